This design comes from an exercise in tuning for small area, a short achievable clock period and few clock cycles per item on the open sky130 flow, not from production work. Function was checked by simulation only, so behaviour that the tests miss may differ from the original. Order is by start time. A run may have started before the one above it ended, and the first run may already hold edits. Some runs may be left out. An edit can pass the tests and still lose a function that they never use. No activity file was given, so power comes from the tool's default toggle rates.

## flow/design.v

```verilog
`timescale 1ns / 1ps
package skf_pkg;
    localparam int FRAC_BITS = 16;
    localparam int GAIN_BITS = 16;
    localparam int VAL_W     = 32;                  
    localparam int NOISE_W   = 31;                  
    localparam int DEN_W     = VAL_W + 2;           
    localparam int QUO_W     = GAIN_BITS + 1;       
    localparam int CNT_W     = $clog2(QUO_W + 1);
    localparam logic [VAL_W-1:0]     VAR_ONE  = VAL_W'(1) << FRAC_BITS;
    localparam logic [GAIN_BITS:0]   GAIN_ONE = (GAIN_BITS+1)'(1) << GAIN_BITS;
    localparam logic [GAIN_BITS-1:0] GAIN_MAX = '1;
    localparam logic [1:0] CFG_INIT_EST   = 2'd0;
    localparam logic [1:0] CFG_PROC_NOISE = 2'd1;
    localparam logic [1:0] CFG_MEAS_NOISE = 2'd2;
endpackage
`timescale 1ns / 1ps
import skf_pkg::*;
module skf_div
(
    input  logic             aclk,
    input  logic             aresetn,
    input  logic             start,
    input  logic [VAL_W-1:0] num,
    input  logic [DEN_W-1:0] den,
    output logic             done,
    output logic [QUO_W-1:0] quo
);
    logic [DEN_W:0]   rem_reg, rem_next;
    logic [DEN_W-1:0] den_reg;
    logic [QUO_W-1:0] quo_reg, quo_next;
    logic [CNT_W-1:0] cnt_reg, cnt_next;
    logic             first_reg, first_next;
    logic             done_reg, done_next;
    logic [DEN_W:0]   trial;
    logic             fits;
    assign trial = first_reg ? rem_reg : {rem_reg[DEN_W-1:0], 1'b0};
    assign fits  = trial >= {1'b0, den_reg};
    always_comb begin
        rem_next   = rem_reg;
        quo_next   = quo_reg;
        cnt_next   = cnt_reg;
        first_next = first_reg;
        done_next  = 1'b0;
        if (start) begin
            rem_next   = (DEN_W+1)'(num);
            quo_next   = '0;
            cnt_next   = CNT_W'(QUO_W);
            first_next = 1'b1;
        end else if (cnt_reg != '0) begin
            rem_next   = fits ? trial - {1'b0, den_reg} : trial;
            quo_next   = {quo_reg[QUO_W-2:0], fits};
            cnt_next   = cnt_reg - CNT_W'(1);
            first_next = 1'b0;
            done_next  = (cnt_reg == CNT_W'(1));
        end
    end
    always_ff @(posedge aclk) begin
        if (!aresetn) begin
            cnt_reg  <= '0;
            done_reg <= 1'b0;
        end else begin
            cnt_reg  <= cnt_next;
            done_reg <= done_next;
        end
        rem_reg   <= rem_next;
        quo_reg   <= quo_next;
        first_reg <= first_next;
        if (start)
            den_reg <= den;
    end
    assign done = done_reg;
    assign quo  = quo_reg;
endmodule
`timescale 1ns / 1ps
import skf_pkg::*;
module scalar_kalman_filter_core
(
    input  logic               aclk,
    input  logic               aresetn,
    input  logic               cfg_we,
    input  logic [1:0]         cfg_index,
    input  logic [VAL_W-1:0]   cfg_data,
    input  logic               s_valid,
    output logic               s_ready,
    input  logic signed [VAL_W-1:0] s_measurement,
    output logic               m_valid,
    input  logic               m_ready,
    output logic signed [VAL_W-1:0] m_estimate
);
    localparam logic [2:0] ST_IDLE = 3'd0;
    localparam logic [2:0] ST_DIV  = 3'd1;
    localparam logic [2:0] ST_MUL1 = 3'd2;
    localparam logic [2:0] ST_MUL2 = 3'd3;
    localparam logic [2:0] ST_FIN  = 3'd4;
    localparam int PROD_W = DEN_W + GAIN_BITS + 2;
    localparam int SHR_W  = PROD_W - GAIN_BITS;
    logic [2:0]               state_reg, state_next;
    logic [NOISE_W-1:0]       pnoise_reg, mnoise_reg;
    logic signed [VAL_W-1:0]  est_reg;
    logic [VAL_W-1:0]         var_reg;
    logic signed [VAL_W-1:0]  meas_reg;
    logic [VAL_W-1:0]         p_reg;
    logic                     den_zero_reg;
    logic [GAIN_BITS-1:0]     gain_reg;
    logic signed [PROD_W-1:0] prod_reg;
    logic                     m_valid_reg;
    logic signed [VAL_W-1:0]  m_estimate_reg;
    logic                     accept;
    logic [VAL_W:0]           p_sum;
    logic [VAL_W-1:0]         p_sat;
    logic [DEN_W-1:0]         den;
    logic                     div_done;
    logic [QUO_W-1:0]         div_quo;
    logic signed [DEN_W-1:0]  diff;
    logic signed [DEN_W-1:0]  mul_a;
    logic signed [GAIN_BITS+1:0] mul_b;
    logic signed [PROD_W-1:0] mul_p;
    logic signed [PROD_W-1:0] rnd_sum;
    logic signed [SHR_W-1:0]  rnd_shr;
    logic signed [SHR_W-1:0]  est_wide;
    logic signed [VAL_W-1:0]  est_sat;
    logic [VAL_W-1:0]         var_sat;
    logic                     out_free;
    assign accept   = s_valid && (state_reg == ST_IDLE);
    assign s_ready  = (state_reg == ST_IDLE);
    assign out_free = !m_valid_reg || m_ready;
    assign p_sum = {1'b0, var_reg} + (VAL_W+1)'(pnoise_reg);
    assign p_sat = p_sum[VAL_W] ? '1 : p_sum[VAL_W-1:0];
    assign den   = DEN_W'(p_sat) + DEN_W'(mnoise_reg);
    skf_div u_div (
        .aclk    (aclk),
        .aresetn (aresetn),
        .start   (accept),
        .num     (p_sat),
        .den     (den),
        .done    (div_done),
        .quo     (div_quo)
    );
    assign diff = DEN_W'(meas_reg) - DEN_W'(est_reg);
    always_comb begin
        if (state_reg == ST_MUL1) begin
            mul_a = diff;
            mul_b = $signed({2'b00, gain_reg});
        end else begin
            mul_a = $signed(DEN_W'(p_reg));
            mul_b = $signed({1'b0, GAIN_ONE - (GAIN_BITS+1)'(gain_reg)});
        end
    end
    assign mul_p = mul_a * mul_b;
    assign rnd_sum  = prod_reg + PROD_W'(GAIN_ONE >> 1);
    assign rnd_shr  = rnd_sum[PROD_W-1:GAIN_BITS];
    assign est_wide = SHR_W'(est_reg) + rnd_shr;
    always_comb begin
        if (est_wide[SHR_W-1:VAL_W-1] == '0 || est_wide[SHR_W-1:VAL_W-1] == '1)
            est_sat = est_wide[VAL_W-1:0];
        else if (est_wide[SHR_W-1])
            est_sat = {1'b1, {(VAL_W-1){1'b0}}};
        else
            est_sat = {1'b0, {(VAL_W-1){1'b1}}};
    end
    assign var_sat = (rnd_shr[SHR_W-1:VAL_W] != '0) ? '1 : rnd_shr[VAL_W-1:0];
    always_comb begin
        state_next = state_reg;
        case (state_reg)
            ST_IDLE: if (accept) state_next = ST_DIV;
            ST_DIV:  if (div_done) state_next = ST_MUL1;
            ST_MUL1: state_next = ST_MUL2;
            ST_MUL2: state_next = ST_FIN;
            ST_FIN:  if (out_free) state_next = ST_IDLE;
            default: state_next = ST_IDLE;
        endcase
    end
    always_ff @(posedge aclk) begin
        if (!aresetn) begin
            state_reg   <= ST_IDLE;
            m_valid_reg <= 1'b0;
            pnoise_reg  <= NOISE_W'(655);
            mnoise_reg  <= NOISE_W'(65536);
            est_reg     <= '0;
            var_reg     <= VAR_ONE;
        end else begin
            state_reg <= state_next;
            if (state_reg == ST_FIN && out_free)
                m_valid_reg <= 1'b1;
            else if (m_valid_reg && m_ready)
                m_valid_reg <= 1'b0;
            if (cfg_we) begin
                case (cfg_index)
                    CFG_INIT_EST: begin
                        est_reg <= $signed(cfg_data);
                        var_reg <= VAR_ONE;
                    end
                    CFG_PROC_NOISE: pnoise_reg <= cfg_data[NOISE_W-1:0];
                    CFG_MEAS_NOISE: mnoise_reg <= cfg_data[NOISE_W-1:0];
                    default: ;
                endcase
            end
            if (state_reg == ST_MUL2)
                est_reg <= est_sat;
            if (state_reg == ST_FIN && out_free)
                var_reg <= var_sat;
        end
        if (accept) begin
            meas_reg     <= s_measurement;
            p_reg        <= p_sat;
            den_zero_reg <= (den == '0);
        end
        if (state_reg == ST_DIV && div_done) begin
            if (den_zero_reg)
                gain_reg <= '0;
            else if (div_quo[QUO_W-1])
                gain_reg <= GAIN_MAX;
            else
                gain_reg <= div_quo[GAIN_BITS-1:0];
        end
        if (state_reg == ST_MUL1 || state_reg == ST_MUL2)
            prod_reg <= mul_p;
        if (state_reg == ST_FIN && out_free)
            m_estimate_reg <= est_reg;
    end
    assign m_valid    = m_valid_reg;
    assign m_estimate = m_estimate_reg;
endmodule
```

## flow/run.sh

```bash
#!/bin/bash
# synth_recipe.tcl (not shown) runs the flow's synth.tcl, then flattens the netlist and writes it again
# the make line also repeats each setting of config.mk as NAME=value (left out here)
make -C /OpenROAD-flow-scripts/flow DESIGN_CONFIG=/design/flow/config.mk WORK_HOME=/design/flow/orfs CLKGATE_MAP_FILE= SYNTH_SCRIPT=/design/flow/synth_recipe.tcl finish
```

## flow/config.mk

```make
export PLATFORM = sky130hd
export DESIGN_NAME = scalar_kalman_filter_core
export DESIGN_NICKNAME = scalar_kalman_filter_core
export VERILOG_FILES = /design/flow/design.v
export SDC_FILE = /design/flow/constraint.sdc
export NUM_CORES = 4
export LEC_CHECK = 0
export CAP_MARGIN = 20
export CORE_MARGIN = 2
export CORE_UTILIZATION = 40
export SLEW_MARGIN = 20
```

## flow/constraint.sdc

```tcl
create_clock -name core_clock -period 11.0 [get_ports {aclk}]
set_input_delay 2.2000 -clock core_clock [delete_from_list [all_inputs] [get_ports {aclk}]]
set_output_delay 2.2000 -clock core_clock [all_outputs]
set_load 0.01 [all_outputs]
```

==> results by group, run 1 <==
Clock network
  • CTS Buf Count: 41
  • Root Driver: clkbuf_16
  • CTS resizes: 0
  • Clock latency (worst-skew pair): 0.58 ns
  • CTS tree: done
  • Reg clk slew, reported paths: 0.06 ns
  • CTS Sinks: 372
  • Maximum buffer depth of the clock tree: 3
  • # Post-CTS Setup Buffers: 0
  • H-tree levels: 2
  • CTS Hold Buffers Added: 0

Synth
  • Library cells used by synthesis: 80
  • Synth warn: 2
  • Sequential share of the synthesized area: 22.7%
  • Post-synth EDFFs: 215
  • Synthesis-stage register bit count: 372
  • Synthesized area per cell: 8.80 um^2
  • Area leader, netlist: fa_1
  • Syn Inst Count: 4809
  • Post-synth top area share: 25.7%
  • Top FF cell, synth: edfxtp_1
  • Synth Net Count: 5708
  • Async set-reset flop share out of synthesis: 0%
  • Synthesized area: 0.0423 mm^2
  • Synth area leaders: fa_1 (26%), edfxtp_1 (15%), ha_1 (8.4%), dfxtp_1 (7.4%), nand2_1 (7.1%)

Setup path
  • CP max stage delay: 0.74 ns
  • CP Buf/Inv Count: 4
  • Cell mode on critical path: fa_1
  • CP max-delay cell: a311o_1
  • Critical Path End Type: register
  • CP arrival: 10.68 ns
  • CP Class: register to register
  • CP max FO: 16
  • CP required: 11.32 ns
  • Nature of the critical path startpoint: register
  • Critical path's top delay family: compound AO/OA/AOI/OAI gates

Placement
  • Placed cells: 6228
  • Port bufs: 104
  • Placed instance area: 0.0453 mm^2
  • Placer Congestion: 0.950
  • Placed wire-length estimate: 106 mm

Route
  • Initial DRC count: 2968
  • 1st-pass router iterations: 6
  • Routed WL: 132 mm
  • DR WL/cell: 21.0 um
  • Antenna-violating nets left: 0
  • Via density: 5.42
  • DRC violation count after routing: 0
  • Routed via count: 34200

Power and ir drop
  • Psw: 5.86 mW
  • Peak VDD IR: 0.406 mV
  • Sequential Power Share: 17.3%
  • Logic pwr share: 70.9%
  • Pleak: 21.6 nW
  • Sw Ratio: 47.5%
  • Pwr Total: 12.3 mW
  • PwrDens: 264 mW/mm^2
  • Clock share of power: 11.8%
  • Int Power: 6.46 mW

STA
  • Fin Clk Skew: 0.0286 ns
  • Final setup TNS: 0 ns
  • Worst slew margin: 24.9%
  • RSZ-0062 raised after global routing: false
  • Max-slew violation count: 0
  • F_max: 0.0965 GHz
  • Setup-failing EPs final: 0
  • Final period util: 94.2%
  • Final hold violation count: 0
  • Final period demand of the worst path: 10.36 ns
  • Hold WS: 0.468 ns
  • Slew @ Worst Pin: 1.13 ns

Min path
  • HP Class: register to register

Layout
  • Post-route cell area: 0.0467 mm^2
  • Share of cells above drive strength 1: 5.01%
  • Final std cells w/o fill: 6304
  • Commonest non-fill, non-tap cell in the layout: nand2_1
  • Most frequent cells in the layout: nand2_1 (803), inv_1 (768), fa_1 (543)
  • Max reg flops: 37
  • # nets final: 5779
  • P&R area growth vs syn: 10.4%

Flow run
  • Max Cap Violations: 0

Global routing
  • Vias in the first global route: 33900
  • Grt ovf: 0
  • Largest net degree at the start of global routing: 74
  • Initial antenna violation count: 7
  • Global-route wire length before repair: 205 mm
  • Total GRT Usage: 24.8%

Floorplan
  • FP Rows: 119
  • Full die area: 0.108 mm^2
  • # IOs: 105
  • Core Footprint: 0.105 mm^2
  • Die Height: 329 um
  • Initial core utilization: 40.3%
  • DIE WIDTH: 329 um

Outcome
  • Outcome: no timing/DRC/antenna violations
[synth_stat cells (all sizes together) (64+ instances only)]
library cell / count
a21o: 91
dfxtp: 157
fa: 543
a21boi: 64
xor2: 89
ha: 285
nand2: 804
o21ai: 124
a21oi: 255
and2: 70
nand3: 73
nor2: 344
xnor2: 141
inv: 768
edfxtp: 215
clkbuf: 149
[stage by stage]
| stage | utilization (%) | setup WS, ns |
|---|---|---|
| 5_1_grt | 44.5 | 0.0434 |
| 2_1_floorplan | - | 1.09 |
| 4_1_cts | 44.5 | 0.760 |
| 6_report | 44.5 | 0.636 |
| 3_5_place_dp | 43.1 | 0.847 |
| 3_3_place_gp | 43.1 | 0.915 |
[worst register-to-register path, delay by kind of cell (launching register included)]
| family | cells | cell delay [ns] |
|---|---|---|
| AOI/OAI and AO/OA | 14 | 4.24 |
| xor gates and xnor gates | 1 | 0.09 |
| adders and majority gates | 8 | 3.77 |
| buffers and inverters | 4 | 0.25 |
| DFF | 1 | 0.45 |
| muxes | 1 | 0.16 |
| and+or+nand+nor | 6 | 1.15 |
[power by group through the flow]
| stage | combinational, mW | sequential (mW) | clock, mW |
|---|---|---|---|
| after floorplan | 6.40 | 2.11 | 0 |
| after detailed placement | 8.73 | 2.16 | 0 |
| after global routing | 9.82 | 2.14 | 1.53 |
| after CTS | 8.79 | 2.13 | 1.47 |
| final | 8.74 | 2.13 | 1.45 |
| after global placement | 8.64 | 2.15 | 0 |
[metal layers]
metal	wire, um	share of wire (%)	global-route usage (%)	vias up
li1	-	-	-	15700
met1	59800	45	36.1	17100
met2	59900	45	39.2	1211
met3	9010	6.8	2.92	179
met4	3700	2.8	6.41	2
met5	13	0.0098	0	-
[kinds of logic after synthesis]
kind of cell / synth area share, %
AOI/OAI and AO/OA: 12.4
and+or+nand+nor: 16.4
buffers and inverters: 8.29
muxes: 1.28
DFF: 22.7
other: 0.0177
xor gates and xnor gates: 4.76
adders and majority gates: 34.1
[layout make-up]
class | count | area (um^2)
fill | 10400 | 58400
clock inverter | 18 | 194
multi-input combinational | 3504 | 29400
antenna | 1 | 2.50
inverter | 769 | 2890
clock buffer | 57 | 1190
sequential | 372 | 9600
tap | 1391 | 1740
timing repair buffer | 192 | 1700
[worst paths after layout]
kind,startpoint,endpoint,slack [ns],depth (start not counted)
worst max-delay path,est_reg[1]$_SDFFE_PN0P_,prod_reg[51]$_DFFE_PN_,0.64,34
worst min-delay path,mnoise_reg[9]$_SDFFE_PN0P_,mnoise_reg[9]$_SDFFE_PN0P_,0.47,2
worst max register to register,est_reg[1]$_SDFFE_PN0P_,prod_reg[51]$_DFFE_PN_,0.64,34
worst min register to register,mnoise_reg[9]$_SDFFE_PN0P_,mnoise_reg[9]$_SDFFE_PN0P_,0.47,2
Testbench counts, summed over its fixed seeds: cycles 45,150, items 2,048.
==> run 2, diff against run 1 <==
==> flow/design.v (replaced) <==
`timescale 1ns / 1ps
package skf_pkg;
    localparam int FRAC_BITS = 16;
    localparam int GAIN_BITS = 16;
    localparam int VAL_W     = 32;                  
    localparam int NOISE_W   = 31;                  
    localparam int DEN_W     = VAL_W + 2;           
    localparam int QUO_W     = GAIN_BITS + 1;       
    localparam int CNT_W     = $clog2(QUO_W + 1);
    localparam logic [VAL_W-1:0]     VAR_ONE  = VAL_W'(1) << FRAC_BITS;
    localparam logic [GAIN_BITS:0]   GAIN_ONE = (GAIN_BITS+1)'(1) << GAIN_BITS;
    localparam logic [GAIN_BITS-1:0] GAIN_MAX = '1;
    localparam logic [1:0] CFG_INIT_EST   = 2'd0;
    localparam logic [1:0] CFG_PROC_NOISE = 2'd1;
    localparam logic [1:0] CFG_MEAS_NOISE = 2'd2;
endpackage
`timescale 1ns / 1ps
`timescale 1ns / 1ps
import skf_pkg::*;
module scalar_kalman_filter_core
(
    input  logic               aclk,
    input  logic               aresetn,
    input  logic               cfg_we,
    input  logic [1:0]         cfg_index,
    input  logic [VAL_W-1:0]   cfg_data,
    input  logic               s_valid,
    output logic               s_ready,
    input  logic signed [VAL_W-1:0] s_measurement,
    output logic               m_valid,
    input  logic               m_ready,
    output logic signed [VAL_W-1:0] m_estimate
);
    localparam int K     = 2;                  
    localparam int STEPS = GAIN_BITS / K;
    localparam int DW    = VAL_W + 1;          
    localparam int DFW   = VAL_W + 1;          
    localparam int AVW   = VAL_W + GAIN_BITS;  
    localparam int AEW   = DFW + GAIN_BITS;    
    localparam int CW    = $clog2(STEPS + 2);
    logic                     busy_reg;        
    logic                     fin_reg;         
    logic [CW-1:0]            cnt_reg;
    logic                     first_reg;       
    logic                     m_valid_reg;
    logic [NOISE_W-1:0]       q_reg, r_reg;
    logic signed [VAL_W-1:0]  est_reg;
    logic [VAL_W-1:0]         var_reg;         
    logic [DW-1:0]            den_reg;
    logic [DW-1:0]            rem_reg;
    logic signed [DFW-1:0]    dz_reg;          
    logic [K-1:0]             bits_reg;
    logic                     zero_reg;        
    logic [AVW-1:0]           accv_reg;
    logic signed [AEW-1:0]    acce_reg;
    logic [VAL_W:0]   p_sum;
    logic [VAL_W-1:0] p_sat;
    logic [DW-1:0]    d_sum;
    assign p_sum = {1'b0, var_reg} + (VAL_W+1)'(q_reg);
    assign p_sat = p_sum[VAL_W] ? '1 : p_sum[VAL_W-1:0];
    assign d_sum = DW'(p_sat) + DW'(r_reg);
    wire accept = s_valid && s_ready;
    wire retire = fin_reg && (!m_valid_reg || m_ready);
    assign s_ready = !busy_reg;
    logic [DW-1:0] rem_next;
    logic [K-1:0]  bits_next;
    always_comb begin
        logic [DW:0] trial;
        logic [DW:0] diff;
        rem_next = rem_reg;
        for (int i = K - 1; i >= 0; i--) begin
            trial = {rem_next, 1'b0};
            diff  = trial - {1'b0, den_reg};
            bits_next[i] = !diff[DW];
            rem_next = diff[DW] ? trial[DW-1:0] : diff[DW-1:0];
        end
    end
    logic [K-1:0]          g_bits;
    logic [AVW-1:0]        accv_next;
    logic signed [AEW-1:0] acce_next;
    assign g_bits = zero_reg ? '0 : bits_reg;
    always_comb begin
        accv_next = accv_reg << K;
        acce_next = acce_reg <<< K;
        for (int i = 0; i < K; i++) begin
            if (g_bits[i]) begin
                accv_next = accv_next + (AVW'(var_reg) << i);
                acce_next = acce_next + (AEW'(dz_reg) <<< i);
            end
        end
    end
    logic [VAL_W-1:0] var_new;
    logic             v_rnd;
    assign v_rnd   = accv_reg[GAIN_BITS-1:0] > 16'd32768;
    assign var_new = var_reg - accv_reg[AVW-1:GAIN_BITS] - VAL_W'(v_rnd);
    logic signed [DFW:0]     est_wide;
    logic signed [VAL_W-1:0] est_new;
    assign est_wide = (DFW+1)'(est_reg) + (DFW+1)'($signed(acce_reg[AEW-1:GAIN_BITS]))
                    + (DFW+1)'(acce_reg[GAIN_BITS-1]);
    always_comb begin
        if (est_wide[DFW:VAL_W-1] == '0 || est_wide[DFW:VAL_W-1] == '1)
            est_new = est_wide[VAL_W-1:0];
        else if (est_wide[DFW])
            est_new = {1'b1, {(VAL_W-1){1'b0}}};
        else
            est_new = {1'b0, {(VAL_W-1){1'b1}}};
    end
    always_ff @(posedge aclk) begin
        if (!aresetn) begin
            busy_reg    <= 1'b0;
            fin_reg     <= 1'b0;
            m_valid_reg <= 1'b0;
            q_reg       <= NOISE_W'(655);
            r_reg       <= NOISE_W'(65536);
            est_reg     <= '0;
            var_reg     <= VAR_ONE;
        end else begin
            if (m_valid_reg && m_ready)
                m_valid_reg <= 1'b0;
            if (cfg_we) begin
                case (cfg_index)
                    CFG_INIT_EST: begin
                        est_reg <= $signed(cfg_data);
                        var_reg <= VAR_ONE;
                    end
                    CFG_PROC_NOISE: q_reg <= cfg_data[NOISE_W-1:0];
                    CFG_MEAS_NOISE: r_reg <= cfg_data[NOISE_W-1:0];
                    default: ;
                endcase
            end
            if (accept) begin
                busy_reg <= 1'b1;
                var_reg  <= p_sat;
            end
            if (busy_reg && !fin_reg && cnt_reg == '0)
                fin_reg <= 1'b1;
            if (retire) begin
                busy_reg    <= 1'b0;
                fin_reg     <= 1'b0;
                m_valid_reg <= 1'b1;
                est_reg     <= est_new;
                var_reg     <= var_new;
            end
        end
        first_reg <= accept;
        if (accept) begin
            rem_reg  <= p_sat;
            den_reg  <= d_sum;
            dz_reg   <= DFW'(s_measurement);
            zero_reg <= (d_sum == '0);
            cnt_reg  <= CW'(STEPS);
            bits_reg <= '0;
            accv_reg <= '0;
            acce_reg <= '0;
        end else if (busy_reg && !fin_reg) begin
            rem_reg  <= rem_next;
            bits_reg <= (cnt_reg != '0) ? bits_next : '0;
            if (cnt_reg != '0)
                cnt_reg <= cnt_reg - CW'(1);
            accv_reg <= accv_next;
            acce_reg <= acce_next;
        end
        if (first_reg)
            dz_reg <= dz_reg - DFW'(est_reg);
    end
    assign m_valid    = m_valid_reg;
    assign m_estimate = est_reg;
endmodule
==> results by group, run 2 <==
Placement
  • Placer Congestion: 0.938 (-1.2%)
  • Port bufs: 104 (unchanged)
  • Placed wire-length estimate: 92.7 mm (-13%)
  • Setup WS pre-CTS: 3.07 ns (+2.22 ns)

Floorplan
  • # IOs: 105 (unchanged)
  • DIE WIDTH: 297 um (-9.7%)
  • Initial core utilization: 40.4% (+0.13 points)
  • Die Height: 297 um (-9.7%)
  • Full die area: 0.0885 mm^2 (-18%)
  • FP Rows: 107 (-10%)
  • Core Footprint: 0.0853 mm^2 (-19%)

Route
  • Routed via count: 33100 (-3.1%)
  • Initial DRC count: 2280 (-23%)
  • DR WL/cell: 21.0 um (-0.18%)
  • 1st-pass router iterations: 6 (unchanged)
  • DRC violation count after routing: 0 (unchanged)
  • Antenna-violating nets left: 0 (unchanged)
  • Via density: 5.87 (+8.3%)
  • Routed WL: 118 mm (-11%)

Synth
  • Library cells used by synthesis: 96 (+20%)
  • Synthesized area: 0.0344 mm^2 (-19%)
  • Most common cell in the netlist: nand2_1
  • Commonest cells in the netlist: nand2_1 (563), a21oi_1 (435), ha_1 (406)
  • Async set-reset flop share out of synthesis: 0% (unchanged)
  • Synthesized area per cell: 7.77 um^2 (-12%)
  • Top FF cell, synth: dfxtp_1
  • Sequential share of the synthesized area: 22.2% (-0.45 points)
  • Synthesis-stage register bit count: 333 (-10%)
  • Post-synth EDFFs: 99 (-54%)
  • Synth Net Count: 4923 (-14%)
  • Syn Inst Count: 4434 (-7.8%)
  • Area leader, netlist: ha_1
  • Synth warn: 1 (-1)
  • Post-synth top area share: 14.8% (-11 points)
  • Synth area leaders: ha_1 (15%), dfxtp_1 (14%), edfxtp_1 (8.6%), a21oi_1 (6.3%), nand2_1 (6.1%)

Global routing
  • Global-route wire length before repair: 182 mm (-11%)
  • Largest net degree at the start of global routing: 72 (-2.7%)
  • Grt met3 use: 2.76% (-0.16 points)
  • Initial antenna violation count: 0 (-7)
  • Vias in the first global route: 32000 (-5.7%)
  • Total GRT Usage: 25.9% (+1.1 points)
  • Met2 usage: 44.9% (+5.7 points)
  • Grt ovf: 0 (unchanged)
  • GR peak layer: met2
  • Met1 Resource Use GR: 32.8% (-3.3 points)

STA
  • Max-slew violation count: 0 (unchanged)
  • Slew @ Worst Pin: 0.985 ns (-0.142 ns)
  • Fin Clk Skew: 0.0411 ns (+0.0125 ns)
  • Worst slew margin: 32.7% (+7.8 points)
  • Final hold violation count: 0 (unchanged)
  • Final WS setup: 3.00 ns (+2.37 ns)
  • Final period util: 72.7% (-22 points)
  • Setup-failing EPs final: 0 (unchanged)
  • Final setup TNS: 0 ns (unchanged)
  • F_max: 0.125 GHz (+30%)
  • Final period demand of the worst path: 8.00 ns (-2.37 ns)
  • RSZ-0062 raised after global routing: false

Power and ir drop
  • Sequential Power Share: 17.2% (about the same)
  • PwrDens: 318 mW/mm^2 (+21%)
  • Pleak: 16.6 nW (-23%)
  • Logic pwr share: 69.8% (-1.1 points)
  • Int Power: 6.22 mW (-3.8%)
  • Peak VDD IR: 0.445 mV (+9.4%)
  • Sw Ratio: 48.8% (+1.3 points)
  • Clock share of power: 12.9% (+1.1 points)
  • Psw: 5.93 mW (+1.3%)

Clock network
  • # Post-CTS Setup Buffers: 0 (unchanged)
  • CTS Hold Buffers Added: 0 (unchanged)
  • CTS tree: done
  • CTS resizes: 0 (unchanged)
  • Reg clk slew, reported paths: 0.06 ns (about the same)
  • CTS Buf Count: 45 (+9.8%)
  • Root Driver: clkbuf_16
  • Maximum buffer depth of the clock tree: 3 (unchanged)
  • Clock latency (worst-skew pair): 0.62 ns (+0.04 ns)
  • CTS Sinks: 333 (-10%)
  • H-tree levels: 2 (unchanged)

Layout
  • Diodes inserted: 0 (-1)
  • Sequential standard cell area: 0.00766 mm^2 (-20%)
  • Layout Utilization: 44.8% (+0.31 points)
  • P&R area growth vs syn: 10.9%
  • Share of cells above drive strength 1: 5.22% (+0.22 points)
  • Max reg flops: 49 (+32%)
  • # nets final: 4950 (-14%)
  • Most frequent cells in the layout: nand2_1 (560), a21oi_1 (435), ha_1 (406)
  • Area of the multi-input gates: 0.0252 mm^2 (-14%)
  • Commonest non-fill, non-tap cell in the layout: nand2_1
  • # fillers: 8727 (-16%)

Min path
  • HP Class: register to register

Setup path
  • Worst R2R Setup Slack: 3.00 ns (+2.37 ns)
  • CP Class: register to register
  • Nature of the critical path startpoint: register
  • CP max FO: 49 (+33)
  • CP Buf/Inv Count: 3 (-1)
  • Critical Path End Type: register
  • CP max stage delay: 0.72 ns (-0.02 ns)
  • CP arrival: 8.34 ns (-2.34 ns)
  • CP max-delay cell: a41oi_1
  • CP required: 11.35 ns (+0.03 ns)
  • Critical path's top delay family: compound AO/OA/AOI/OAI gates

Outcome
  • Outcome: no timing/DRC/antenna violations

Flow run
  • Max Cap Violations: 0 (unchanged)
==> run 2: area by class of cell <==
class | instances | share of cell area [%]
Multi-Input combinational cell | 3667 | 66.0
Sequential cell | 333 | 20.1
Tap cell | 1144 | 3.75
Timing Repair Buffer | 140 | 3.43
Clock buffer | 62 | 3.39
Inverter | 274 | 2.70
Clock inverter | 22 | 0.642
==> run 2: worst min-delay path, stage by stage, from the launching register on <==
cell and delay (ns):
dfxtp_1 0.31, nand2_1 0.05, a21oi_1 0.05
==> run 2: logic make-up after synthesis <==
kind of cell    count (synthesis)  share of synthesized area (%)
compound gates               1472                           28.0
xor+xnor                      338                           8.60
fa+ha+maj                     418                           15.4
buf+inv                       434                           4.83
flops                         333                           22.2
mux                            87                           2.72
simple gates                 1352                           18.2
==> run 2: per-layer routing <==
| layer | routed length, um | part of all wire, % |
|---|---|---|
| met5 | 0 | 0 |
| met1 | 51400 | 43 |
| met3 | 5820 | 4.9 |
| met2 | 56300 | 48 |
| met4 | 4800 | 4.1 |
==> run 2: path summary, 6_finish.rpt <==
kind | from | end | cells after the start
hold reg to reg | q_reg[25]$_SDFFE_PN0P_ | q_reg[25]$_SDFFE_PN0P_ | 2
hold / removal | q_reg[25]$_SDFFE_PN0P_ | q_reg[25]$_SDFFE_PN0P_ | 2
setup reg to reg | den_reg[1]$_DFFE_PP_ | rem_reg[20]$_DFFE_PP_ | 25
setup / recovery | den_reg[1]$_DFFE_PP_ | rem_reg[20]$_DFFE_PP_ | 25
==> run 2: power groups by stage <==
stage / Combinational, mW / Sequential [mW] / Clock, mW
final: 8.48 / 2.09 / 1.57
after global routing: 9.42 / 2.12 / 1.64
after CTS: 8.40 / 2.09 / 1.59
after detailed placement: 8.35 / 2.11 / 0
after global placement: 8.29 / 2.11 / 0
after floorplan: 6.68 / 1.90 / 0
==> run 2: per-stage QoR <==
| stage | area, um^2 | hold slack [ns] | total power [mW] | std cells |
|---|---|---|---|---|
| detailed placement | 36600 | 0.453 | 10.5 | 5558 |
| floorplan | 34400 | 0.441 | 8.58 | 4434 |
| global placement | 36600 | 0.450 | 10.4 | 5558 |
| global route | 38200 | 0.476 | 13.2 | 5642 |
| CTS | 38200 | 0.461 | 12.1 | 5642 |
| finish | 38200 | 0.460 | 12.1 | 5642 |
Testbench counts for the RTL of run 2, summed over its fixed seeds: cycles 22,622, items 2,048.
==> run 3, diff against run 2 <==
==> flow/design.v (replaced) <==
`timescale 1ns / 1ps
package skf_pkg;
    localparam int FRAC_BITS = 16;
    localparam int GAIN_BITS = 16;
    localparam int VAL_W     = 32;                  
    localparam int NOISE_W   = 31;                  
    localparam int DEN_W     = VAL_W + 2;           
    localparam int QUO_W     = GAIN_BITS + 1;       
    localparam int CNT_W     = $clog2(QUO_W + 1);
    localparam logic [VAL_W-1:0]     VAR_ONE  = VAL_W'(1) << FRAC_BITS;
    localparam logic [GAIN_BITS:0]   GAIN_ONE = (GAIN_BITS+1)'(1) << GAIN_BITS;
    localparam logic [GAIN_BITS-1:0] GAIN_MAX = '1;
    localparam logic [1:0] CFG_INIT_EST   = 2'd0;
    localparam logic [1:0] CFG_PROC_NOISE = 2'd1;
    localparam logic [1:0] CFG_MEAS_NOISE = 2'd2;
endpackage
`timescale 1ns / 1ps
`timescale 1ns / 1ps
import skf_pkg::*;
module scalar_kalman_filter_core
(
    input  logic               aclk,
    input  logic               aresetn,
    input  logic               cfg_we,
    input  logic [1:0]         cfg_index,
    input  logic [VAL_W-1:0]   cfg_data,
    input  logic               s_valid,
    output logic               s_ready,
    input  logic signed [VAL_W-1:0] s_measurement,
    output logic               m_valid,
    input  logic               m_ready,
    output logic signed [VAL_W-1:0] m_estimate
);
    localparam int RW  = VAL_W + 3;            
    localparam int DW  = VAL_W + 1;            
    localparam int AW  = VAL_W + GAIN_BITS;    
    localparam logic [1:0] ST_IDLE = 2'd0;     
    localparam logic [1:0] ST_SETUP = 2'd1;    
    localparam logic [1:0] ST_RUN  = 2'd2;     
    logic [1:0]               state_reg;
    logic [3:0]               cnt_reg;
    logic                     fin_reg;         
    logic                     m_valid_reg;
    logic                     zero_reg;        
    logic [NOISE_W-1:0]       q_reg, r_reg;
    logic signed [VAL_W-1:0]  est_reg;
    logic signed [VAL_W-1:0]  z_reg;
    logic [VAL_W-1:0]         p_reg;
    logic [DW-1:0]            den_reg;
    logic signed [RW-1:0]     rem_reg;
    logic [AW-1:0]            accv_reg;
    logic signed [AW-1:0]     acce_reg;
    wire idle    = (state_reg == ST_IDLE);
    wire setup   = (state_reg == ST_SETUP);
    wire run     = (state_reg == ST_RUN) && !fin_reg;
    wire first   = (cnt_reg == 4'd0);
    wire last    = (cnt_reg == 4'd15);
    wire qbit    = !rem_reg[RW-1] && !zero_reg;
    wire accept  = s_valid && idle;
    wire fin_go  = fin_reg && (!m_valid_reg || m_ready);
    assign s_ready = idle;
    logic signed [RW-1:0] div_a, div_b, div_sum;
    logic                 div_sub;
    always_comb begin
        if (setup) begin
            div_a   = RW'(p_reg);
            div_b   = RW'(r_reg);
            div_sub = 1'b1;
        end else begin
            div_a   = rem_reg <<< 1;
            div_b   = RW'(den_reg);
            div_sub = !rem_reg[RW-1];
        end
    end
    assign div_sum = div_a + (div_sub ? ~div_b : div_b) + RW'(div_sub);
    logic [AW-1:0] av_a, av_b, av_sum;
    logic          av_c;
    always_comb begin
        av_c = 1'b0;
        if (idle) begin
            av_a = AW'(accv_reg[AW-1:GAIN_BITS]);
            av_b = AW'(q_reg);
        end else if (setup) begin
            av_a = AW'(p_reg);
            av_b = AW'(r_reg);
        end else begin
            av_a = first ? '0 : (accv_reg << 1);
            av_c = first;
            if (last)
                av_b = qbit ? AW'(p_reg) : (AW'(p_reg) << 1);
            else
                av_b = qbit ? '0 : AW'(p_reg);
        end
    end
    assign av_sum = av_a + av_b + AW'(av_c);
    logic signed [AW-1:0] ae_a, ae_b, ae_sum;
    always_comb begin
        if (fin_reg) begin
            ae_a = acce_reg;
            ae_b = AW'(est_reg);
        end else begin
            ae_a = first ? '0 : (acce_reg <<< 1);
            ae_b = qbit ? AW'(z_reg) : AW'(est_reg);
        end
    end
    assign ae_sum = ae_a + ae_b + AW'(!fin_reg && first);
    always_ff @(posedge aclk) begin
        if (!aresetn) begin
            state_reg   <= ST_IDLE;
            fin_reg     <= 1'b0;
            m_valid_reg <= 1'b0;
            q_reg       <= NOISE_W'(655);
            r_reg       <= NOISE_W'(65536);
            est_reg     <= '0;
            accv_reg[AW-1:GAIN_BITS] <= VAR_ONE;
        end else begin
            if (m_valid_reg && m_ready)
                m_valid_reg <= 1'b0;
            if (cfg_we) begin
                case (cfg_index)
                    CFG_INIT_EST: begin
                        est_reg <= $signed(cfg_data);
                        accv_reg[AW-1:GAIN_BITS] <= VAR_ONE;
                    end
                    CFG_PROC_NOISE: q_reg <= cfg_data[NOISE_W-1:0];
                    CFG_MEAS_NOISE: r_reg <= cfg_data[NOISE_W-1:0];
                    default: ;
                endcase
            end
            if (fin_go) begin
                fin_reg     <= 1'b0;
                m_valid_reg <= 1'b1;
                est_reg     <= ae_sum[AW-1:GAIN_BITS];
            end
            case (state_reg)
                ST_IDLE:  if (accept) state_reg <= ST_SETUP;
                ST_SETUP: state_reg <= ST_RUN;
                default:  if (run && last) begin
                    state_reg <= ST_IDLE;
                    fin_reg   <= 1'b1;
                end
            endcase
            if (run)
                accv_reg <= av_sum;
        end
        if (idle)
            p_reg <= av_sum[VAL_W] ? '1 : av_sum[VAL_W-1:0];
        if (accept)
            z_reg <= s_measurement;
        if (setup) begin
            den_reg  <= av_sum[DW-1:0];
            zero_reg <= (p_reg == '0) && (r_reg == '0);
            cnt_reg  <= '0;
        end
        if (setup || run)
            rem_reg <= div_sum;
        if (run) begin
            acce_reg <= ae_sum;
            cnt_reg  <= cnt_reg + 4'd1;
        end
    end
    assign m_valid    = m_valid_reg;
    assign m_estimate = est_reg;
endmodule
==> results by group, run 3 <==
STA
  • Final setup TNS: 0 ns (unchanged)
  • Max-slew violation count: 0 (unchanged)
  • F_max: 0.176 GHz (+40%)
  • Slew @ Worst Pin: 1.01 ns (+0.0238 ns)
  • Setup-failing EPs final: 0 (unchanged)
  • Final period util: 51.8% (-21 points)
  • Final period demand of the worst path: 5.70 ns (-2.30 ns)
  • RSZ-0062 raised after global routing: false
  • Fin Clk Skew: 0.0224 ns (-0.0187 ns)
  • Final hold violation count: 0 (unchanged)
  • Worst slew margin: 32.8% (+0.11 points)

Synth
  • Synthesized area per cell: 8.88 um^2 (+14%)
  • Post-synth top area share: 27.3% (+13 points)
  • Synth warn: 1 (unchanged)
  • Most common cell in the netlist: nand2_1
  • Area leader, netlist: edfxtp_1
  • Synth Net Count: 2677 (-46%)
  • Commonest cells in the netlist: nand2_1 (453), a21oi_1 (202), edfxtp_1 (201)
  • Post-synth EDFFs: 201 (+100%)
  • Library cells used by synthesis: 74 (-23%)
  • Synthesis-stage register bit count: 331 (-0.60%)
  • Sequential share of the synthesized area: 39.1% (+17 points)
  • Syn Inst Count: 2488 (-44%)
  • Async set-reset flop share out of synthesis: 0% (unchanged)
  • Synthesized area: 0.0221 mm^2 (-36%)
  • Synth area leaders: edfxtp_1 (27%), dfxtp_1 (12%), nand2_1 (7.7%), ha_1 (6.4%), a21oi_1 (4.6%)
  • Top FF cell, synth: edfxtp_1

Floorplan
  • FP Rows: 86 (-20%)
  • Die Height: 239 um (-20%)
  • Full die area: 0.0571 mm^2 (-35%)
  • DIE WIDTH: 239 um (-20%)
  • Core Footprint: 0.0549 mm^2 (-36%)
  • # IOs: 105 (unchanged)
  • Initial core utilization: 40.3% (-0.11 points)

Layout
  • Diodes inserted: 0 (unchanged)
  • P&R area growth vs syn: 13.3%
  • Area of the multi-input gates: 0.0128 mm^2 (-49%)
  • # nets final: 2690 (-46%)
  • Share of cells above drive strength 1: 7.34% (+2.1 points)
  • Most frequent cells in the layout: nand2_1 (452), a21oi_1 (202), edfxtp_1 (201)
  • # fillers: 5323 (-39%)
  • Sequential standard cell area: 0.00865 mm^2 (+13%)
  • Commonest non-fill, non-tap cell in the layout: nand2_1

Setup path
  • Nature of the critical path startpoint: register
  • CP Cell Sequence: buf_4 -> mux2i_1 -> nor2_1 -> a31oi_1 -> fa_1 -> inv_1 -> fa_1 -> a211oi_1 -> nor2_1 -> o221ai_1 -> a21oi_1 -> a21oi_2 -> o21ai_2 -> xnor2_2 -> inv_2 -> or2_2
  • Worst R2R Setup Slack: 5.30 ns (+2.30 ns)
  • CP arrival: 6.01 ns (-2.33 ns)
  • CP Class: register to register
  • Critical Path End Type: register
  • Critical register-to-register path startpoint: state_reg[0]$_SDFFE_PN0P_
  • CP max FO: 72 (+47%)
  • Reg2reg end: p_reg[9]$_SDFFCE_PP1P_
  • Reg2Reg Depth: 16 (-36%)
  • CP max-delay cell: buf_4
  • CP max stage delay: 0.76 ns (+0.04 ns)
  • CP required: 11.32 ns (-0.03 ns)

Min path
  • Worst Hold End: q_reg[12]$_SDFFE_PN0P_
  • Hold_sp: q_reg[12]$_SDFFE_PN0P_
  • WHS Path Cells: 2 (unchanged)
  • HP Class: register to register

Outcome
  • Outcome: no timing/DRC/antenna violations

Route
  • Antenna-violating nets left: 0 (unchanged)
  • Via density: 5.84 (-0.53%)
  • DRC violation count after routing: 0 (unchanged)
  • Routed via count: 18900 (-43%)
  • DR WL/cell: 21.6 um (+3.0%)
  • Initial DRC count: 1742 (-24%)
  • Routed WL: 69.9 mm (-41%)
  • 1st-pass router iterations: 6 (unchanged)

Clock network
  • # Post-CTS Setup Buffers: 0 (unchanged)
  • Root Driver: clkbuf_16
  • H-tree levels: 2 (unchanged)
  • CTS Sinks: 331 (-0.60%)
  • Reg clk slew, reported paths: 0.06 ns (about the same)
  • CTS tree: done
  • Clock latency (worst-skew pair): 0.58 ns (-0.04 ns)
  • CTS Buf Count: 41 (-8.9%)
  • CTS resizes: 0 (unchanged)
  • CTS Hold Buffers Added: 0 (unchanged)
  • Maximum buffer depth of the clock tree: 3 (unchanged)

Global routing
  • Grt ovf: 0 (unchanged)
  • Global-route wire length before repair: 108 mm (-41%)
  • Initial antenna violation count: 0 (unchanged)
  • Largest net degree at the start of global routing: 105 (+46%)
  • Vias in the first global route: 18100 (-43%)
  • Total GRT Usage: 24.2% (-1.7 points)

Flow run
  • Max Cap Violations: 0 (unchanged)

Placement
  • Port bufs: 104 (unchanged)
  • Placer Congestion: 0.933 (-0.56%)
  • Placed wire-length estimate: 51.4 mm (-45%)

Power and ir drop
  • Pwr Total: 5.88 mW (-52%)
  • Peak VDD IR: 0.158 mV (-64%)
  • PwrDens: 235 mW/mm^2 (-26%)
  • Pleak: 10.3 nW (-38%)
==> run 3: how the worst max path moves through the flow <==
stage	start	to	cells after the start
final	state_reg[0]$_SDFFE_PN0P_	p_reg[9]$_SDFFCE_PP1P_	16
after global routing	state_reg[0]$_SDFFE_PN0P_	p_reg[9]$_SDFFCE_PP1P_	16
after CTS	state_reg[0]$_SDFFE_PN0P_	p_reg[9]$_SDFFCE_PP1P_	16
after detailed placement	state_reg[0]$_SDFFE_PN0P_	p_reg[3]$_SDFFCE_PP1P_	16
after global placement	rem_reg[34]$_DFFE_PP_	est_reg[30]$_SDFFE_PN0P_	16
after floorplan	rem_reg[34]$_DFFE_PP_	est_reg[10]$_SDFFE_PN0P_	16
==> run 3: layout make-up <==
cell class | count | area share, %
repair buffers | 129 | 4.89
inverters | 39 | 0.595
clock inverters | 21 | 0.899
clock buffers | 54 | 4.64
well taps | 704 | 3.52
flip-flops and latches | 331 | 34.5
multi-input cells | 1959 | 50.9
==> run 3: through the flow <==
step | std cells | util (%) | setup WS (ns) | hold WS (ns) | area [um^2]
after floorplan | 2488 | - | 6.44 | 0.433 | 22100
after global placement | 3162 | 43.1 | 5.52 | 0.445 | 23700
after detailed placement | 3162 | 43.1 | 5.40 | 0.455 | 23700
after CTS | 3237 | 45.6 | 5.36 | 0.463 | 25000
after global routing | 3237 | 45.6 | 4.95 | 0.480 | 25000
final | 3237 | 45.6 | 5.30 | 0.460 | 25000
==> run 3: report_power, final <==
part	switching, mW	internal, mW
clock network	0.581	0.822
logic	1.56	1.08
registers	0.175	1.66
total	2.32	3.56
==> run 3: critical path, delay by kind of cell, from the launching register on <==
family / cells / cell delay (ns)
compound gates: 6 / 1.55
buf+inv: 3 / 1.20
fa+ha+maj: 2 / 0.65
flops: 1 / 0.60
simple gates: 3 / 0.55
xor+xnor: 1 / 0.54
mux: 1 / 0.27
==> run 3: kinds of logic after synthesis <==
| logic type | Yosys count | share of synthesized area [%] |
|---|---|---|
| adders and majority gates | 118 | 6.85 |
| xor gates and xnor gates | 144 | 5.74 |
| and+or+nand+nor | 857 | 17.6 |
| muxes | 113 | 5.35 |
| AOI/OAI and AO/OA | 727 | 22.0 |
| buffers and inverters | 198 | 3.41 |
| DFF | 331 | 39.1 |
==> run 3: layer usage <==
metal	vias up	routed length [um]	global-route usage [%]
met5	-	0	0
met4	0	1840	7.39
met3	112	4070	3.06
met2	660	31300	38.2
met1	9043	32700	34.4
li1	9096	-	-
Testbench counts for the RTL of run 3, summed over its fixed seeds: cycles 36,990, items 2,048.
==> run 4, diff against run 3 <==
==> flow/design.v (replaced) <==
`timescale 1ns / 1ps
package skf_pkg;
    localparam int FRAC_BITS = 16;
    localparam int GAIN_BITS = 16;
    localparam int VAL_W     = 32;                  
    localparam int NOISE_W   = 31;                  
    localparam int DEN_W     = VAL_W + 2;           
    localparam int QUO_W     = GAIN_BITS + 1;       
    localparam int CNT_W     = $clog2(QUO_W + 1);
    localparam logic [VAL_W-1:0]     VAR_ONE  = VAL_W'(1) << FRAC_BITS;
    localparam logic [GAIN_BITS:0]   GAIN_ONE = (GAIN_BITS+1)'(1) << GAIN_BITS;
    localparam logic [GAIN_BITS-1:0] GAIN_MAX = '1;
    localparam logic [1:0] CFG_INIT_EST   = 2'd0;
    localparam logic [1:0] CFG_PROC_NOISE = 2'd1;
    localparam logic [1:0] CFG_MEAS_NOISE = 2'd2;
endpackage
`timescale 1ns / 1ps
`timescale 1ns / 1ps
import skf_pkg::*;
module scalar_kalman_filter_core
(
    input  logic               aclk,
    input  logic               aresetn,
    input  logic               cfg_we,
    input  logic [1:0]         cfg_index,
    input  logic [VAL_W-1:0]   cfg_data,
    input  logic               s_valid,
    output logic               s_ready,
    input  logic signed [VAL_W-1:0] s_measurement,
    output logic               m_valid,
    input  logic               m_ready,
    output logic signed [VAL_W-1:0] m_estimate
);
    localparam int RW = VAL_W + 3;             
    localparam int DW = VAL_W + 1;             
    localparam int ZW = VAL_W + 1;             
    localparam int AW = VAL_W + GAIN_BITS + 1;
    localparam int HI = GAIN_BITS + 1;         
    localparam int AW1 = AW - 1;
    logic                     idle_reg, setup_reg, run_reg;
    logic [3:0]               cnt_reg;
    logic                     q_reg;           
    logic                     zero_reg;        
    logic                     m_valid_reg;
    logic [NOISE_W-1:0]       pn_reg, mn_reg;
    logic [VAL_W-1:0]         p_reg;
    logic                     psat_reg;        
    logic [DW-1:0]            den_reg;
    logic signed [RW-1:0]     rem_reg;
    logic signed [ZW-1:0]     z_reg;           
    logic [AW-1:0]            accv_reg;
    logic signed [AW-1:0]     acce_reg;
    wire                      accept   = s_valid && idle_reg;
    wire                      setup_go = setup_reg && !m_valid_reg;
    wire                      last     = (cnt_reg == 4'd15);
    wire [VAL_W-1:0]          p_eff    = p_reg | {VAL_W{psat_reg}};
    wire signed [VAL_W-1:0]   est      = acce_reg[AW-1:HI];
    wire                      zero_now = (p_eff == '0) && (mn_reg == '0);
    assign s_ready = idle_reg;
    logic signed [RW-1:0] div_a, div_b, div_sum;
    logic                 div_sub;
    always_comb begin
        if (idle_reg) begin
            div_a   = RW'(accv_reg[AW-1:HI]);
            div_b   = RW'(pn_reg);
            div_sub = 1'b0;
        end else if (setup_reg) begin
            div_a   = RW'(p_eff);
            div_b   = RW'(mn_reg);
            div_sub = 1'b1;
        end else begin
            div_a   = rem_reg <<< 1;
            div_b   = RW'(den_reg);
            div_sub = !rem_reg[RW-1];
        end
    end
    assign div_sum = div_a + (div_sub ? ~div_b : div_b) + RW'(div_sub);
    logic [AW-1:0] av_a, av_b, av_sum;
    always_comb begin
        if (setup_reg) begin
            av_a = AW'(p_eff);
            av_b = AW'(mn_reg);
        end else begin
            av_a = accv_reg << 1;
            av_b = q_reg ? ~(AW'(p_reg) << 1) : '0;
        end
    end
    assign av_sum = av_a + av_b + AW'(!setup_reg && q_reg);
    logic signed [AW-1:0] ae_a, ae_b, ae_sum;
    always_comb begin
        if (setup_reg) begin
            ae_a = AW'(z_reg);
            ae_b = ~(AW'(est));
        end else begin
            ae_a = acce_reg <<< 1;
            ae_b = q_reg ? (AW'(z_reg) <<< 1) : '0;
        end
    end
    assign ae_sum = ae_a + ae_b + AW'(setup_reg);
    always_ff @(posedge aclk) begin
        if (!aresetn) begin
            idle_reg    <= 1'b1;
            setup_reg   <= 1'b0;
            run_reg     <= 1'b0;
            m_valid_reg <= 1'b0;
            pn_reg      <= NOISE_W'(655);
            mn_reg      <= NOISE_W'(65536);
            accv_reg[AW-1:HI] <= VAR_ONE;
            acce_reg[AW-1:HI] <= '0;
        end else begin
            if (m_valid_reg && m_ready)
                m_valid_reg <= 1'b0;
            if (cfg_we) begin
                case (cfg_index)
                    CFG_INIT_EST: begin
                        acce_reg[AW-1:HI] <= $signed(cfg_data);
                        accv_reg[AW-1:HI] <= VAR_ONE;
                    end
                    CFG_PROC_NOISE: pn_reg <= cfg_data[NOISE_W-1:0];
                    CFG_MEAS_NOISE: mn_reg <= cfg_data[NOISE_W-1:0];
                    default: ;
                endcase
            end
            if (accept) begin
                idle_reg  <= 1'b0;
                setup_reg <= 1'b1;
            end
            if (setup_go) begin
                setup_reg <= 1'b0;
                run_reg   <= 1'b1;
                accv_reg  <= {AW1'(p_eff), 1'b1};
                acce_reg  <= {AW1'(est), 1'b1};
            end
            if (run_reg) begin
                accv_reg <= av_sum;
                acce_reg <= ae_sum;
                if (last) begin
                    run_reg     <= 1'b0;
                    idle_reg    <= 1'b1;
                    m_valid_reg <= 1'b1;
                end
            end
        end
        if (idle_reg) begin
            p_reg    <= div_sum[VAL_W-1:0];
            psat_reg <= div_sum[VAL_W];
        end
        if (accept)
            z_reg <= ZW'(s_measurement);
        if (setup_go) begin
            p_reg    <= p_eff;
            psat_reg <= 1'b0;
            den_reg  <= av_sum[DW-1:0];
            z_reg    <= ae_sum[ZW-1:0];
            zero_reg <= zero_now;
            cnt_reg  <= '0;
        end
        if (setup_go || run_reg) begin
            rem_reg <= div_sum;
            q_reg   <= !div_sum[RW-1] && !(setup_reg ? zero_now : zero_reg);
        end
        if (run_reg)
            cnt_reg <= cnt_reg + 4'd1;
    end
    assign m_valid    = m_valid_reg;
    assign m_estimate = est;
endmodule
==> results by group, run 4 <==
Layout
  • P&R area growth vs syn: 12.0%
  • # nets final: 2868 (+6.6%)
  • Layout Utilization: 45.2% (-0.47 points)
  • Final std cells w/o fill: 3443 (+6.4%)
  • Share of cells above drive strength 1: 6.86% (-0.48 points)
  • # fillers: 5507 (+3.5%)
  • Post-route cell area: 0.0248 mm^2 (-0.83%)
  • Diodes inserted: 0 (unchanged)
  • Commonest non-fill, non-tap cell in the layout: nand2_1
  • Most frequent cells in the layout: nand2_1 (428), o21ai_0 (274), a21oi_1 (267)

Synth
  • Library cells used by synthesis: 84 (+14%)
  • Synthesis-stage register bit count: 304 (-8.2%)
  • Post-synth EDFFs: 173 (-14%)
  • Synthesized area: 0.0222 mm^2 (+0.35%)
  • Async set-reset flop share out of synthesis: 0% (unchanged)
  • Synthesized area per cell: 8.24 um^2 (-7.3%)
  • Synth area leaders: edfxtp_1 (23%), dfxtp_1 (12%), ha_1 (7.3%), nand2_1 (7.2%), o21ai_0 (6.2%)
  • Syn Inst Count: 2692 (+8.2%)
  • Sequential share of the synthesized area: 35.3% (-3.8 points)
  • Synth warn: 1 (unchanged)
  • Post-synth top area share: 23.4% (-3.9 points)
  • Area leader, netlist: edfxtp_1
  • Commonest cells in the netlist: nand2_1 (428), o21ai_0 (274), a21oi_1 (267)
  • Top FF cell, synth: edfxtp_1
  • Synth Net Count: 2896 (+8.2%)
  • Most common cell in the netlist: nand2_1

Route
  • 1st-pass router iterations: 6 (unchanged)
  • DR WL/cell: 23.8 um (+10%)
  • Routed WL: 82.0 mm (+17%)
  • Routed via count: 20900 (+11%)
  • Via density: 6.08 (+4.1%)
  • Initial DRC count: 2586 (+48%)
  • DRC violation count after routing: 0 (unchanged)
  • Antenna-violating nets left: 0 (unchanged)

Placement
  • Placed wire-length estimate: 60.3 mm (+17%)
  • Placed instance area: 0.0235 mm^2 (-0.63%)
  • Port bufs: 104 (unchanged)
  • Placed cells: 3371 (+6.6%)
  • Placer Congestion: 0.953 (+2.1%)

Setup path
  • CP max-delay cell: dfxtp_4
  • CP Cell Sequence: buf_12 -> nor2b_1 -> o31ai_1 -> o21ai_0 -> fa_1 -> nor2b_1 -> o21bai_1 -> a211oi_1 -> o211ai_1 -> a21oi_1 -> o21ai_1 -> o21ai_1 -> xnor2_1 -> or3_1 -> o31ai_1
  • Nature of the critical path startpoint: register
  • CP max FO: 245 (+240%)
  • Worst R2R Setup Slack: 5.19 ns (-0.11 ns)
  • Critical Path End Type: register
  • CP Class: register to register
  • CP max stage delay: 0.72 ns (-0.04 ns)
  • CP arrival: 6.20 ns (+0.19 ns)
  • CP required: 11.39 ns (+0.07 ns)

Floorplan
  • Full die area: 0.0573 mm^2 (+0.34%)
  • DIE WIDTH: 239 um (+0.17%)
  • Die Height: 239 um (+0.17%)
  • FP Rows: 86 (unchanged)
  • Initial core utilization: 40.3% (+0.062 points)
  • Core Footprint: 0.0550 mm^2 (+0.20%)
  • # IOs: 105 (unchanged)

STA
  • Final hold violation count: 0 (unchanged)
  • RSZ-0062 raised after global routing: false
  • Final period demand of the worst path: 5.81 ns (+0.109 ns)
  • Worst slew margin: 19.2% (-14 points)
  • Setup-failing EPs final: 0 (unchanged)
  • Final setup TNS: 0 ns (unchanged)
  • Fin Clk Skew: 0.0275 ns (+0.00510 ns)
  • Slew @ Worst Pin: 1.21 ns (+0.204 ns)
  • F_max: 0.172 GHz (-1.9%)
  • Max-slew violation count: 0 (unchanged)
  • Final period util: 52.8% (+0.99 points)

Clock network
  • Maximum buffer depth of the clock tree: 3 (unchanged)
  • Reg clk slew, reported paths: 0.06 ns (about the same)
  • # Post-CTS Setup Buffers: 0 (unchanged)
  • CTS tree: done
  • Root Driver: clkbuf_16
  • CTS Buf Count: 39 (-4.9%)
  • H-tree levels: 2 (unchanged)
  • CTS Sinks: 304 (-8.2%)
  • CTS resizes: 0 (unchanged)
  • Clock latency (worst-skew pair): 0.58 ns (about the same)
  • CTS Hold Buffers Added: 0 (unchanged)

Global routing
  • Total GRT Usage: 28.3% (+4.1 points)
  • Grt ovf: 0 (unchanged)
  • Initial antenna violation count: 4 (+4)
  • Largest net degree at the start of global routing: 246 (+130%)
  • Vias in the first global route: 19500 (+7.3%)
  • Global-route wire length before repair: 123 mm (+14%)

Outcome
  • Outcome: no timing/DRC/antenna violations

Flow run
  • Max Cap Violations: 0 (unchanged)

Power and ir drop
  • PwrDens: 184 mW/mm^2 (-22%)
  • Peak VDD IR: 0.103 mV (-35%)
  • Pleak: 9.91 nW (-3.5%)

Min path
  • HP Class: register to register
==> run 4: changes by cell type in the layout (fill, tap and decap cells not counted), moves of 24 or more <==
cell	previous run	this run
o21ai_0	108	274
nor2_1	113	225
a21oi_1	202	267
mux2i_1	72	9
a21boi_0	56	5
a211oi_1	50	18
edfxtp_1	201	173
o21a_1	19	47
a22o_1	60	33
nand2_1	452	428
==> run 4: layout make-up <==
| cell class | count | area (um^2) | area share, % |
|---|---|---|---|
| multi-input cells | 2141 | 13300 | 53.6 |
| flip-flops and latches | 304 | 7830 | 31.5 |
| repair buffers | 131 | 1250 | 5.04 |
| clock buffers | 51 | 1130 | 4.57 |
| well taps | 748 | 936 | 3.77 |
| clock inverters | 21 | 194 | 0.781 |
| inverters | 47 | 176 | 0.710 |
==> run 4: worst paths after layout <==
check | end | depth (start not counted) | startpoint
min reg2reg | pn_reg[15]$_SDFFE_PN0P_ | 2 | pn_reg[15]$_SDFFE_PN0P_
max | q_reg$_DFFE_PN_ | 15 | setup_reg$_SDFFE_PP0P_
min | pn_reg[15]$_SDFFE_PN0P_ | 2 | pn_reg[15]$_SDFFE_PN0P_
max reg2reg | q_reg$_DFFE_PN_ | 15 | setup_reg$_SDFFE_PP0P_
==> run 4: where the power goes <==
| part | switching [mW] | total [mW] | internal (mW) | leakage, nW |
|---|---|---|---|---|
| logic | 1.02 | 1.64 | 0.618 | 6.52 |
| registers | 0.163 | 1.59 | 1.43 | 2.73 |
| clock network | 0.545 | 1.34 | 0.800 | 0.659 |
| total | 1.73 | 4.57 | 2.84 | 9.91 |
==> run 4: cell families after synthesis <==
kind of cell / Yosys count / share of synthesized area, %
AO/OA/AOI/OAI: 905 / 25.1
AND/OR/NAND/NOR: 870 / 17.2
flip-flops: 304 / 35.3
buffers and inverters: 247 / 4.77
XOR/XNOR: 158 / 6.24
adder cells (fa/ha/maj): 133 / 7.64
multiplexers: 75 / 3.77
==> run 4: metal layers <==
| layer | global-route usage, % | up-vias | part of all wire (%) |
|---|---|---|---|
| li1 | - | 9628 | - |
| met1 | 41.4 | 10200 | 45 |
| met2 | 43.1 | 1019 | 43 |
| met3 | 3.92 | 137 | 9.3 |
| met4 | 8.35 | 0 | 2.8 |
| met5 | 0 | - | 0 |
==> run 4: worst max-delay path, delay by kind of cell, from the launching register on <==
kind / cells / cell delay, ns
simple gates: 3 / 0.59
fa+ha+maj: 1 / 0.50
xor+xnor: 1 / 0.12
buf+inv: 1 / 0.66
compound gates: 9 / 2.67
flops: 1 / 0.72
==> run 4: per-stage QoR <==
| step | hold WS [ns] | setup WS [ns] | power, mW |
|---|---|---|---|
| floorplan | 0.425 | 6.18 | 2.70 |
| global placement | 0.446 | 5.44 | 3.19 |
| detailed placement | 0.451 | 5.41 | 3.21 |
| CTS | 0.459 | 5.35 | 4.55 |
| global route | 0.491 | 4.95 | 4.80 |
| finish | 0.453 | 5.19 | 4.57 |
Testbench counts for the RTL of run 4, summed over its fixed seeds: cycles 36,958, items 2,048.
==> run 5, diff against run 4 <==
==> flow/flow/run.sh (new file) <==
#!/bin/bash
set -euo pipefail
bash standard.sh SETUP_SLACK_MARGIN=7 finish > standard_flow.log 2>&1
==> flow/standard.sh (new file) <==
#!/bin/bash
# synth_recipe.tcl (not shown) runs the flow's synth.tcl, then flattens the netlist and writes it again
# the make line also repeats each setting of config.mk as NAME=value (left out here)
make -C /OpenROAD-flow-scripts/flow DESIGN_CONFIG=/design/flow/config.mk WORK_HOME=/design/flow/orfs CLKGATE_MAP_FILE= SYNTH_SCRIPT=/design/flow/synth_recipe.tcl "${@:-finish}"
removed: flow/run.sh
==> results by group, run 5 <==
Outcome
  • Outcome: no timing/DRC/antenna violations

STA
  • Slew @ Worst Pin: 0.975 ns (-0.238 ns)
  • Final setup TNS: 0 ns (unchanged)
  • RSZ-0062 raised after global routing: true
  • Worst slew margin: 34.4% (+15 points)
  • Final period util: 37.9% (-15 points)
  • Final hold violation count: 0 (unchanged)
  • Setup-failing EPs final: 0 (unchanged)
  • Max-slew violation count: 0 (unchanged)
  • Final period demand of the worst path: 4.17 ns (-1.64 ns)
  • Hold WS: 0.460 ns (+0.00645 ns)
  • F_max: 0.240 GHz (+39%)
  • Fin Clk Skew: 0.0249 ns (-0.00253 ns)

Route
  • DRC violation count after routing: 0 (unchanged)
  • Routed WL: 89.6 mm (+9.3%)
  • Routed via count: 21800 (+4.1%)
  • Initial DRC count: 2374 (-8.2%)
  • Via density: 6.18 (+1.6%)
  • Antenna-violating nets left: 0 (unchanged)
  • 1st-pass router iterations: 5 (-1)
  • DR WL/cell: 25.4 um (+6.7%)

Synth
  • Synthesis-stage register bit count: 304 (unchanged)
  • Sequential share of the synthesized area: 35.3% (unchanged)
  • Commonest cells in the netlist: nand2_1 (428), o21ai_0 (274), a21oi_1 (267)
  • Library cells used by synthesis: 84 (unchanged)
  • Synth Net Count: 2896 (unchanged)
  • Top FF cell, synth: edfxtp_1
  • Synth warn: 1 (unchanged)
  • Async set-reset flop share out of synthesis: 0% (unchanged)
  • Post-synth top area share: 23.4% (unchanged)
  • Post-synth EDFFs: 173 (unchanged)
  • Synth area leaders: edfxtp_1 (23%), dfxtp_1 (12%), ha_1 (7.3%), nand2_1 (7.2%), o21ai_0 (6.2%)
  • Most common cell in the netlist: nand2_1
  • Synthesized area: 0.0222 mm^2 (unchanged)
  • Area leader, netlist: edfxtp_1
  • Synthesized area per cell: 8.24 um^2 (unchanged)
  • Syn Inst Count: 2692 (unchanged)

Clock network
  • CTS Sinks: 304 (unchanged)
  • CTS Hold Buffers Added: 0 (unchanged)
  • Reg clk slew, reported paths: 0.06 ns (about the same)
  • H-tree levels: 2 (unchanged)
  • Root Driver: clkbuf_16
  • CTS Buf Count: 40 (+2.6%)
  • CTS tree: done
  • Maximum buffer depth of the clock tree: 3 (unchanged)
  • Clock latency (worst-skew pair): 0.59 ns (about the same)

Layout
  • Share of cells above drive strength 1: 14.7% (+7.9 points)
  • Layout Utilization: 48.7% (+3.5 points)
  • Area of the multi-input gates: 0.0142 mm^2 (+6.8%)
  • # fillers: 5214 (-5.3%)
  • P&R area growth vs syn: 20.8%
  • # nets final: 2951 (+2.9%)
  • Most frequent cells in the layout: nand2_1 (423), o21ai_0 (259), a21oi_1 (244)
  • Sequential standard cell area: 0.00784 mm^2 (+0.11%)
  • Commonest non-fill, non-tap cell in the layout: nand2_1

Power and ir drop
  • Int Power: 2.91 mW (+2.3%)
  • Clock share of power: 27.2% (-2.2 points)
  • Sw Ratio: 39.4% (+1.5 points)
  • Psw: 1.89 mW (+9.1%)
  • Pleak: 10.7 nW (+7.8%)
  • PwrDens: 179 mW/mm^2 (-2.8%)
  • Sequential Power Share: 33.2% (-1.5 points)
  • Logic pwr share: 39.6% (+3.7 points)
  • Peak VDD IR: 0.107 mV (+4.2%)

Setup path
  • Reg2Reg Depth: 19 (+4)
  • Nature of the critical path startpoint: register
  • Critical register-to-register path startpoint: setup_reg$_SDFFE_PP0P_
  • Critical Path End Type: register
  • CP required: 11.46 ns (+0.07 ns)
  • CP max FO: 5 (-98%)
  • CP arrival: 4.63 ns (-1.57 ns)
  • CP Class: register to register
  • Worst R2R Setup Slack: 6.83 ns (+1.64 ns)
  • Critical path origin: setup_reg$_SDFFE_PP0P_

Placement
  • Placed wire-length estimate: 61.9 mm (+2.6%)
  • Port bufs: 104 (unchanged)
  • Placer Congestion: 1.02 (+7.1%)

Floorplan
  • Die Height: 239 um (unchanged)
  • Full die area: 0.0573 mm^2 (unchanged)
  • Core Footprint: 0.0550 mm^2 (unchanged)
  • FP Rows: 86 (unchanged)
  • Initial core utilization: 40.3% (unchanged)
  • # IOs: 105 (unchanged)
  • DIE WIDTH: 239 um (unchanged)

Global routing
  • Vias in the first global route: 20100 (+3.5%)
  • Grt ovf: 0 (unchanged)
  • Global-route wire length before repair: 131 mm (+6.2%)
  • Largest net degree at the start of global routing: 68 (-72%)
  • Initial antenna violation count: 7 (+3)
  • Total GRT Usage: 30.3% (+2.0 points)

Min path
  • HP Class: register to register
  • Hold_sp: pn_reg[19]$_SDFFE_PN0P_
  • WHS Path Cells: 2 (unchanged)

Flow run
  • Max Cap Violations: 0 (unchanged)
-- run 5: power groups by stage --
stage	sequential, mW	combinational [mW]	clock [mW]
after global placement	1.61	1.61	0
after global routing	1.59	2.05	1.36
after detailed placement	1.61	1.62	0
after floorplan	1.51	1.19	0
final	1.59	1.90	1.30
after CTS	1.58	1.73	1.31
-- run 5: path summary, 6_finish.rpt --
check                              endpoint
setup / recovery  accv_reg[46]$_SDFFE_PN0P_
hold / removal      pn_reg[19]$_SDFFE_PN0P_
setup reg to reg  accv_reg[46]$_SDFFE_PN0P_
hold reg to reg     pn_reg[19]$_SDFFE_PN0P_
-- run 5: cell type report --
class	instances	share of cell area [%]
clock inverters	20	0.533
repair buffers	213	8.67
well taps	748	3.49
inverters	47	0.724
diodes	1	0.00934
flip-flops and latches	304	29.3
clock buffers	54	4.24
multi-input cells	2141	53.1
-- run 5: per-layer routing --
layer / part of all wire (%) / up-vias / global-route usage (%)
li1: - / 9805 / -
met3: 9.6 / 247 / 5.01
met1: 42 / 10600 / 42.4
met5: 0.045 / - / 0
met4: 4.8 / 6 / 13.3
met2: 43 / 1191 / 46.0
-- run 5: critical path: stages, from the launching register on --
cell	delay (ns)
dfxtp_4	0.40
clkinv_4	0.07
buf_12	0.14
nand2_8	0.08
clkinv_8	0.05
buf_12	0.12
or2_4	0.25
ha_4	0.16
or2_4	0.24
fa_2	0.35
a21o_1	0.21
a311oi_4	0.36
nor4b_4	0.11
nor3b_4	0.31
o221ai_4	0.16
a41oi_4	0.32
o41ai_4	0.11
a31oi_1	0.22
nor4b_1	0.07
or3_1	0.30
-- run 5: logic make-up (layout without fill, tap and decap cells) --
logic type / count (synthesis) / in the layout / share of synthesized area, %
mux: 75 / 75 / 3.77
xor+xnor: 158 / 158 / 6.24
other cells: 0 / 1 / 0
compound gates: 905 / 905 / 25.1
simple gates: 870 / 870 / 17.2
fa+ha+maj: 133 / 133 / 7.64
buf+inv: 247 / 334 / 4.77
flops: 304 / 304 / 35.3
-- run 5: stage by stage --
stage	std cells	cell area, um^2	total power [mW]	setup slack [ns]
after floorplan	2692	22200	2.70	6.97
after global placement	3373	23500	3.22	5.41
after detailed placement	3374	23500	3.23	5.37
after CTS	3484	25800	4.62	6.83
after global routing	3527	26800	5.00	6.72
final	3528	26800	4.79	6.83
-- run 5: timing repair --
action / in CTS / in global routing
pin swaps: 26 / 65
gates cloned: 8 / 3
endpoints found under the hold margin: 0 / 0
setup buffers: 28 / 40
endpoints found under the setup margin: 233 / 72
resized for setup: 98 / 147
==> run 6, diff against run 5 <==
--- a/flow/design.v
+++ b/flow/design.v
@@ -16,4 +16,45 @@
 endpackage
 `timescale 1ns / 1ps
+module skf_add #(parameter int W = 48)
+(
+    input  logic [W-1:0] a,
+    input  logic [W-1:0] b,
+    input  logic         cin,
+    output logic [W-1:0] s
+);
+    localparam int L = $clog2(W + 1);
+    logic [W:0] g [0:2*L];
+    logic [W:0] p [0:2*L];
+    always_comb begin
+        g[0][0] = cin;
+        p[0][0] = 1'b0;
+        for (int i = 0; i < W; i++) begin
+            g[0][i+1] = a[i] & b[i];
+            p[0][i+1] = a[i] ^ b[i];
+        end
+        for (int l = 0; l < L; l++) begin
+            g[l+1] = g[l];
+            p[l+1] = p[l];
+            for (int i = 0; i <= W; i++) begin
+                if ((i % (2 << l)) == ((2 << l) - 1) && i >= (1 << l)) begin
+                    g[l+1][i] = g[l][i] | (p[l][i] & g[l][i - (1 << l)]);
+                    p[l+1][i] = p[l][i] & p[l][i - (1 << l)];
+                end
+            end
+        end
+        for (int l = L - 2; l >= 0; l--) begin
+            g[2*L-1-l] = g[2*L-2-l];
+            p[2*L-1-l] = p[2*L-2-l];
+            for (int i = 0; i <= W; i++) begin
+                if ((i % (2 << l)) == ((1 << l) - 1) && i >= (2 << l)) begin
+                    g[2*L-1-l][i] = g[2*L-2-l][i] | (p[2*L-2-l][i] & g[2*L-2-l][i - (1 << l)]);
+                    p[2*L-1-l][i] = p[2*L-2-l][i] & p[2*L-2-l][i - (1 << l)];
+                end
+            end
+        end
+        for (int i = 0; i < W; i++)
+            s[i] = p[0][i+1] ^ g[2*L-1][i];
+    end
+endmodule
 `timescale 1ns / 1ps
 import skf_pkg::*;
@@ -75,5 +116,10 @@
         end
     end
-    assign div_sum = div_a + (div_sub ? ~div_b : div_b) + RW'(div_sub);
+    skf_add #(RW) u_div_add (
+        .a   (div_a),
+        .b   (div_sub ? ~div_b : div_b),
+        .cin (div_sub),
+        .s   (div_sum)
+    );
     logic [AW-1:0] av_a, av_b, av_sum;
     always_comb begin
@@ -86,5 +132,10 @@
         end
     end
-    assign av_sum = av_a + av_b + AW'(!setup_reg && q_reg);
+    skf_add #(AW) u_var_add (
+        .a   (av_a),
+        .b   (av_b),
+        .cin (!setup_reg && q_reg),
+        .s   (av_sum)
+    );
     logic signed [AW-1:0] ae_a, ae_b, ae_sum;
     always_comb begin
@@ -97,5 +148,10 @@
         end
     end
-    assign ae_sum = ae_a + ae_b + AW'(setup_reg);
+    skf_add #(AW) u_est_add (
+        .a   (ae_a),
+        .b   (ae_b),
+        .cin (setup_reg),
+        .s   (ae_sum)
+    );
     always_ff @(posedge aclk) begin
         if (!aresetn) begin
@@ -154,12 +210,8 @@
             z_reg    <= ae_sum[ZW-1:0];
             zero_reg <= zero_now;
-            cnt_reg  <= '0;
-        end
-        if (setup_go || run_reg) begin
-            rem_reg <= div_sum;
-            q_reg   <= !div_sum[RW-1] && !(setup_reg ? zero_now : zero_reg);
-        end
-        if (run_reg)
-            cnt_reg <= cnt_reg + 4'd1;
+        end
+        rem_reg <= div_sum;
+        q_reg   <= !div_sum[RW-1] && !(setup_reg ? zero_now : zero_reg);
+        cnt_reg <= setup_reg ? 4'd0 : cnt_reg + 4'd1;
     end
     assign m_valid    = m_valid_reg;
==> results by group, run 6 <==
Setup path
  • CP arrival: 4.51 ns (-0.12 ns)
  • CP Class: register to register
  • CP max FO: 6 (+1)
  • Nature of the critical path startpoint: register
  • Critical Path End Type: register
  • CP required: 11.44 ns (-0.02 ns)

Global routing
  • Total GRT Usage: 26.8% (-3.5 points)
  • Vias in the first global route: 18000 (-11%)
  • Global-route wire length before repair: 109 mm (-17%)
  • Largest net degree at the start of global routing: 97 (+43%)
  • Grt ovf: 0 (unchanged)
  • Initial antenna violation count: 1 (-6)

Floorplan
  • DIE WIDTH: 231 um (-3.5%)
  • # IOs: 105 (unchanged)
  • Core Footprint: 0.0511 mm^2 (-7.1%)
  • Die Height: 231 um (-3.5%)
  • Full die area: 0.0534 mm^2 (-6.9%)
  • FP Rows: 83 (-3.5%)
  • Initial core utilization: 40.3% (about the same)

Synth
  • Commonest cells in the netlist: nand2_1 (334), o21ai_0 (183), nor2_1 (172)
  • Library cells used by synthesis: 68 (-19%)
  • Post-synth EDFFs: 133 (-23%)
  • Most common cell in the netlist: nand2_1
  • Synth warn: 7 (+6)
  • Synth area leaders: edfxtp_1 (19%), dfxtp_1 (17%), ha_1 (7.6%), fa_1 (6.4%), nand2_1 (6.1%)
  • Syn Inst Count: 2353 (-13%)
  • Sequential share of the synthesized area: 36.0% (+0.74 points)
  • Synthesis-stage register bit count: 304 (unchanged)
  • Post-synth top area share: 19.4% (-4.0 points)
  • Async set-reset flop share out of synthesis: 0% (unchanged)
  • Top FF cell, synth: dfxtp_1
  • Synthesized area: 0.0206 mm^2 (-7.1%)
  • Synth Net Count: 2616 (-9.7%)
  • Synthesized area per cell: 8.76 um^2 (+6.3%)
  • Area leader, netlist: edfxtp_1

STA
  • Fin Clk Skew: 0.0207 ns (-0.00423 ns)
  • Final hold violation count: 0 (unchanged)
  • Final period demand of the worst path: 4.07 ns (-0.101 ns)
  • Slew @ Worst Pin: 1.00 ns (+0.0299 ns)
  • Final setup TNS: 0 ns (unchanged)
  • Max-slew violation count: 0 (unchanged)
  • Setup-failing EPs final: 0 (unchanged)
  • RSZ-0062 raised after global routing: true
  • Worst slew margin: 33.0% (-1.4 points)
  • Hold WS: 0.435 ns (-0.0252 ns)
  • F_max: 0.246 GHz (+2.5%)
  • Final period util: 37.0% (-0.92 points)

Placement
  • Placer Congestion: 0.913 (-11%)
  • Placed wire-length estimate: 46.9 mm (-24%)
  • Port bufs: 104 (unchanged)
  • Placed instance area: 0.0220 mm^2 (-6.6%)

Layout
  • Sequential standard cell area: 0.00744 mm^2 (-5.0%)
  • Post-route cell area: 0.0257 mm^2 (-4.0%)
  • Area of the multi-input gates: 0.0129 mm^2 (-9.0%)
  • Most frequent cells in the layout: nand2_1 (330), dfxtp_1 (160), o21ai_0 (150)
  • Share of cells above drive strength 1: 17.5% (+2.8 points)
  • Diodes inserted: 0 (-1)
  • # nets final: 2715 (-8.0%)
  • # fillers: 4693 (-10%)
  • P&R area growth vs syn: 24.7%
  • Commonest non-fill, non-tap cell in the layout: nand2_1

Route
  • Antenna-violating nets left: 0 (unchanged)
  • Routed via count: 18500 (-15%)
  • DRC violation count after routing: 0 (unchanged)
  • DR WL/cell: 23.8 um (-6.1%)
  • Via density: 5.87 (-4.9%)
  • Routed WL: 75.3 mm (-16%)
  • 1st-pass router iterations: 6 (+1)
  • Initial DRC count: 1818 (-23%)

Power and ir drop
  • Pleak: 10.3 nW (-3.5%)
  • Peak VDD IR: 0.113 mV (+5.3%)
  • Pwr Total: 5.16 mW (+7.7%)
  • PwrDens: 201 mW/mm^2 (+12%)

Clock network
  • Reg clk slew, reported paths: 0.06 ns (about the same)
  • CTS Buf Count: 37 (-7.5%)
  • CTS Sinks: 304 (unchanged)
  • H-tree levels: 2 (unchanged)
  • Maximum buffer depth of the clock tree: 3 (unchanged)
  • CTS Hold Buffers Added: 0 (unchanged)
  • Clock latency (worst-skew pair): 0.56 ns (-0.03 ns)
  • Root Driver: clkbuf_16
  • CTS tree: done

Min path
  • HP Class: register to register

Outcome
  • Outcome: no timing/DRC/antenna violations

Flow run
  • Max Cap Violations: 0 (unchanged)
run 6: cell families after synthesis:
kind of cell	share of synthesized area [%]
buffers and inverters	6.68
adders and majority gates	14.1
muxes	3.53
DFF	36.0
AOI/OAI and AO/OA	20.3
xor gates and xnor gates	4.46
and+or+nand+nor	15.0
run 6: worst max-delay path, cell delays in order (launching register included):
cell and delay (ns):
dfxtp_4 0.36, buf_12 0.15, buf_6 0.12, buf_12 0.14
mux2_4 0.31, ha_4 0.29, nor2_2 0.04, or3_4 0.39
a2111oi_4 0.28, o21a_1 0.24, nor2_4 0.07, o21ai_4 0.27
a41oi_2 0.20, o21ba_1 0.23, fa_2 0.53, a21oi_2 0.05
o221a_2 0.26
run 6: worst paths after layout:
path / startpoint / endpoint / slack, ns / depth (start not counted)
min: cnt_reg[0]$_SDFF_PP0_ / cnt_reg[0]$_SDFF_PP0_ / 0.43 / 1
max: setup_reg$_SDFFE_PP0P_ / acce_reg[37]$_SDFFE_PN0P_ / 6.93 / 16
max reg2reg: setup_reg$_SDFFE_PP0P_ / acce_reg[37]$_SDFFE_PN0P_ / 6.93 / 16
min reg2reg: cnt_reg[0]$_SDFF_PP0_ / cnt_reg[0]$_SDFF_PP0_ / 0.43 / 1
run 6: final cells by class:
type | instances | area share [%]
inverter | 157 | 2.36
timing repair buffer | 235 | 10.8
tap | 680 | 3.31
clock buffer | 52 | 3.90
sequential | 304 | 29.0
multi-input combinational | 1717 | 50.4
clock inverter | 12 | 0.326
run 6: report_power, final:
| part | switching, mW | internal (mW) | leakage [nW] |
|---|---|---|---|
| sequential | 0.223 | 1.48 | 2.69 |
| combinational | 1.28 | 1.03 | 7.09 |
| clock | 0.507 | 0.656 | 0.524 |
| total | 2.01 | 3.16 | 10.3 |
run 6: through the flow:
stage	utilization, %	std cells	setup WS, ns
finish	50.3	3157	6.93
global route	50.3	3157	6.81
CTS	47.7	3102	6.94
detailed placement	43.0	2985	5.18
global placement	43.0	2985	5.26
floorplan	-	2353	6.84
run 6: routing by layer:
metal  global-route usage [%]  wire length [um]  share of wire [%]
met5                        0                 0                  0
met4                     9.82              2910                3.9
met3                     5.09              6650                8.8
met2                     42.2             34000                 45
met1                     36.4             31700                 42
run 6: timing repair:
item / in CTS / in global routing
pin swaps: 51 / 85
cloned: 10 / 10
resized for setup: 116 / 167
endpoints found under the setup margin: 206 / 81
setup buffers: 43 / 45
Testbench counts for the RTL of run 6, summed over its fixed seeds: cycles 36,958, items 2,048.
==> run 7, diff against run 6 <==
==> flow/flow/run.sh (replaced) <==
#!/bin/bash
set -euo pipefail
bash standard.sh \
    SETUP_SLACK_MARGIN=6.5 \
    "BUFFER_PORTS_ARGS=-buffer_cell sky130_fd_sc_hd__buf_1" \
    finish > standard_flow.log 2>&1
--- a/flow/config.mk
+++ b/flow/config.mk
@@ -9,3 +9,5 @@
 export CORE_MARGIN = 2
 export CORE_UTILIZATION = 40
+export CTS_CLUSTER_DIAMETER = 80
+export CTS_CLUSTER_SIZE = 20
 export SLEW_MARGIN = 20
==> results by group, run 7 <==
Floorplan
  • FP Rows: 83 (unchanged)
  • Die Height: 231 um (unchanged)
  • Core Footprint: 0.0511 mm^2 (unchanged)
  • Initial core utilization: 40.3% (unchanged)
  • DIE WIDTH: 231 um (unchanged)
  • Full die area: 0.0534 mm^2 (unchanged)
  • # IOs: 105 (unchanged)

Layout
  • Post-route cell area: 0.0223 mm^2 (-13%)
  • Layout Utilization: 43.7% (-6.6 points)
  • # fillers: 5096 (+8.6%)
  • Area of the multi-input gates: 0.0119 mm^2 (-7.9%)
  • Commonest non-fill, non-tap cell in the layout: nand2_1
  • Share of cells above drive strength 1: 7.59% (-9.9 points)
  • Sequential standard cell area: 0.00743 mm^2 (-0.18%)
  • # nets final: 2607 (-4.0%)
  • Diodes inserted: 0 (unchanged)
  • Most frequent cells in the layout: nand2_1 (333), o21ai_0 (182), nor2_1 (170)
  • P&R area growth vs syn: 8.41%

Global routing
  • Largest net degree at the start of global routing: 101 (+4.1%)
  • Vias in the first global route: 17300 (-3.6%)
  • Grt ovf: 0 (unchanged)
  • Met2 usage: 40.6% (-1.6 points)
  • Grt met3 use: 3.74% (-1.3 points)
  • Total GRT Usage: 25.1% (-1.6 points)
  • Global-route wire length before repair: 104 mm (-4.6%)
  • Initial antenna violation count: 2 (+1)
  • GR peak layer: met2
  • Met1 Resource Use GR: 33.5% (-3.0 points)

STA
  • Fin Clk Skew: 0.0329 ns (+0.0122 ns)
  • Worst slew margin: 33.9% (+0.84 points)
  • F_max: 0.229 GHz (-6.7%)
  • Final setup TNS: 0 ns (unchanged)
  • Final period util: 39.6% (+2.7 points)
  • Setup-failing EPs final: 0 (unchanged)
  • RSZ-0062 raised after global routing: true
  • Hold WS: 0.469 ns (+0.0342 ns)
  • Max-slew violation count: 0 (unchanged)
  • Final hold violation count: 0 (unchanged)
  • Slew @ Worst Pin: 0.992 ns (-0.0125 ns)
  • Final period demand of the worst path: 4.36 ns (+0.292 ns)

Synth
  • Sequential share of the synthesized area: 36.0% (unchanged)
  • Commonest cells in the netlist: nand2_1 (334), o21ai_0 (183), nor2_1 (172)
  • Synth area leaders: edfxtp_1 (19%), dfxtp_1 (17%), ha_1 (7.6%), fa_1 (6.4%), nand2_1 (6.1%)
  • Async set-reset flop share out of synthesis: 0% (unchanged)
  • Synthesis-stage register bit count: 304 (unchanged)
  • Area leader, netlist: edfxtp_1
  • Syn Inst Count: 2353 (unchanged)
  • Synth warn: 7 (unchanged)
  • Post-synth top area share: 19.4% (unchanged)
  • Synth Net Count: 2616 (unchanged)
  • Most common cell in the netlist: nand2_1
  • Synthesized area per cell: 8.76 um^2 (unchanged)
  • Post-synth EDFFs: 133 (unchanged)
  • Library cells used by synthesis: 68 (unchanged)
  • Synthesized area: 0.0206 mm^2 (unchanged)
  • Top FF cell, synth: dfxtp_1

Placement
  • Placed instance area: 0.0213 mm^2 (-3.1%)
  • Port bufs: 104 (unchanged)
  • Placer Congestion: 0.891 (-2.4%)
  • Placed wire-length estimate: 46.5 mm (-0.95%)

Setup path
  • CP Class: register to register
  • CP Cell Sequence: inv_2 -> nand2_8 -> inv_4 -> buf_16 -> nand2_1 -> o21ai_0 -> ha_1 -> and4_1 -> nor2b_1 -> or4_1 -> o21a_2 -> nor2_4 -> o21ai_4 -> a31oi_2 -> o21ai_1 -> fa_1 -> xor2_1 -> xnor2_1 -> nand2_1 -> and3_1
  • Critical Path End Type: register
  • Cell mode on critical path: nand2_1
  • CP max-delay cell: or4_1
  • Worst R2R Setup Slack: 6.64 ns (-0.29 ns)
  • CP required: 11.44 ns (about the same)
  • CP max stage delay: 0.51 ns (-0.02 ns)
  • Critical path's top delay family: simple AND/OR/NAND/NOR gates
  • CP arrival: 4.80 ns (+0.29 ns)
  • Nature of the critical path startpoint: register
  • CP max FO: 27 (+21)
  • CP Buf/Inv Count: 3 (unchanged)

Flow run
  • Max Cap Violations: 0 (unchanged)

Clock network
  • CTS Buf Count: 20 (-46%)
  • CTS tree: done
  • CTS Sinks: 304 (unchanged)
  • CTS Hold Buffers Added: 0 (unchanged)
  • H-tree levels: 1 (-1)
  • Reg clk slew, reported paths: 0.09 ns (+0.03 ns)
  • Clock latency (worst-skew pair): 0.56 ns (about the same)
  • Root Driver: clkbuf_16
  • Maximum buffer depth of the clock tree: 3 (unchanged)

Power and ir drop
  • Logic pwr share: 43.0% (-1.6 points)
  • Sequential Power Share: 38.5% (+5.6 points)
  • Clock share of power: 18.4% (-4.1 points)
  • Int Power: 2.60 mW (-18%)
  • Sw Ratio: 40.0% (+1.2 points)
  • Pleak: 9.04 nW (-12%)
  • PwrDens: 194 mW/mm^2 (-3.5%)
  • Pwr Total: 4.33 mW (-16%)
  • Peak VDD IR: 0.133 mV (+18%)
  • Psw: 1.73 mW (-14%)

Route
  • Via density: 5.75 (-2.2%)
  • Routed via count: 17500 (-5.8%)
  • Routed WL: 68.0 mm (-9.7%)
  • DRC violation count after routing: 0 (unchanged)
  • 1st-pass router iterations: 7 (+1)
  • DR WL/cell: 22.4 um (-6.1%)
  • Initial DRC count: 1462 (-20%)
  • Antenna-violating nets left: 0 (unchanged)

Min path
  • HP Class: register to register

Outcome
  • Outcome: no timing/DRC/antenna violations
-- run 7: cell counts after synthesis --
No cell type changed its count.
-- run 7: cells by family after synthesis --
family,Yosys count,share of synthesized area [%]
flops,304,36.0
fa+ha+maj,192,14.1
xor+xnor,105,4.46
simple gates,698,15.0
mux,65,3.53
buf+inv,332,6.68
compound gates,657,20.3
-- run 7: layout make-up --
class / count / share of cell area (%)
Multi-Input combinational cell: 1717 / 53.4
Sequential cell: 304 / 33.3
Timing Repair Buffer: 144 / 4.09
Tap cell: 680 / 3.81
Inverter: 157 / 2.69
Clock buffer: 31 / 2.61
Clock inverter: 5 / 0.190
-- run 7: worst paths after layout --
| kind | startpoint | endpoint | cells past startpoint |
|---|---|---|---|
| min | cnt_reg[0]$_SDFF_PP0_ | cnt_reg[0]$_SDFF_PP0_ | 1 |
| max reg2reg | setup_reg$_SDFFE_PP0P_ | acce_reg[48]$_SDFFE_PN0P_ | 20 |
| min reg2reg | cnt_reg[0]$_SDFF_PP0_ | cnt_reg[0]$_SDFF_PP0_ | 1 |
| max | setup_reg$_SDFFE_PP0P_ | acce_reg[48]$_SDFFE_PN0P_ | 20 |
-- run 7: through the flow --
step	std cells	worst slack [ns]
after floorplan	2353	6.52
after global placement	2984	5.81
after detailed placement	2984	5.81
after CTS	3029	6.46
after global routing	3038	6.44
final	3038	6.64
-- run 7: power by group through the flow --
stage	Sequential [mW]	Clock (mW)	Combinational (mW)
floorplan	1.58	0	1.38
global placement	1.68	0	1.75
detailed placement	1.69	0	1.79
CTS	1.66	0.814	1.82
global route	1.69	0.852	2.09
finish	1.67	0.799	1.86
-- run 7: worst reg2reg max path: cells and delay by family (launching register included) --
family	cells	cell delay, ns
buffers and inverters	3	0.37
XOR/XNOR	2	0.35
AO/OA/AOI/OAI	5	0.85
flip-flops	1	0.50
adder cells (fa/ha/maj)	2	0.71
AND/OR/NAND/NOR	8	1.49
-- run 7: metal layers --
layer | share of wire, % | vias up | routed length [um]
met2 | 46 | 642 | 31300
li1 | - | 8104 | -
met1 | 43 | 8575 | 29200
met3 | 6.5 | 138 | 4390
met5 | 0.019 | - | 13
met4 | 4.4 | 2 | 3010
-- run 7: timing repair --
action,in CTS,in global routing
resized for setup,20,25
setup buffers,8,6
setup endpoints to repair,85,46
cloned,1,2
hold endpoints to repair,0,0
pin swaps,2,3
==> run 8, diff against run 7 <==
==> flow/flow/run.sh (replaced) <==
#!/bin/bash
set -euo pipefail
bash standard.sh \
    SETUP_SLACK_MARGIN=6.75 \
    "BUFFER_PORTS_ARGS=-buffer_cell sky130_fd_sc_hd__buf_1" \
    finish > standard_flow.log 2>&1
--- a/flow/config.mk
+++ b/flow/config.mk
@@ -6,4 +6,5 @@
 export NUM_CORES = 4
 export LEC_CHECK = 0
+export ABC_AREA = 1
 export CAP_MARGIN = 20
 export CORE_MARGIN = 2
==> results by group, run 8 <==
Route
  • Routed WL: 71.9 mm (+5.8%)
  • DRC violation count after routing: 0 (unchanged)
  • Via density: 5.63 (-2.0%)
  • Routed via count: 18700 (+7.0%)
  • 1st-pass router iterations: 6 (-1)
  • Initial DRC count: 1987 (+36%)
  • DR WL/cell: 21.7 um (-3.1%)
  • Antenna-violating nets left: 0 (unchanged)

Power and ir drop
  • Sw Ratio: 42.5% (+2.5 points)
  • Psw: 2.04 mW (+17%)
  • PwrDens: 214 mW/mm^2 (+10%)
  • Peak VDD IR: 0.132 mV (-1.0%)
  • Pleak: 9.78 nW (+8.2%)
  • Logic pwr share: 44.8% (+1.8 points)
  • Clock share of power: 20.1% (+1.7 points)
  • Sequential Power Share: 35.1% (-3.4 points)
  • Int Power: 2.75 mW (+5.8%)

Setup path
  • CP Buf/Inv Count: 7 (+4)
  • Critical Path End Type: register
  • CP required: 11.23 ns (-0.21 ns)
  • Critical register-to-register path startpoint: setup_reg$_SDFFE_PP0P_
  • Worst R2R Setup Slack: 6.86 ns (+0.22 ns)
  • CP max-delay cell: buf_4
  • Critical path's top delay family: buffers and inverters
  • Reg2reg end: p_reg[28]$_DFFE_PP_
  • Cell mode on critical path: buf_4
  • CP arrival: 4.36 ns (-0.44 ns)
  • Nature of the critical path startpoint: register
  • CP max FO: 82 (+200%)
  • CP max stage delay: 0.67 ns (+0.16 ns)
  • CP Class: register to register
  • CP Cell Sequence: clkinv_16 -> buf_12 -> nor2_8 -> buf_4 -> buf_4 -> inv_2 -> buf_4 -> nand2_1 -> buf_4
  • Reg2Reg Depth: 9 (-55%)

Synth
  • Post-synth EDFFs: 133 (unchanged)
  • Synth warn: 7 (unchanged)
  • Area leader, netlist: edfxtp_1
  • Library cells used by synthesis: 54 (-21%)
  • Most common cell in the netlist: nand2_1
  • Commonest cells in the netlist: nand2_1 (446), inv_1 (337), nor2_1 (298)
  • Synth area leaders: edfxtp_1 (20%), dfxtp_1 (17%), nand2_1 (8.3%), ha_1 (7.8%), fa_1 (6.5%)
  • Syn Inst Count: 2596 (+10%)
  • Synthesized area: 0.0203 mm^2 (-1.5%)
  • Synthesis-stage register bit count: 304 (unchanged)
  • Synth Net Count: 2859 (+9.3%)
  • Sequential share of the synthesized area: 36.6% (+0.57 points)
  • Top FF cell, synth: dfxtp_1
  • Async set-reset flop share out of synthesis: 0% (unchanged)
  • Post-synth top area share: 19.7% (+0.30 points)
  • Synthesized area per cell: 7.82 um^2 (-11%)

Floorplan
  • DIE WIDTH: 229 um (-0.76%)
  • Initial core utilization: 40.5% (+0.19 points)
  • FP Rows: 82 (-1.2%)
  • Die Height: 229 um (-0.76%)
  • Full die area: 0.0525 mm^2 (-1.5%)
  • # IOs: 105 (unchanged)
  • Core Footprint: 0.0501 mm^2 (-2.0%)

Clock network
  • H-tree levels: 1 (unchanged)
  • Reg clk slew, reported paths: 0.08 ns (about the same)
  • Root Driver: clkbuf_16
  • CTS Sinks: 304 (unchanged)
  • CTS Buf Count: 25 (+25%)
  • Maximum buffer depth of the clock tree: 3 (unchanged)
  • Clock latency (worst-skew pair): 0.58 ns (+0.02 ns)
  • CTS tree: done
  • CTS Hold Buffers Added: 0 (unchanged)

Layout
  • Most frequent cells in the layout: nand2_1 (446), inv_1 (333), nor2_1 (296)
  • Sequential standard cell area: 0.00743 mm^2 (about the same)
  • Commonest non-fill, non-tap cell in the layout: nand2_1
  • Diodes inserted: 0 (unchanged)
  • # fillers: 5060 (-0.71%)
  • Post-route cell area: 0.0223 mm^2 (about the same)
  • Area of the multi-input gates: 0.0109 mm^2 (-9.0%)
  • Share of cells above drive strength 1: 6.62% (-0.97 points)
  • # nets final: 2890 (+11%)
  • P&R area growth vs syn: 10.1%

STA
  • Final period demand of the worst path: 4.14 ns (-0.221 ns)
  • Slew @ Worst Pin: 1.08 ns (+0.0858 ns)
  • Final period util: 37.6% (-2.0 points)
  • Worst slew margin: 28.1% (-5.8 points)
  • Setup-failing EPs final: 0 (unchanged)
  • Fin Clk Skew: 0.0232 ns (-0.00973 ns)
  • Final hold violation count: 0 (unchanged)
  • F_max: 0.242 GHz (+5.3%)
  • RSZ-0062 raised after global routing: false
  • Max-slew violation count: 0 (unchanged)
  • Final setup TNS: 0 ns (unchanged)

Global routing
  • Vias in the first global route: 18100 (+4.6%)
  • Grt ovf: 0 (unchanged)
  • Largest net degree at the start of global routing: 83 (-18%)
  • Initial antenna violation count: 0 (-2)
  • Total GRT Usage: 26.4% (+1.2 points)
  • Global-route wire length before repair: 108 mm (+3.8%)

Placement
  • Port bufs: 104 (unchanged)
  • Placed wire-length estimate: 46.7 mm (+0.39%)
  • Placed instance area: 0.0209 mm^2 (-1.6%)
  • Placer Congestion: 0.937 (+5.2%)

Min path
  • HP Class: register to register
  • Worst Hold End: cnt_reg[0]$_SDFF_PP0_
  • Hold_sp: cnt_reg[0]$_SDFF_PP0_
  • WHS Path Cells: 1 (unchanged)

Flow run
  • Max Cap Violations: 0 (unchanged)

Outcome
  • Outcome: no timing/DRC/antenna violations
## run 8: per-layer routing
| layer | wire length (um) | track usage [%] |
|---|---|---|
| met5 | 0 | 0 |
| met4 | 2930 | 9.64 |
| met3 | 6740 | 4.01 |
| met2 | 32200 | 42.9 |
| met1 | 30000 | 35.5 |
## run 8: worst max-delay path by stage
stage,cells after the start,start,endpoint
floorplan,18,setup_reg$_SDFFE_PP0P_,acce_reg[45]$_SDFFE_PN0P_
global placement,19,setup_reg$_SDFFE_PP0P_,acce_reg[45]$_SDFFE_PN0P_
detailed placement,19,setup_reg$_SDFFE_PP0P_,acce_reg[45]$_SDFFE_PN0P_
CTS,20,idle_reg$_SDFF_PN1_,p_reg[29]$_DFFE_PP_
global route,27,setup_reg$_SDFFE_PP0P_,acce_reg[48]$_SDFFE_PN0P_
finish,9,setup_reg$_SDFFE_PP0P_,p_reg[28]$_DFFE_PP_
## run 8: layout make-up
cell class	instances	area share, %
clock inverters	17	0.728
clock buffers	28	2.99
repair buffers	162	4.50
inverters	344	6.03
flip-flops and latches	304	33.2
multi-input cells	1785	48.6
repair inverters	5	0.202
well taps	672	3.76
## run 8: worst reg2reg max path, stage by stage, from the launching register on
cell and delay (ns):
dfxtp_4 0.49, clkinv_16 0.12, buf_12 0.15, nor2_8 0.07, buf_4 0.58, buf_4 0.68, inv_2 0.09, buf_4 0.44
nand2_1 0.67, buf_4 0.50
## run 8: kinds of logic after synthesis
kind of cell	count (synthesis)	synth area share, %
and+or+nand+nor	864	17.4
AOI/OAI and AO/OA	658	18.4
buffers and inverters	508	10.4
DFF	304	36.6
adders and majority gates	192	14.3
xor gates and xnor gates	70	3.02
## run 8: power groups by stage
| stage | Combinational [mW] | Sequential, mW | Clock, mW |
|---|---|---|---|
| 4_1_cts | 2.08 | 1.67 | 0.967 |
| 3_3_place_gp | 1.97 | 1.70 | 0 |
| 2_1_floorplan | 1.52 | 1.63 | 0 |
| 3_5_place_dp | 2.02 | 1.70 | 0 |
| 6_report | 2.15 | 1.68 | 0.963 |
| 5_1_grt | 2.40 | 1.70 | 1.01 |
## run 8: per-stage QoR
step	setup slack (ns)	utilization, %	cells	total power [mW]	hold slack (ns)
global route	6.72	44.6	3317	5.10	0.485
finish	6.86	44.6	3317	4.79	0.440
CTS	6.76	44.0	3296	4.72	0.443
detailed placement	5.13	41.8	3235	3.72	0.432
global placement	5.31	41.8	3235	3.67	0.418
floorplan	6.79	-	2596	3.15	0.402
## run 8: timing repair
action | in CTS | in global routing
setup buffers | 11 | 17
cloned | 5 | 4
pin swaps | 1 | 1
setup endpoints to repair | 223 | 39
resized for setup | 28 | 16
==> run 9, diff against run 8 <==
--- a/flow/design.v
+++ b/flow/design.v
@@ -182,8 +182,9 @@
                 setup_reg <= 1'b1;
             end
+            if (setup_reg)
+                accv_reg <= {AW1'(p_eff), 1'b1};
             if (setup_go) begin
                 setup_reg <= 1'b0;
                 run_reg   <= 1'b1;
-                accv_reg  <= {AW1'(p_eff), 1'b1};
                 acce_reg  <= {AW1'(est), 1'b1};
             end
@@ -204,11 +205,12 @@
         if (accept)
             z_reg <= ZW'(s_measurement);
-        if (setup_go) begin
+        if (setup_reg) begin
             p_reg    <= p_eff;
             psat_reg <= 1'b0;
             den_reg  <= av_sum[DW-1:0];
-            z_reg    <= ae_sum[ZW-1:0];
             zero_reg <= zero_now;
         end
+        if (setup_go)
+            z_reg <= ae_sum[ZW-1:0];
         rem_reg <= div_sum;
         q_reg   <= !div_sum[RW-1] && !(setup_reg ? zero_now : zero_reg);
==> results by group, run 9 <==
Setup path
  • CP max-delay cell: fa_1
  • CP required: 11.45 ns (+0.22 ns)
  • CP Cell Sequence: clkinv_8 -> buf_16 -> nand2_1 -> nand2_2 -> clkinvlp_4 -> buf_4 -> a21oi_1 -> a21oi_1 -> ha_1 -> nand4_1 -> a21oi_2 -> nor3_2 -> nand2_2 -> nand2_1 -> nand2_2 -> nand2_1 -> nand2_1 -> a21oi_1 -> fa_1 -> xnor2_2 -> nand2_1 -> nand2_1
  • Cell mode on critical path: nand2_1
  • CP max FO: 25 (-70%)
  • Reg2Reg Depth: 22 (+13)
  • CP Class: register to register
  • CP max stage delay: 0.42 ns (-0.25 ns)
  • Critical Path End Type: register
  • CP arrival: 4.49 ns (+0.13 ns)
  • Nature of the critical path startpoint: register

Clock network
  • CTS Sinks: 304 (unchanged)
  • Clock latency (worst-skew pair): 0.58 ns (about the same)
  • Maximum buffer depth of the clock tree: 3 (unchanged)
  • Reg clk slew, reported paths: 0.08 ns (about the same)
  • CTS Buf Count: 24 (-4.0%)
  • H-tree levels: 1 (unchanged)
  • CTS tree: done
  • Root Driver: clkbuf_16

STA
  • Setup-failing EPs final: 0 (unchanged)
  • Max-slew violation count: 0 (unchanged)
  • Slew @ Worst Pin: 0.996 ns (-0.0815 ns)
  • Final period util: 36.7% (-0.91 points)
  • Final period demand of the worst path: 4.04 ns (-0.0999 ns)
  • Hold WS: 0.447 ns (+0.00664 ns)
  • RSZ-0062 raised after global routing: true
  • F_max: 0.248 GHz (+2.5%)
  • Worst slew margin: 33.6% (+5.5 points)
  • Fin Clk Skew: 0.0256 ns (+0.00240 ns)
  • Final setup TNS: 0 ns (unchanged)
  • Final hold violation count: 0 (unchanged)

Route
  • Routed via count: 18000 (-3.6%)
  • DRC violation count after routing: 0 (unchanged)
  • Initial DRC count: 1905 (-4.1%)
  • 1st-pass router iterations: 6 (unchanged)
  • Antenna-violating nets left: 0 (unchanged)
  • Routed WL: 67.6 mm (-6.0%)
  • Via density: 5.60 (-0.57%)
  • DR WL/cell: 21.0 um (-3.0%)

Global routing
  • Vias in the first global route: 17200 (-5.0%)
  • Largest net degree at the start of global routing: 82 (-1.2%)
  • Initial antenna violation count: 1 (+1)
  • Total GRT Usage: 25.7% (-0.68 points)
  • Grt ovf: 0 (unchanged)
  • Global-route wire length before repair: 101 mm (-6.2%)

Layout
  • # nets final: 2795 (-3.3%)
  • P&R area growth vs syn: 11.1%
  • Layout Utilization: 45.2% (+0.53 points)
  • Share of cells above drive strength 1: 6.71% (+0.090 points)
  • Most frequent cells in the layout: nand2_1 (435), inv_1 (308), o21ai_0 (250)
  • Commonest non-fill, non-tap cell in the layout: nand2_1
  • Post-route cell area: 0.0222 mm^2 (-0.87%)
  • Final std cells w/o fill: 3215 (-3.1%)

Flow run
  • Max Cap Violations: 0 (unchanged)

Placement
  • Port bufs: 104 (unchanged)
  • Placer Congestion: 0.906 (-3.3%)
  • Placed cells: 3138 (-3.0%)
  • Placed instance area: 0.0207 mm^2 (-1.4%)
  • Placed wire-length estimate: 45.4 mm (-2.6%)

Min path
  • HP Class: register to register
  • WHS Path Cells: 1 (unchanged)

Synth
  • Synthesized area: 0.0199 mm^2 (-1.7%)
  • Synth warn: 7 (unchanged)
  • Syn Inst Count: 2499 (-3.7%)
  • Library cells used by synthesis: 51 (-5.6%)
  • Synth area leaders: edfxtp_1 (20%), dfxtp_1 (17%), nand2_1 (8.3%), ha_1 (7.9%), fa_1 (6.6%)
  • Top FF cell, synth: dfxtp_1
  • Post-synth top area share: 19.9% (+0.19 points)
  • Most common cell in the netlist: nand2_1
  • Synth Net Count: 2762 (-3.4%)
  • Area leader, netlist: edfxtp_1
  • Sequential share of the synthesized area: 37.1% (+0.58 points)
  • Synthesized area per cell: 7.98 um^2 (+2.1%)
  • Async set-reset flop share out of synthesis: 0% (unchanged)
  • Synthesis-stage register bit count: 304 (unchanged)
  • Commonest cells in the netlist: nand2_1 (439), inv_1 (313), o21ai_0 (251)
  • Post-synth EDFFs: 132 (-0.75%)

Floorplan
  • Die Height: 227 um (-0.84%)
  • # IOs: 105 (unchanged)
  • Initial core utilization: 40.7% (+0.14 points)
  • FP Rows: 81 (-1.2%)
  • Full die area: 0.0517 mm^2 (-1.7%)
  • DIE WIDTH: 227 um (-0.84%)
  • Core Footprint: 0.0491 mm^2 (-2.0%)

Power and ir drop
  • Peak VDD IR: 0.156 mV (+18%)
  • PwrDens: 240 mW/mm^2 (+12%)
  • Pleak: 9.73 nW (-0.48%)

Outcome
  • Outcome: no timing/DRC/antenna violations
[run 9: metrics by stage]
stage,setup WS [ns],total power [mW]
after floorplan,6.70,3.51
after global placement,4.99,4.15
after detailed placement,4.97,4.19
after CTS,6.76,5.22
after global routing,6.73,5.69
final,6.96,5.31
[run 9: logic make-up (layout without fill, tap and decap cells)]
kind of cell               count (synthesis)  in the layout  synth area share (%)
buffers and inverters                    478            528                  9.87
muxes                                      1              1                0.0502
and+or+nand+nor                          792            793                  16.1
other                                      0              1                     0
DFF                                      304            304                  37.1
xor gates and xnor gates                  69             69                  3.03
AOI/OAI and AO/OA                        663            663                  19.2
adders and majority gates                192            192                  14.5
[run 9: what timing repair did]
| item | in CTS | in global routing |
|---|---|---|
| hold endpoints to repair | 0 | 0 |
| hold buffers | 0 | 0 |
| setup buffers | 8 | 17 |
| setup endpoints to repair | 180 | 34 |
| cloned | 4 | 3 |
| pin swaps | 2 | 2 |
| resized for setup | 24 | 39 |
[run 9: area by class of cell]
type	instances	area, um^2
Inverter	321	1250
Multi-Input combinational cell	1718	10700
Tap cell	664	831
Sequential cell	304	7420
Timing Repair Buffer	161	1080
Clock buffer	34	712
Antenna cell	1	2.50
Timing Repair inverter	2	20.0
Clock inverter	10	129
Fill cell	4944	26900
[run 9: final timing paths]
| kind | startpoint | endpoint | slack, ns |
|---|---|---|---|
| setup / recovery | setup_reg$_SDFFE_PP0P_ | p_reg[30]$_DFFE_PP_ | 6.96 |
| hold / removal | cnt_reg[0]$_SDFF_PP0_ | cnt_reg[0]$_SDFF_PP0_ | 0.45 |
| setup reg to reg | setup_reg$_SDFFE_PP0P_ | p_reg[30]$_DFFE_PP_ | 6.96 |
| hold reg to reg | cnt_reg[0]$_SDFF_PP0_ | cnt_reg[0]$_SDFF_PP0_ | 0.45 |
[run 9: metal layers]
layer / wire, um / track usage, %
met1: 28800 / 35.6
met2: 29400 / 40.0
met3: 6420 / 4.03
met4: 2900 / 10.6
met5: 0 / 0
[run 9: where the power goes]
group / internal, mW / switching, mW / leakage, nW
clock network: 0.476 / 0.491 / 0.409
registers: 1.57 / 0.208 / 2.69
logic: 0.960 / 1.60 / 6.63
[run 9: worst max-delay path, delay by kind of cell (launching register included)]
kind                     cells  cell delay, ns
flip-flops                   1            0.41
adder cells (fa/ha/maj)      2            0.77
XOR/XNOR                     1            0.32
AO/OA/AOI/OAI                4            0.52
buffers and inverters        4            0.65
AND/OR/NAND/NOR             11            1.19
Testbench counts for the RTL of run 9, summed over its fixed seeds: cycles 36,958, items 2,048.
==> run 10, diff against run 9 <==
==> flow/run.sh (new file) <==
#!/bin/bash
# synth_recipe.tcl (not shown) runs the flow's synth.tcl, then flattens the netlist and writes it again
# the make line also repeats each setting of config.mk as NAME=value (left out here)
make -C /OpenROAD-flow-scripts/flow DESIGN_CONFIG=/design/flow/config.mk WORK_HOME=/design/flow/orfs CLKGATE_MAP_FILE= SYNTH_SCRIPT=/design/flow/synth_recipe.tcl finish
--- a/flow/config.mk
+++ b/flow/config.mk
@@ -12,3 +12,4 @@
 export CTS_CLUSTER_DIAMETER = 80
 export CTS_CLUSTER_SIZE = 20
+export SETUP_SLACK_MARGIN = 5
 export SLEW_MARGIN = 20
removed: flow/flow/run.sh
removed: flow/standard.sh
==> results by group, run 10 <==
Route
  • Initial DRC count: 1650 (-13%)
  • 1st-pass router iterations: 5 (-1)
  • Antenna-violating nets left: 0 (unchanged)
  • Via density: 5.56 (-0.69%)
  • Routed WL: 64.7 mm (-4.2%)
  • DRC violation count after routing: 0 (unchanged)
  • Routed via count: 17700 (-1.9%)
  • DR WL/cell: 20.4 um (-3.1%)

Global routing
  • Total GRT Usage: 25.0% (-0.65 points)
  • Largest net degree at the start of global routing: 139 (+70%)
  • Initial antenna violation count: 1 (unchanged)
  • Global-route wire length before repair: 99.0 mm (-2.0%)
  • Vias in the first global route: 17000 (-1.0%)
  • Grt ovf: 0 (unchanged)

Clock network
  • CTS Hold Buffers Added: 0 (unchanged)
  • Clock latency (worst-skew pair): 0.56 ns (-0.02 ns)
  • Reg clk slew, reported paths: 0.09 ns (about the same)
  • H-tree levels: 1 (unchanged)
  • # Post-CTS Setup Buffers: 0 (-8)
  • CTS resizes: 0 (-100%)
  • CTS Sinks: 304 (unchanged)
  • CTS tree: done
  • Maximum buffer depth of the clock tree: 3 (unchanged)
  • Root Driver: clkbuf_16
  • CTS Buf Count: 23 (-4.2%)

Setup path
  • CP arrival: 5.92 ns (+1.43 ns)
  • Critical path origin: setup_reg$_SDFFE_PP0P_
  • Crit path to: acce_reg[48]$_SDFFE_PN0P_
  • CP max stage delay: 0.69 ns (+0.27 ns)
  • Critical Path End Type: register
  • CP max FO: 57 (+130%)
  • CP Class: register to register
  • Reg2Reg Depth: 30 (+36%)
  • Cell mode on critical path: nand2_1
  • Reg2reg end: acce_reg[48]$_SDFFE_PN0P_
  • CP required: 11.43 ns (-0.02 ns)
  • CP max-delay cell: buf_4
  • Nature of the critical path startpoint: register
  • Critical register-to-register path startpoint: setup_reg$_SDFFE_PP0P_
  • Worst R2R Setup Slack: 5.52 ns (-1.45 ns)

STA
  • Setup-failing EPs final: 0 (unchanged)
  • F_max: 0.182 GHz (-26%)
  • Fin Clk Skew: 0.0212 ns (-0.00447 ns)
  • Worst slew margin: 29.8% (-3.8 points)
  • Final hold violation count: 0 (unchanged)
  • Final period util: 49.9% (+13 points)
  • Hold WS: 0.443 ns (-0.00367 ns)
  • RSZ-0062 raised after global routing: false
  • Final setup TNS: 0 ns (unchanged)
  • Slew @ Worst Pin: 1.05 ns (+0.0568 ns)
  • Final period demand of the worst path: 5.48 ns (+1.45 ns)
  • Max-slew violation count: 0 (unchanged)

Synth
  • Compound-Gate Fraction of Synth Area: 19.2% (unchanged)
  • Top FF cell, synth: dfxtp_1
  • Synthesized area: 0.0199 mm^2 (unchanged)
  • Post-synth EDFFs: 132 (unchanged)
  • Commonest cells in the netlist: nand2_1 (439), inv_1 (313), o21ai_0 (251)
  • Multiplexer share of the synthesized area: 0.0502% (unchanged)
  • Simple-gate share of the synthesized area: 16.1% (unchanged)
  • XOR/XNOR share of the synthesized area: 3.03% (unchanged)
  • Async set-reset flop share out of synthesis: 0% (unchanged)
  • Synth area leaders: edfxtp_1 (20%), dfxtp_1 (17%), nand2_1 (8.3%), ha_1 (7.9%), fa_1 (6.6%)
  • Largest family of logic cells by synthesized area: compound AO/OA/AOI/OAI gates
  • Synthesized-area fraction occupied by adder cells: 14.5% (unchanged)
  • Synth warn: 7 (unchanged)
  • Area leader, netlist: edfxtp_1
  • Synthesis-stage register bit count: 304 (unchanged)
  • Post-synth top area share: 19.9% (unchanged)
  • Library cells used by synthesis: 51 (unchanged)
  • Sequential share of the synthesized area: 37.1% (unchanged)
  • Synth Net Count: 2762 (unchanged)
  • Syn Inst Count: 2499 (unchanged)
  • Synthesized area per cell: 7.98 um^2 (unchanged)
  • Most common cell in the netlist: nand2_1

Placement
  • Placed instance area: 0.0213 mm^2 (+3.0%)
  • Port bufs: 104 (unchanged)
  • Placed wire-length estimate: 45.6 mm (+0.36%)
  • Placed cells: 3135 (-0.096%)
  • Placer Congestion: 0.906 (about the same)

Flow run
  • Max Cap Violations: 0 (unchanged)

Floorplan
  • DIE WIDTH: 227 um (unchanged)
  • FP Rows: 81 (unchanged)
  • Full die area: 0.0517 mm^2 (unchanged)
  • Initial core utilization: 40.7% (unchanged)
  • Core Footprint: 0.0491 mm^2 (unchanged)
  • # IOs: 105 (unchanged)
  • Die Height: 227 um (unchanged)

Power and ir drop
  • Int Power: 2.92 mW (-3.0%)
  • Pwr Total: 5.13 mW (-3.5%)
  • Psw: 2.21 mW (-4.0%)
  • Peak VDD IR: 0.144 mV (-7.4%)
  • Clock share of power: 17.2% (-1.0 points)
  • Sw Ratio: 43.1% (-0.26 points)
  • PwrDens: 233 mW/mm^2 (-2.9%)
  • Sequential Power Share: 34.7% (+1.2 points)
  • Pleak: 9.67 nW (-0.69%)
  • Logic pwr share: 48.1% (-0.2 points)

Layout
  • Diodes inserted: 0 (-1)
  • Most frequent cells in the layout: nand2_1 (439), inv_1 (310), o21ai_0 (250)
  • # nets final: 2760 (-1.3%)
  • Final std cells w/o fill: 3177 (-1.2%)
  • Share of cells above drive strength 1: 4.42% (-2.3 points)
  • Post-route cell area: 0.0220 mm^2 (-0.60%)
  • P&R area growth vs syn: 10.4%
  • Commonest non-fill, non-tap cell in the layout: nand2_1

Outcome
  • Outcome: no timing/DRC/antenna violations

Min path
  • HP Class: register to register
[run 10: worst min path at each step]
stage                                startpoint               endpoint  slack, ns  cells past startpoint
after floorplan           cnt_reg[0]$_SDFF_PP0_  cnt_reg[0]$_SDFF_PP0_       0.40                      1
after global placement    cnt_reg[0]$_SDFF_PP0_  cnt_reg[0]$_SDFF_PP0_       0.41                      1
after detailed placement  cnt_reg[0]$_SDFF_PP0_  cnt_reg[0]$_SDFF_PP0_       0.43                      1
after CTS                 cnt_reg[0]$_SDFF_PP0_  cnt_reg[0]$_SDFF_PP0_       0.45                      1
after global routing      cnt_reg[0]$_SDFF_PP0_  cnt_reg[0]$_SDFF_PP0_       0.46                      1
final                     cnt_reg[0]$_SDFF_PP0_  cnt_reg[0]$_SDFF_PP0_       0.44                      1
[run 10: layout make-up]
class | instances | area [um^2]
clock buffers | 28 | 608
well taps | 664 | 831
clock inverters | 13 | 119
fillers | 4963 | 27000
multi-input cells | 1717 | 10600
repair buffers | 130 | 1260
flip-flops and latches | 304 | 7410
inverters | 321 | 1210
[run 10: metrics by stage]
| step | worst slack, ns | utilization, % |
|---|---|---|
| floorplan | 5.93 | - |
| global placement | 5.41 | 43.4 |
| detailed placement | 5.41 | 43.4 |
| CTS | 5.36 | 44.8 |
| global route | 5.11 | 44.9 |
| finish | 5.52 | 44.9 |
[run 10: power groups by stage]
stage	Combinational, mW	Clock (mW)	Sequential (mW)
after global routing	2.79	0.935	1.80
after floorplan	1.81	0	1.69
after CTS	2.44	0.896	1.78
after detailed placement	2.42	0	1.80
final	2.47	0.880	1.78
after global placement	2.37	0	1.80
[run 10: cell families after synthesis]
logic type / Yosys count
and+or+nand+nor: 792
DFF: 304
AOI/OAI and AO/OA: 663
muxes: 1
xor gates and xnor gates: 69
adders and majority gates: 192
buffers and inverters: 478
[run 10: worst max-delay path, delay by kind of cell, from the launching register on]
family / cells / cell delay (ns)
flops: 1 / 0.51
fa+ha+maj: 2 / 0.63
buf+inv: 6 / 1.53
compound gates: 6 / 0.78
simple gates: 15 / 1.64
xor+xnor: 1 / 0.19
[run 10: layer usage]
metal  share of wire, %  wire length, um  track usage (%)  vias to the layer above
met5                  0                0                0                        -
met4                4.9             3190             11.5                        0
met3                9.2             5950             4.30                      147
met2                 43            27800             38.0                      794
met1                 43            27800             34.8                     8407
li1                   -                -                -                     8318
==> run 11, diff against run 10 <==
==> flow/flow/run.sh (new file) <==
#!/bin/bash
set -euo pipefail
bash standard.sh \
    SETUP_SLACK_MARGIN=7 \
    "BUFFER_PORTS_ARGS=-buffer_cell sky130_fd_sc_hd__buf_1" \
    finish > standard_flow.log 2>&1
==> flow/standard.sh (new file) <==
#!/bin/bash
# synth_recipe.tcl (not shown) runs the flow's synth.tcl, then flattens the netlist and writes it again
# the make line also repeats each setting of config.mk as NAME=value (left out here)
make -C /OpenROAD-flow-scripts/flow DESIGN_CONFIG=/design/flow/config.mk WORK_HOME=/design/flow/orfs CLKGATE_MAP_FILE= SYNTH_SCRIPT=/design/flow/synth_recipe.tcl "${@:-finish}"
--- a/flow/config.mk
+++ b/flow/config.mk
@@ -12,4 +12,3 @@
 export CTS_CLUSTER_DIAMETER = 80
 export CTS_CLUSTER_SIZE = 20
-export SETUP_SLACK_MARGIN = 5
 export SLEW_MARGIN = 20
removed: flow/run.sh
==> results by group, run 11 <==
Outcome
  • Outcome: no timing/DRC/antenna violations

Floorplan
  • Full die area: 0.0517 mm^2 (unchanged)
  • Die Height: 227 um (unchanged)
  • FP Rows: 81 (unchanged)
  • Core Footprint: 0.0491 mm^2 (unchanged)
  • # IOs: 105 (unchanged)
  • Initial core utilization: 40.7% (unchanged)
  • DIE WIDTH: 227 um (unchanged)

Setup path
  • CP max-delay cell: dfxtp_4
  • CP max FO: 12 (-79%)
  • CP max stage delay: 0.45 ns (-0.24 ns)
  • CP required: 11.43 ns (about the same)
  • Cell mode on critical path: nand2_1
  • CP arrival: 4.32 ns (-1.60 ns)
  • CP Buf/Inv Count: 5 (-1)
  • Critical path's top delay family: simple AND/OR/NAND/NOR gates
  • CP Class: register to register
  • Critical Path End Type: register
  • Nature of the critical path startpoint: register

Min path
  • HP Class: register to register

STA
  • Final setup TNS: 0 ns (unchanged)
  • Final period demand of the worst path: 3.89 ns (-1.60 ns)
  • F_max: 0.257 GHz (+41%)
  • Hold WS: 0.442 ns (-0.00155 ns)
  • Slew @ Worst Pin: 1.10 ns (+0.0455 ns)
  • Final period util: 35.3% (-15 points)
  • Max-slew violation count: 0 (unchanged)
  • Fin Clk Skew: 0.0220 ns (+0.000880 ns)
  • RSZ-0062 raised after global routing: true
  • Final hold violation count: 0 (unchanged)
  • Setup-failing EPs final: 0 (unchanged)
  • Worst slew margin: 26.8% (-3.0 points)

Power and ir drop
  • Pleak: 9.86 nW (+2.0%)
  • Int Power: 3.01 mW (+3.2%)
  • Psw: 2.37 mW (+7.5%)
  • Clock share of power: 16.6% (-0.6 points)
  • Sw Ratio: 44.1% (+1.0 points)
  • Peak VDD IR: 0.140 mV (-3.2%)
  • Sequential Power Share: 33.2% (-1.5 points)
  • PwrDens: 239 mW/mm^2 (+2.7%)
  • Logic pwr share: 50.2% (+2.1 points)

Synth
  • Synth Net Count: 2762 (unchanged)
  • Synth area leaders: edfxtp_1 (20%), dfxtp_1 (17%), nand2_1 (8.3%), ha_1 (7.9%), fa_1 (6.6%)
  • Syn Inst Count: 2499 (unchanged)
  • Synth warn: 7 (unchanged)
  • Synthesized area per cell: 7.98 um^2 (unchanged)
  • Sequential share of the synthesized area: 37.1% (unchanged)
  • Area leader, netlist: edfxtp_1
  • Post-synth EDFFs: 132 (unchanged)
  • Synthesis-stage register bit count: 304 (unchanged)
  • Async set-reset flop share out of synthesis: 0% (unchanged)
  • Commonest cells in the netlist: nand2_1 (439), inv_1 (313), o21ai_0 (251)
  • Post-synth top area share: 19.9% (unchanged)
  • Top FF cell, synth: dfxtp_1
  • Synthesized area: 0.0199 mm^2 (unchanged)
  • Library cells used by synthesis: 51 (unchanged)
  • Most common cell in the netlist: nand2_1

Layout
  • Most frequent cells in the layout: nand2_1 (430), inv_1 (306), o21ai_0 (238)
  • Commonest non-fill, non-tap cell in the layout: nand2_1
  • Share of cells above drive strength 1: 8.28% (+3.9 points)
  • P&R area growth vs syn: 12.8%
  • # nets final: 2807 (+1.7%)
  • Diodes inserted: 0 (unchanged)

Route
  • Antenna-violating nets left: 0 (unchanged)
  • Routed via count: 18200 (+3.1%)
  • Routed WL: 69.6 mm (+7.5%)
  • DR WL/cell: 21.6 um (+5.9%)
  • Via density: 5.65 (+1.6%)
  • 1st-pass router iterations: 6 (+1)
  • Initial DRC count: 1903 (+15%)
  • DRC violation count after routing: 0 (unchanged)

Clock network
  • CTS Hold Buffers Added: 0 (unchanged)
  • CTS tree: done
  • H-tree levels: 1 (unchanged)
  • Clock latency (worst-skew pair): 0.57 ns (about the same)
  • Reg clk slew, reported paths: 0.08 ns (about the same)
  • Maximum buffer depth of the clock tree: 3 (unchanged)
  • CTS Sinks: 304 (unchanged)
  • Root Driver: clkbuf_16
  • CTS Buf Count: 23 (unchanged)

Placement
  • Port bufs: 104 (unchanged)
  • Placer Congestion: 0.916 (+1.1%)
  • Placed wire-length estimate: 45.9 mm (+0.69%)

Flow run
  • Max Cap Violations: 0 (unchanged)

Global routing
  • Grt ovf: 0 (unchanged)
  • Total GRT Usage: 26.3% (+1.3 points)
  • Largest net degree at the start of global routing: 88 (-37%)
  • Initial antenna violation count: 0 (-1)
  • Vias in the first global route: 17300 (+1.5%)
  • Global-route wire length before repair: 103 mm (+4.5%)
## run 11: cell count changes in the layout (fill, tap and decap cells not counted), moves of 8 or more
| cell | delta |
|---|---|
| buf_1 | +103 |
| clkdlybuf4s50_1 | -103 |
| buf_4 | +17 |
| a21oi_1 | -13 |
| o21ai_0 | -12 |
| a21oi_2 | +10 |
| o21ai_1 | +10 |
| a22oi_1 | -9 |
| a22oi_2 | +9 |
| buf_16 | +9 |
| nand2_1 | -9 |
| clkbuf_16 | +8 |
| nand2_2 | +8 |
## run 11: layout make-up
| cell class | count | area (um^2) |
|---|---|---|
| fill | 4922 | 26600 |
| multi-input combinational | 1718 | 10800 |
| timing repair inverter | 2 | 17.5 |
| clock inverter | 12 | 124 |
| clock buffer | 29 | 619 |
| tap | 664 | 831 |
| inverter | 321 | 1250 |
| sequential | 304 | 7420 |
| timing repair buffer | 174 | 1390 |
## run 11: per-layer routing
layer / up-vias / part of all wire (%) / GRT usage, %
li1: 8439 / - / -
met1: 8756 / 42 / 36.0
met2: 873 / 44 / 41.5
met3: 141 / 8.8 / 4.07
met4: 0 / 4.7 / 11.3
met5: - / 0 / 0
## run 11: power groups by stage
stage / registers [mW] / logic (mW) / clock network, mW
final: 1.79 / 2.70 / 0.894
after global routing: 1.80 / 3.02 / 0.941
after CTS: 1.77 / 2.55 / 0.906
after detailed placement: 1.79 / 2.43 / 0
after global placement: 1.79 / 2.38 / 0
after floorplan: 1.69 / 1.82 / 0
## run 11: repair_timing
action	4_1_cts	5_1_grt
gates cloned	8	8
setup buffers	10	18
endpoints found under the setup margin	195	62
gates resized for setup	52	78
pin swaps	1	14
## run 11: cell families (layout without fill, tap and decap cells)
kind of cell / count (synthesis) / in the layout / synth area share (%)
and+or+nand+nor: 792 / 793 / 16.1
xor gates and xnor gates: 69 / 69 / 3.03
buffers and inverters: 478 / 538 / 9.87
adders and majority gates: 192 / 192 / 14.5
AOI/OAI and AO/OA: 663 / 663 / 19.2
DFF: 304 / 304 / 37.1
muxes: 1 / 1 / 0.0502
## run 11: worst paths after layout
path / from / end / slack, ns / cells after the start
max: setup_reg$_SDFFE_PP0P_ / acce_reg[48]$_SDFFE_PN0P_ / 7.11 / 28
min: cnt_reg[0]$_SDFF_PP0_ / cnt_reg[0]$_SDFF_PP0_ / 0.44 / 1
max reg2reg: setup_reg$_SDFFE_PP0P_ / acce_reg[48]$_SDFFE_PN0P_ / 7.11 / 28
min reg2reg: cnt_reg[0]$_SDFF_PP0_ / cnt_reg[0]$_SDFF_PP0_ / 0.44 / 1
## run 11: worst register-to-register path, delay by kind of cell (launching register included)
| kind | cells | cell delay [ns] |
|---|---|---|
| adder cells (fa/ha/maj) | 2 | 0.77 |
| AND/OR/NAND/NOR | 12 | 0.93 |
| XOR/XNOR | 1 | 0.16 |
| buffers and inverters | 5 | 0.56 |
| AO/OA/AOI/OAI | 8 | 0.88 |
| flip-flops | 1 | 0.45 |
## run 11: through the flow
stage / worst slack, ns / instances / utilization, % / area (um^2) / total power [mW]
4_1_cts: 6.97 / 3198 / 44.7 / 21900 / 5.23
3_5_place_dp: 5.75 / 3139 / 42.1 / 20700 / 4.22
2_1_floorplan: 6.99 / 2499 / - / 20000 / 3.51
5_1_grt: 6.82 / 3224 / 45.9 / 22500 / 5.77
6_report: 7.11 / 3224 / 45.9 / 22500 / 5.38
3_3_place_gp: 5.83 / 3138 / 42.1 / 20600 / 4.16
==> run 12, diff against run 11 <==
--- a/flow/config.mk
+++ b/flow/config.mk
@@ -12,3 +12,4 @@
 export CTS_CLUSTER_DIAMETER = 80
 export CTS_CLUSTER_SIZE = 20
+export PLACE_DENSITY = 0.7
 export SLEW_MARGIN = 20
==> results by group, run 12 <==
Clock network
  • CTS Sinks: 304 (unchanged)
  • CTS tree: done
  • CTS Buf Count: 20 (-13%)
  • H-tree levels: 1 (unchanged)
  • Clock latency (worst-skew pair): 0.55 ns (-0.02 ns)
  • Reg clk slew, reported paths: 0.08 ns (about the same)
  • Root Driver: clkbuf_16
  • Maximum buffer depth of the clock tree: 3 (unchanged)

Layout
  • # nets final: 2796 (-0.39%)
  • Share of cells above drive strength 1: 7.34% (-0.94 points)
  • Commonest non-fill, non-tap cell in the layout: nand2_1
  • Layout Utilization: 45.3% (-0.62 points)
  • Post-route cell area: 0.0222 mm^2 (-1.4%)
  • # fillers: 4855 (-1.4%)
  • P&R area growth vs syn: 11.3%
  • Most frequent cells in the layout: nand2_1 (429), inv_1 (307), o21ai_0 (241)

STA
  • Slew @ Worst Pin: 0.997 ns (-0.102 ns)
  • Hold WS: 0.447 ns (+0.00482 ns)
  • Setup-failing EPs final: 0 (unchanged)
  • Final setup TNS: 0 ns (unchanged)
  • Final WS setup: 7.12 ns (+0.0127 ns)
  • F_max: 0.258 GHz (+0.33%)
  • Final period util: 35.2% (-0.12 points)
  • Final period demand of the worst path: 3.88 ns (-0.0127 ns)
  • Final hold violation count: 0 (unchanged)
  • Worst slew margin: 33.4% (+6.6 points)
  • Max-slew violation count: 0 (unchanged)
  • RSZ-0062 raised after global routing: true
  • Fin Clk Skew: 0.0351 ns (+0.0131 ns)

Synth
  • Sequential share of the synthesized area: 37.1% (unchanged)
  • Async set-reset flop share out of synthesis: 0% (unchanged)
  • Synth area leaders: edfxtp_1 (20%), dfxtp_1 (17%), nand2_1 (8.3%), ha_1 (7.9%), fa_1 (6.6%)
  • Synthesis-stage register bit count: 304 (unchanged)
  • Commonest cells in the netlist: nand2_1 (439), inv_1 (313), o21ai_0 (251)
  • Synthesized area: 0.0199 mm^2 (unchanged)
  • Post-synth EDFFs: 132 (unchanged)
  • Most common cell in the netlist: nand2_1
  • Library cells used by synthesis: 51 (unchanged)
  • Synth warn: 7 (unchanged)
  • Post-synth top area share: 19.9% (unchanged)
  • Syn Inst Count: 2499 (unchanged)
  • Area leader, netlist: edfxtp_1
  • Top FF cell, synth: dfxtp_1
  • Synth Net Count: 2762 (unchanged)
  • Synthesized area per cell: 7.98 um^2 (unchanged)

Global routing
  • Total GRT Usage: 25.7% (-0.58 points)
  • Initial antenna violation count: 2 (+2)
  • Grt ovf: 0 (unchanged)
  • Global-route wire length before repair: 103 mm (-0.77%)
  • Met1 Resource Use GR: 33.9% (-2.1 points)
  • Grt met3 use: 4.69% (+0.62 points)
  • GR peak layer: met2
  • Vias in the first global route: 18000 (+4.2%)
  • Largest net degree at the start of global routing: 82 (-6.8%)
  • Met2 usage: 41.6% (+0.16 points)

Setup path
  • Reg2Reg Depth: 22 (-21%)
  • CP max FO: 81 (+69)
  • Nature of the critical path startpoint: primary input
  • CP required: 11.20 ns (-0.23 ns)
  • CP Class: primary input to register
  • CP arrival: 4.08 ns (-0.24 ns)
  • Critical Path End Type: register

Floorplan
  • # IOs: 105 (unchanged)
  • FP Rows: 81 (unchanged)
  • Die Height: 227 um (unchanged)
  • Initial core utilization: 40.7% (unchanged)
  • Core Footprint: 0.0491 mm^2 (unchanged)
  • DIE WIDTH: 227 um (unchanged)
  • Full die area: 0.0517 mm^2 (unchanged)

Route
  • Initial DRC count: 1725 (-9.4%)
  • DRC violation count after routing: 0 (unchanged)
  • Via density: 5.68 (+0.60%)
  • Antenna-violating nets left: 0 (unchanged)
  • Routed WL: 67.7 mm (-2.6%)
  • 1st-pass router iterations: 6 (unchanged)
  • Routed via count: 18300 (+0.23%)
  • DR WL/cell: 21.1 um (-2.3%)

Flow run
  • Max Cap Violations: 0 (unchanged)

Min path
  • WHS Path Cells: 1 (unchanged)
  • HP Class: register to register

Placement
  • Placed wire-length estimate: 44.3 mm (-3.5%)
  • Placed instance area: 0.0206 mm^2 (about the same)
  • Port bufs: 104 (unchanged)
  • Placer Congestion: 0.940 (+2.7%)
  • Setup WS pre-CTS: 5.36 ns (-0.390 ns)

Power and ir drop
  • PwrDens: 235 mW/mm^2 (-1.8%)
  • Peak VDD IR: 0.142 mV (+2.1%)
  • Pleak: 9.69 nW (-1.7%)

Outcome
  • Outcome: no timing/DRC/antenna violations
[run 12: kinds of logic (layout without fill, tap and decap cells)]
family | Yosys count | in the layout | share of synthesized area (%)
compound gates | 663 | 663 | 19.2
xor+xnor | 69 | 69 | 3.03
fa+ha+maj | 192 | 192 | 14.5
buf+inv | 478 | 525 | 9.87
flops | 304 | 304 | 37.1
mux | 1 | 1 | 0.0502
other cells | 0 | 1 | 0
simple gates | 792 | 793 | 16.1
[run 12: layout make-up]
class,instances,area (um^2),area share [%]
Timing Repair Buffer,165,1210,5.45
Inverter,321,1260,5.69
Clock buffer,31,552,2.49
Tap cell,664,831,3.74
Clock inverter,5,53.8,0.242
Sequential cell,304,7420,33.4
Multi-Input combinational cell,1718,10800,48.8
Antenna cell,1,2.50,0.0113
Timing Repair inverter,3,28.8,0.130
[run 12: report_power, final]
part | switching [mW] | total [mW] | leakage [nW] | internal (mW)
logic | 1.65 | 2.64 | 6.72 | 0.995
clock network | 0.428 | 0.784 | 0.284 | 0.356
registers | 0.219 | 1.79 | 2.69 | 1.57
[run 12: worst max-delay path, cell delays in order]
cell	delay (ns)
clkbuf_2	0.07
buf_4	0.61
clkinv_1	0.24
buf_4	0.42
nor2_1	0.19
buf_4	0.31
[run 12: worst paths after layout]
kind / start / to / slack (ns)
min reg2reg: cnt_reg[0]$_SDFF_PP0_ / cnt_reg[0]$_SDFF_PP0_ / 0.45
min: cnt_reg[0]$_SDFF_PP0_ / cnt_reg[0]$_SDFF_PP0_ / 0.45
max: aresetn / acce_reg[8]$_DFFE_PP_ / 7.12
max reg2reg: setup_reg$_SDFFE_PP0P_ / p_reg[22]$_DFFE_PP_ / 7.14
[run 12: per-stage QoR]
step / power, mW / std cells
floorplan: 3.51 / 2499
global placement: 4.11 / 3135
detailed placement: 4.19 / 3135
CTS: 5.06 / 3193
global route: 5.57 / 3212
finish: 5.22 / 3212
[run 12: repair_timing]
item / CTS / global route
pin swaps: 2 / 12
gates resized for setup: 44 / 72
setup buffers: 15 / 14
endpoints found under the setup margin: 199 / 60
cloned: 7 / 4
hold buffers: 0 / 0
[run 12: metal layers]
layer | share of wire [%] | vias up
met5 | 0 | -
met4 | 4.4 | 0
met3 | 10 | 176
met2 | 45 | 996
met1 | 40 | 8683
li1 | - | 8395

-- afterwards: timing with drivers on the ports --
No port has a modelled driver above. Below, the same layouts with a new extraction and two added sets of constraints.
Step 1: set_driving_cell puts a clkbuf_16 on aclk and a buf_2 on each other input, an assumption about the parent block.
Step 2 times the ports against the registers' clock, not the clock port: input delays grow and output delays shrink by t, the midpoint of the rising clock arrivals with the driver on.
Slacks: no drivers / after step 1 / after step 2; pairs: no drivers / after step 1.
| run | t, ns | slack for setup (ns) | worst setup path after step 2 | clock arrival spread, ns | worst register clock-pin slew, ns |
|---|---|---|---|---|---|
| run 1 | 0.621 | 0.636 / 0.636 / 0.636 | register to register | 0.029 / 0.029 | 0.07 / 0.07 |
| run 2 | 0.670 | 3.004 / 3.004 / 3.004 | register to register | 0.041 / 0.041 | 0.07 / 0.07 |
| run 3 | 0.631 | 5.303 / 5.303 / 5.303 | register to register | 0.023 / 0.023 | 0.07 / 0.07 |
| run 4 | 0.619 | 5.194 / 5.194 / 5.194 | register to register | 0.027 / 0.028 | 0.06 / 0.06 |
| run 5 | 0.643 | 6.832 / 6.832 / 6.366 | input to register | 0.025 / 0.025 | 0.07 / 0.07 |
| run 6 | 0.608 | 6.933 / 6.933 / 6.507 | input to register | 0.021 / 0.022 | 0.07 / 0.07 |
| run 7 | 0.597 | 6.641 / 6.641 / 6.641 | register to register | 0.034 / 0.033 | 0.09 / 0.09 |
| run 8 | 0.627 | 6.861 / 6.861 / 6.306 | input to register | 0.023 / 0.024 | 0.09 / 0.09 |
| run 9 | 0.626 | 6.961 / 6.961 / 6.497 | input to register | 0.028 / 0.028 | 0.09 / 0.09 |
| run 10 | 0.603 | 5.516 / 5.516 / 5.516 | register to register | 0.027 / 0.027 | 0.09 / 0.09 |
| run 11 | 0.615 | 7.112 / 7.112 / 6.626 | input to register | 0.022 / 0.023 | 0.09 / 0.09 |
| run 12 | 0.597 | 7.125 / 7.136 / 6.556 | input to register | 0.043 / 0.044 | 0.10 / 0.10 |
After both steps setup and hold are still met in every run listed. The setup slack of run 12, which loses most, moves by +0.011 ns with the drivers and by -0.569 ns with both steps.
